This is an optimization exercise on Yosys and OpenROAD, whose aim is small area, a short achievable clock period and few clock cycles per item, not a production implementation.
Function was checked by simulation only, so behaviour that the tests miss may differ from the original.
Order is by start time. A run may have started before the one above it ended, and the first run may already hold edits.
The series may have gaps, and a smaller design here may also do less where the tests do not look.

[design/flow/config.mk]
export PLATFORM = sky130hd
export DESIGN_NAME = e_mdu
export DESIGN_NICKNAME = e_mdu
export VERILOG_FILES = /design/flow/design.v
export SDC_FILE = /design/flow/constraint.sdc
export NUM_CORES = 4
export LEC_CHECK = 0
export CAP_MARGIN = 20
export CORE_MARGIN = 2
export CORE_UTILIZATION = 25
export SLEW_MARGIN = 20
[design/flow/run.sh]
#!/bin/bash
# synth_recipe.tcl (not shown) runs the flow's synth.tcl, then flattens the netlist and writes it again
# the make line also repeats each setting of config.mk as NAME=value (left out here)
make -C /OpenROAD-flow-scripts/flow DESIGN_CONFIG=/design/flow/config.mk WORK_HOME=/design/flow/orfs CLKGATE_MAP_FILE= SYNTH_SCRIPT=/design/flow/synth_recipe.tcl finish
[design/flow/constraint.sdc]
create_clock -name core_clock -period 110.0 [get_ports {clk}]
set_input_delay 22.0000 -clock core_clock [delete_from_list [all_inputs] [get_ports {clk}]]
set_output_delay 22.0000 -clock core_clock [all_outputs]
set_load 0.01 [all_outputs]
[design/flow/design.v]
package mdu_pkg;
  typedef enum logic [3:0] {
    MD_NONE  = 4'd0,
    MD_MULT  = 4'd1,
    MD_MULTU = 4'd2,
    MD_DIV   = 4'd3,
    MD_DIVU  = 4'd4,
    MD_MTHI  = 4'd5,
    MD_MTLO  = 4'd6,
    MD_MFHI  = 4'd7,
    MD_MFLO  = 4'd8,
    MD_MADD  = 4'd9,
    MD_MADDU = 4'd10,
    MD_MSUB  = 4'd11,
    MD_MSUBU = 4'd12
  } md_op_t;
  localparam int MULT_CYCLES_DEF = 5;
  localparam int DIV_CYCLES_DEF  = 10;
  localparam int CNT_W_DEF       = 4;
endpackage
import mdu_pkg::*;
module mdu_arith (
  input  logic [3:0]  op,
  input  logic [31:0] rs,
  input  logic [31:0] rt,
  input  logic [31:0] hi,
  input  logic [31:0] lo,
  output logic [63:0] result,
  output logic        we
);
  logic        sgn_mul;
  logic        sgn_div;
  logic [63:0] mul_a;
  logic [63:0] mul_b;
  logic [63:0] product;
  logic [31:0] div_a;
  logic [31:0] div_b;
  logic [31:0] quot_mag;
  logic [31:0] rem_mag;
  logic [31:0] quot;
  logic [31:0] rem;
  function automatic logic [31:0] mag32(input logic [31:0] v, input logic is_signed);
    mag32 = (is_signed && v[31]) ? (~v + 32'd1) : v;
  endfunction
  always_comb begin
    sgn_mul = (op == MD_MULT) || (op == MD_MADD) || (op == MD_MSUB);
    sgn_div = (op == MD_DIV);
    mul_a   = {{32{sgn_mul & rs[31]}}, rs};
    mul_b   = {{32{sgn_mul & rt[31]}}, rt};
    product = mul_a * mul_b;
    div_a    = mag32(rs, sgn_div);
    div_b    = mag32(rt, sgn_div);
    quot_mag = (div_b == 32'd0) ? 32'd0 : (div_a / div_b);
    rem_mag  = (div_b == 32'd0) ? 32'd0 : (div_a % div_b);
    quot     = (sgn_div && (rs[31] ^ rt[31])) ? (~quot_mag + 32'd1) : quot_mag;
    rem      = (sgn_div && rs[31]) ? (~rem_mag + 32'd1) : rem_mag;
    result = 64'd0;
    we     = 1'b0;
    case (op)
      MD_MULT, MD_MULTU: begin
        result = product;
        we     = 1'b1;
      end
      MD_DIV, MD_DIVU: begin
        result = {rem, quot};
        we     = (rt != 32'd0);
      end
      MD_MTHI: begin
        result = {rs, lo};
        we     = 1'b1;
      end
      MD_MTLO: begin
        result = {hi, rs};
        we     = 1'b1;
      end
      MD_MADD, MD_MADDU: begin
        result = {hi, lo} + product;
        we     = 1'b1;
      end
      MD_MSUB, MD_MSUBU: begin
        result = {hi, lo} - product;
        we     = 1'b1;
      end
      default: begin
        result = 64'd0;
        we     = 1'b0;
      end
    endcase
  end
endmodule
import mdu_pkg::*;
module e_mdu #(
  parameter int MULT_CYCLES = MULT_CYCLES_DEF,
  parameter int DIV_CYCLES  = DIV_CYCLES_DEF,
  parameter int CNT_W       = CNT_W_DEF
) (
  input  logic        clk,
  input  logic        reset,
  input  logic        start,
  input  logic [3:0]  md_op,
  input  logic [31:0] rs_val,
  input  logic [31:0] rt_val,
  output logic        busy,
  output logic [31:0] mu_result,
  output logic [31:0] hi,
  output logic [31:0] lo
);
  logic [3:0]         op;
  logic [63:0]        arith_result;
  logic               arith_we;
  logic               is_mult;
  logic               is_div;
  logic               is_mt;
  logic [CNT_W-1:0]   cnt_reg,     cnt_next;
  logic               busy_reg,    busy_next;
  logic [63:0]        pend_reg,    pend_next;
  logic               pend_we_reg, pend_we_next;
  logic [31:0]        hi_reg,      hi_next;
  logic [31:0]        lo_reg,      lo_next;
  assign op = md_op;
  mdu_arith u_arith (
    .op     (op),
    .rs     (rs_val),
    .rt     (rt_val),
    .hi     (hi_reg),
    .lo     (lo_reg),
    .result (arith_result),
    .we     (arith_we)
  );
  always_comb begin
    is_mult = (op == MD_MULT) || (op == MD_MULTU);
    is_mult = is_mult || (op == MD_MADD) || (op == MD_MADDU) ||
              (op == MD_MSUB) || (op == MD_MSUBU);
    is_div  = (op == MD_DIV) || (op == MD_DIVU);
    is_mt   = (op == MD_MTHI) || (op == MD_MTLO);
  end
  always_comb begin
    cnt_next     = cnt_reg;
    pend_next    = pend_reg;
    pend_we_next = pend_we_reg;
    hi_next      = hi_reg;
    lo_next      = lo_reg;
    if (cnt_reg != '0) begin
      cnt_next = cnt_reg - CNT_W'(1);
      if (cnt_reg == CNT_W'(1)) begin
        pend_we_next = 1'b0;
        if (pend_we_reg) begin
          hi_next = pend_reg[63:32];
          lo_next = pend_reg[31:0];
        end
      end
    end else if (start) begin
      if (is_mult || is_div) begin
        cnt_next     = is_mult ? CNT_W'(MULT_CYCLES) : CNT_W'(DIV_CYCLES);
        pend_next    = arith_result;
        pend_we_next = arith_we;
      end else if (is_mt && arith_we) begin
        hi_next = arith_result[63:32];
        lo_next = arith_result[31:0];
      end
    end
    busy_next = (cnt_next != '0);
  end
  always_ff @(posedge clk or negedge reset) begin
    if (!reset) begin
      cnt_reg     <= '0;
      busy_reg    <= 1'b0;
      pend_reg    <= 64'd0;
      pend_we_reg <= 1'b0;
      hi_reg      <= 32'd0;
      lo_reg      <= 32'd0;
    end else begin
      cnt_reg     <= cnt_next;
      busy_reg    <= busy_next;
      pend_reg    <= pend_next;
      pend_we_reg <= pend_we_next;
      hi_reg      <= hi_next;
      lo_reg      <= lo_next;
    end
  end
  always_comb begin
    case (op)
      MD_MFHI: mu_result = hi_reg;
      MD_MFLO: mu_result = lo_reg;
      default: mu_result = 32'd0;
    endcase
  end
  assign busy = busy_reg;
  assign hi   = hi_reg;
  assign lo   = lo_reg;
endmodule
==> impl_metrics.toml, run 1 <==
[die]
core_um2 = 336900
row_count = 213
initial_core_util = 0.2514
ioPinCount = 168
die_area_um2 = 343400
die_w_um = 586.0
dieHeight_um = 586.0

[detailed_routing]
antenna_left = 0
post-route-drc-count = 0
wl_met2_um = 198400
vias = 92250
routed_wirelength_um = 461000
drt_iter0_markers = 10540
met1_length_um = 188100
drt_first_pass_iters = 8
met3WireLength_um = 40240
post_drt_via_cell_ratio = 5.363
dr.max_layer_used = "met5"
routedWlPerCell_um = 26.80

[global_route]
antenna_found_initial = 44
grt_max_degree = 111
grt_overflow = 0
grt_pass1_vias = 90920
track_usage = 0.2637
grt_pass1_wl_um = 656800

[placement]
gp_congestion = 1.083
dp_hpwl_um = 379800
port_buffers = 167

[clock_tree]
cts_hold_buf = 0
clock-root-buffer = "clkbuf_16"
clk_pin_slew_worst_paths_ps = 70
clock_sinks = 134
cts_max_level = 4
cts_inserted_buffers = 17
cts_max_path_buffers = 2
clk_latency_ps = 440
cts_tree = "done"

[layout]
layout.nets = 14670
drive_gt1_frac = 0.1906
num-fill-cells = 36450
layout_common_cells = "1960 x buf_4, 1568 x nand2_1, 1305 x inv_1"
syn2layout_area_growth_pct = 25.27
final_common_cell = "buf_4"
largest_reg_flops = 64

[synthesis]
syn_inst = 11020
ys.flop_type = "dfrtp_1"
syn-mean-instance-area_um2 = 7.681
yosys_register_bits = 134
synth-edff-count = 0
ys_warn_count = 2
syn_area_um2 = 84670
yosysUniqueCellTypes = 112
synth-seq-area-share = 0.03960
synthArstFlopShare = 1.000

[sta]
slew_headroom = 0.08367
fin_crit_sh = 0.9645
maxSlewViolCount = 0
hold_viol = 0
rsz0062_at_grt = "no"
tightest_slew_ps = 1369
clock_skew_ps = 12.74
period_minus_slack_ps = 106100
fmax_ghz = 0.009425
finalSetupTns_ps = 0
setup_viol = 0

[job]
cap_violations = 0

[setup_path]
crit_slowest_cell = "o21ai_0"
crit_fanout = 17
worst_path_most_repeated_cell = "buf_4"
crit_arrival_ps = 106420
critPathKind = "input port to flop"
cp_data_required_time_ps = 110320
crit_path_end_kind = "flop"
cpPeakStageDelay_ps = 1040
startpoint_type = "input port"

[outcome]
status = "complete, no violations"

[hold_path]
hold_path_class = "flop to flop"
-- synthesized netlist by cell type, types with 68 or more instances --
| cell type | instances | area, µm² |
|---|---|---|
| nand2_1 | 1569 | 5889 |
| inv_1 | 1306 | 4902 |
| fa_1 | 1127 | 22560 |
| ha_1 | 815 | 10200 |
| nor2_1 | 777 | 2917 |
| a21oi_1 | 689 | 3448 |
| o21ai_0 | 507 | 2537 |
| xnor2_1 | 410 | 3591 |
| clkbuf_1 | 369 | 1385 |
| and2_1 | 294 | 1839 |
| xor2_1 | 260 | 2277 |
| a21o_1 | 230 | 1727 |
| nor3_1 | 216 | 1081 |
| nand3_1 | 202 | 1011 |
| dfrtp_1 | 134 | 3353 |
| buf_1 | 129 | 484.2 |
| a31oi_1 | 121 | 757.0 |
| o21a_1 | 118 | 885.9 |
| or2_2 | 92 | 575.6 |
| nand2b_1 | 91 | 569.3 |
| o211ai_1 | 90 | 675.7 |
| and3_1 | 85 | 531.8 |
| nand4_1 | 85 | 531.8 |
| a211oi_1 | 80 | 600.6 |
| o31ai_1 | 74 | 555.5 |
| mux2_2 | 68 | 765.7 |
| or3_1 | 68 | 425.4 |
-- cells by family (layout without fill, tap and decap cells) --
logic type | Yosys count | after routing | synth area share
and+or+nand+nor | 3739 | 3739 | 0.2054
AOI/OAI and AO/OA | 2573 | 2573 | 0.2006
adders and majority gates | 1942 | 1942 | 0.3869
buffers and inverters | 1839 | 3484 | 0.08229
xor gates and xnor gates | 670 | 670 | 0.06930
DFF | 134 | 134 | 0.03960
muxes | 126 | 126 | 0.01590
other | 0 | 17 | 0
-- through the flow --
step | setup slack, ps | std cells | hold slack, ps | cell area (µm²) | utilization
after floorplan | 7598 | 11020 | 450.2 | 84670 | -
after global placement | 2041 | 17150 | 464.5 | 105200 | 0.3122
after detailed placement | 1292 | 17150 | 471.1 | 105300 | 0.3125
after CTS | 1430 | 17180 | 486.6 | 105800 | 0.3142
after global routing | 21.17 | 17180 | 510.9 | 106000 | 0.3147
final | 3903 | 17200 | 481.2 | 106100 | 0.3149
-- final cells by class --
class | count | area (µm²) | area share
flip-flops and latches | 134 | 3353 | 0.03161
multi-input cells | 9050 | 75090 | 0.7079
diodes | 17 | 42.54 | 0.0004011
inverters | 1308 | 4910 | 0.04629
well taps | 4515 | 5649 | 0.05326
clock inverters | 14 | 163.9 | 0.001545
repair buffers | 2145 | 16440 | 0.1550
clock buffers | 17 | 425.4 | 0.004011
-- path summary, 6_finish.rpt --
path                                     startpoint                        to  slack (ps)  cells past startpoint
max                                       rt_val[1]    hi_reg[27]$_DFFE_PN0P_        3900                    356
min reg2reg                pend_reg[49]$_DFFE_PN0P_  pend_reg[49]$_DFFE_PN0P_         480                      2
max in group asynchronous                     reset    lo_reg[29]$_DFFE_PN0P_       87030                      2
max reg2reg                   lo_reg[0]$_DFFE_PN0P_    hi_reg[26]$_DFFE_PN0P_      104980                     21
min in group asynchronous                     reset     lo_reg[0]$_DFFE_PN0P_       21570                      1
min                        pend_reg[49]$_DFFE_PN0P_  pend_reg[49]$_DFFE_PN0P_         480                      2
-- what timing repair did --
item	CTS	global route
hold endpoints to repair	0	0
setup buffers	0	2
setup endpoints to repair	0	128
resized for setup	0	38
-- layer usage --
| metal | vias up | track usage |
|---|---|---|
| met2 | 4682 | 0.4084 |
| met1 | 45870 | 0.3442 |
| met4 | 4 | 0.1577 |
| met3 | 1009 | 0.04293 |
| li1 | 40690 | - |
| met5 | - | 0 |
-- critical path, delay by kind of cell --
family | cells | cell delay, ps
multiplexers | 3 | 1100
adder cells (fa/ha/maj) | 32 | 10450
XOR/XNOR | 2 | 540
AO/OA/AOI/OAI | 174 | 42720
buffers and inverters | 46 | 8740
AND/OR/NAND/NOR | 99 | 20650
Testbench counts, summed over its fixed seeds: cycles 22,730, ops 4,000.
Power of run 1 is left out: the tool's default activity adds up to more than one toggle a clock period on the data nets, which glitch-free logic cannot reach.
==> run 2: too many edits to list; what changed since run 1 <==
design/flow/design.v: 191 -> 3342 lines; modules unchanged: 0
  mdu_mac: new, 3136 lines, shown in part
  mdu_divstep: new, 22 lines
  e_mdu: edited, 100 -> 166 lines
  removed: mdu_arith
  code outside the modules changed too, not shown
==> module mdu_mac as of run 2, first 121 of 3136 lines <==
module mdu_mac (
  input  logic [31:0] a,
  input  logic [31:0] b,
  input  logic [63:0] c,
  input  logic        sa,
  input  logic        sb,
  input  logic        sub,
  output logic [63:0] y
);
  logic [32:0] A;
  logic [33:0] B;
  logic [16:0] one, two, neg;
  logic [33:0] pp0;
  logic [33:0] pp1;
  logic [33:0] pp2;
  logic [33:0] pp3;
  logic [33:0] pp4;
  logic [33:0] pp5;
  logic [33:0] pp6;
  logic [33:0] pp7;
  logic [33:0] pp8;
  logic [33:0] pp9;
  logic [33:0] pp10;
  logic [33:0] pp11;
  logic [33:0] pp12;
  logic [33:0] pp13;
  logic [33:0] pp14;
  logic [33:0] pp15;
  logic [33:0] pp16;
  logic t1;
  logic t2;
  logic t3;
  logic t4;
  logic t5;
  logic t6;
  logic t7;
  logic t8;
  logic t9;
  logic t10;
  logic t11;
  logic t12;
  logic t13;
  logic t14;
  logic t15;
  logic t16;
  logic t17;
  logic s18;
  logic k19;
  logic s20;
  logic k21;
  logic s22;
  logic k23;
  logic s24;
  logic k25;
  logic s26;
  logic k27;
  logic s28;
  logic k29;
  logic s30;
  logic k31;
  logic s32;
  logic k33;
  logic s34;
  logic k35;
  logic s36;
  logic k37;
  logic s38;
  logic k39;
  logic s40;
  logic k41;
  logic s42;
  logic k43;
  logic s44;
  logic k45;
  logic s46;
  logic k47;
  logic s48;
  logic k49;
  logic s50;
  logic k51;
  logic s52;
  logic k53;
  logic s54;
  logic k55;
  logic s56;
  logic k57;
  logic s58;
  logic k59;
  logic s60;
  logic k61;
  logic s62;
  logic k63;
  logic s64;
  logic k65;
  logic s66;
  logic k67;
  logic s68;
  logic k69;
  logic s70;
  logic k71;
  logic s72;
  logic k73;
  logic s74;
  logic k75;
  logic s76;
  logic k77;
  logic s78;
  logic k79;
  logic s80;
  logic k81;
  logic s82;
  logic k83;
  logic s84;
  logic k85;
  logic s86;
  logic k87;
  logic s88;
  logic k89;
  logic s90;
  logic k91;
  logic s92;
==> module mdu_divstep as of run 2 <==
module mdu_divstep (
  input  logic [31:0] r,
  input  logic        qin,
  input  logic [32:0] dn,
  input  logic        cin,
  output logic [31:0] r_nxt,
  output logic        q
);
  logic [32:0] x;
  logic [33:0] c;
  logic [32:0] s;
  assign x    = {r, qin};
  assign c[0] = cin;
  for (genvar i = 0; i < 33; i++) begin : g_rca
    assign s[i]   = x[i] ^ dn[i] ^ c[i];
    assign c[i+1] = (x[i] & dn[i]) | (x[i] & c[i]) | (dn[i] & c[i]);
  end
  assign q = c[33];
  for (genvar i = 0; i < 32; i++) begin : g_sel
    assign r_nxt[i] = (q & s[i]) | (~q & x[i]);
  end
endmodule
==> module e_mdu as of run 2 <==
module e_mdu (
  input  logic        clk,
  input  logic        reset,
  input  logic        start,
  input  logic [3:0]  md_op,
  input  logic [31:0] rs_val,
  input  logic [31:0] rt_val,
  output logic        busy,
  output logic [31:0] mu_result,
  output logic [31:0] hi,
  output logic [31:0] lo
);
  logic [31:0] hi_reg, lo_reg;
  logic        busy_reg;
  logic [3:0]  cnt_reg;
  logic [32:0] dn_reg;
  logic        cin_reg;
  logic        negq_reg, negr_reg;
  logic [3:0]  op;
  logic        is_mul, is_mac, mul_signed, mul_sub, is_div, div_signed;
  assign op = md_op;
  always_comb begin
    is_mul     = (op == MD_MULT) || (op == MD_MULTU) || (op == MD_MADD) ||
                 (op == MD_MADDU) || (op == MD_MSUB) || (op == MD_MSUBU);
    is_mac     = (op == MD_MADD) || (op == MD_MADDU) || (op == MD_MSUB) || (op == MD_MSUBU);
    mul_signed = (op == MD_MULT) || (op == MD_MADD) || (op == MD_MSUB);
    mul_sub    = (op == MD_MSUB) || (op == MD_MSUBU);
    is_div     = (op == MD_DIV) || (op == MD_DIVU);
    div_signed = (op == MD_DIV);
  end
  logic [63:0] mac_y;
  mdu_mac u_mac (
    .a   (rs_val),
    .b   (rt_val),
    .c   (is_mac ? {hi_reg, lo_reg} : 64'd0),
    .sa  (mul_signed),
    .sb  (mul_signed),
    .sub (mul_sub),
    .y   (mac_y)
  );
  logic        sa, sb;
  logic [31:0] amag, bx;
  logic [5:0]  wa, wb;
  logic [6:0]  nraw;
  logic [3:0]  ncyc;           
  logic [5:0]  nsteps;         
  logic        q_zero;         
  logic [31:0] r_init;
  logic [32:0] q_init;
  logic [32:0] dn_init;
  function automatic logic [5:0] bitlen(input logic [31:0] v);
    bitlen = 6'd0;
    for (int i = 0; i < 32; i++)
      if (v[i]) bitlen = 6'(i + 1);
  endfunction
  always_comb begin
    sa   = div_signed & rs_val[31];
    sb   = div_signed & rt_val[31];
    amag = sa ? (32'd0 - rs_val) : rs_val;
    bx   = rt_val ^ {32{sb}};
    wa   = bitlen(amag);
    wb   = bitlen(bx);
    nraw = {1'b0, wa} - {1'b0, wb} + 7'd1;
    q_zero = (wa < wb);
    case (nraw[5:0])
      6'd0, 6'd1, 6'd2, 6'd3:    ncyc = 4'd1;
      6'd4, 6'd5, 6'd6:          ncyc = 4'd2;
      6'd7, 6'd8, 6'd9:          ncyc = 4'd3;
      6'd10, 6'd11, 6'd12:       ncyc = 4'd4;
      6'd13, 6'd14, 6'd15:       ncyc = 4'd5;
      6'd16, 6'd17, 6'd18:       ncyc = 4'd6;
      6'd19, 6'd20, 6'd21:       ncyc = 4'd7;
      6'd22, 6'd23, 6'd24:       ncyc = 4'd8;
      6'd25, 6'd26, 6'd27:       ncyc = 4'd9;
      6'd28, 6'd29, 6'd30:       ncyc = 4'd10;
      default:                   ncyc = 4'd11;
    endcase
    nsteps = {2'd0, ncyc} + {1'b0, ncyc, 1'b0};
    r_init = 32'((33'(amag)) >> nsteps);
    q_init = 33'((66'(amag)) << (6'd33 - nsteps));
    dn_init = sb ? {1'b1, rt_val} : {1'b1, ~rt_val};
  end
  logic [31:0] r1, r2, r3;
  logic        q1, q2, q3;
  logic        lox_reg;
  logic [31:0] q_step;
  mdu_divstep u_s1 (.r(hi_reg), .qin(lox_reg),    .dn(dn_reg), .cin(cin_reg), .r_nxt(r1), .q(q1));
  mdu_divstep u_s2 (.r(r1),     .qin(lo_reg[31]), .dn(dn_reg), .cin(cin_reg), .r_nxt(r2), .q(q2));
  mdu_divstep u_s3 (.r(r2),     .qin(lo_reg[30]), .dn(dn_reg), .cin(cin_reg), .r_nxt(r3), .q(q3));
  assign q_step = {lo_reg[28:0], q1, q2, q3};
  logic [31:0] hi_next, lo_next;
  logic        busy_next;
  logic [3:0]  cnt_next;
  logic        issue, last, div_go;
  logic        sel_step, sel_mul, sel_rs_hi, sel_rs_lo, sel_init, sel_clr_lo;
  logic        hold_hi, hold_lo, neg_hi, neg_lo;
  logic [31:0] r_or, q_or;
  always_comb begin
    issue      = start & ~busy_reg;
    last       = busy_reg & (cnt_reg == 4'd0);
    div_go     = issue & is_div & (rt_val != 32'd0);
    sel_step   = busy_reg;
    sel_mul    = issue & is_mul;
    sel_rs_hi  = (issue & (op == MD_MTHI)) | (div_go & q_zero);
    sel_rs_lo  = issue & (op == MD_MTLO);
    sel_clr_lo = div_go & q_zero;
    sel_init   = div_go & ~q_zero;
    hold_hi    = ~(sel_step | sel_mul | sel_rs_hi | sel_init);
    hold_lo    = ~(sel_step | sel_mul | sel_rs_lo | sel_clr_lo | sel_init);
    neg_hi     = last & negr_reg;
    neg_lo     = last & negq_reg;
    busy_next  = busy_reg ? ~last : sel_init;
    cnt_next   = busy_reg ? (cnt_reg - 4'd1) : (ncyc - 4'd1);
  end
  for (genvar i = 0; i < 32; i++) begin : g_next
    if (i == 0) begin : g_b0
      assign r_or[i] = 1'b0;
      assign q_or[i] = 1'b0;
    end else begin : g_bn
      assign r_or[i] = |r3[i-1:0];
      assign q_or[i] = |q_step[i-1:0];
    end
    assign hi_next[i] = (sel_step  & (r3[i] ^ (neg_hi & r_or[i]))) |
                        (sel_mul   & mac_y[32+i]) |
                        (sel_rs_hi & rs_val[i]) |
                        (sel_init  & r_init[i]) |
                        (hold_hi   & hi_reg[i]);
    assign lo_next[i] = (sel_step  & (q_step[i] ^ (neg_lo & q_or[i]))) |
                        (sel_mul   & mac_y[i]) |
                        (sel_rs_lo & rs_val[i]) |
                        (sel_init  & q_init[i]) |
                        (hold_lo   & lo_reg[i]);
  end
  always_ff @(posedge clk or negedge reset) begin
    if (!reset) begin
      hi_reg   <= 32'd0;
      lo_reg   <= 32'd0;
      busy_reg <= 1'b0;
      cnt_reg  <= 4'd0;
    end else begin
      hi_reg   <= hi_next;
      lo_reg   <= lo_next;
      busy_reg <= busy_next;
      cnt_reg  <= cnt_next;
    end
  end
  always_ff @(posedge clk) begin
    lox_reg <= (busy_reg & lo_reg[29]) | (~busy_reg & q_init[32]);
    if (start && !busy_reg && is_div) begin
      dn_reg   <= dn_init;
      cin_reg  <= ~sb;
      negq_reg <= sa ^ sb;
      negr_reg <= sa;
    end
  end
  always_comb begin
    case (op)
      MD_MFHI: mu_result = hi_reg;
      MD_MFLO: mu_result = lo_reg;
      default: mu_result = 32'd0;
    endcase
  end
  assign busy = busy_reg;
  assign hi   = hi_reg;
  assign lo   = lo_reg;
endmodule
--- a/design/flow/config.mk
+++ b/design/flow/config.mk
@@ -5,7 +5,8 @@
 export SDC_FILE = /design/flow/constraint.sdc
 export NUM_CORES = 4
 export LEC_CHECK = 0
+export ABC_AREA = 1
 export CAP_MARGIN = 20
 export CORE_MARGIN = 2
-export CORE_UTILIZATION = 25
+export CORE_UTILIZATION = 50
 export SLEW_MARGIN = 20
==> run 2 against run 1 <==
Against the previous run:
- final cell count decreased by 63%
- clock skew is 6.6 ps higher
- maximum frequency is 130% higher
- synthesized cell count down 51%
- hold slack better by 47 ps
- die area down 75%
- routed wire length down 58%
- first-iteration DRC count is 47% lower
- critical path type is now input port to primary output
- non-clock buffer count down 1832
- critical path depth is 350 lower
- core utilization is 23 points higher
- synthesized area down 51%
==> impl_metrics.toml, run 2 <==
[detailed_routing]
routed_wirelength_um = 195600
drt_first_pass_iters = 8
routedWlPerCell_um = 30.42
antenna_left = 0
drt_iter0_markers = 5615
post-route-drc-count = 0
vias = 40900
post_drt_via_cell_ratio = 6.360

[synthesis]
yosysMostFrequentCell = "inv_1"
ys_warn_count = 1
synth-seq-area-share = 0.06798
synth_common_cells = "960 x inv_1, 745 x nand2_1, 669 x fa_1"
synth_top_area_share = 0.3254
yosysUniqueCellTypes = 57
ys.flop_type = "dfrtp_1"
syn_area_um2 = 41160
syn_inst = 5411
yosys_register_bits = 105
syn-mean-instance-area_um2 = 7.606
synthArstFlopShare = 0.6571
synth-edff-count = 35
netlist_top_cells_area = "fa_1 33%, inv_1 8.8%, o22ai_1 8.6%, xnor2_1 7.6%, nand2_1 6.8%"
yosys.area.top_type = "fa_1"

[die]
initial_core_util = 0.5029
die_w_um = 290.9
die_area_um2 = 84630
dieHeight_um = 290.9
row_count = 105
ioPinCount = 168
core_um2 = 81850

[sta]
setup_viol = 0
hold_viol = 0
rsz0062_at_grt = "no"
slew_headroom = 0.2114
tightest_slew_ps = 1171
clock_skew_ps = 19.31
period_minus_slack_ps = 46640
maxSlewViolCount = 0
fmax_ghz = 0.02144
fin_crit_sh = 0.4240
finalSetupTns_ps = 0

[outcome]
status = "complete, no violations"

[layout]
layout_common_cells = "959 x inv_1, 743 x nand2_1, 669 x fa_1"
final_common_cell = "inv_1"
num-fill-cells = 8073
drive_gt1_frac = 0.05878
syn2layout_area_growth_pct = 7.831
layout.nets = 6203

[job]
cap_violations = 0

[global_route]
grtUsageMet3 = 0.1330
busiest_layer = "met2"
track_usage = 0.4598
use_met2 = 0.6700
grt_pass1_vias = 39960
antenna_found_initial = 6
grt_overflow = 0
grt_use_met1 = 0.6163
grt_max_degree = 59
grt_pass1_wl_um = 282700

[clock_tree]
clk_latency_ps = 410
cts_setup_buffers = 0
cts_max_level = 3
cts_max_path_buffers = 2
cts_hold_buf = 0
clock-root-buffer = "clkbuf_16"
clk_pin_slew_worst_paths_ps = 90
cts_tree = "done"
ctsResizeCount = 0
clock_sinks = 105
cts_inserted_buffers = 9

[setup_path]
crit_path_end_kind = "primary output"
critPathKind = "input port to primary output"
cp_data_required_time_ps = 88000
crit_arrival_ps = 24640
crit_fanout = 30
startpoint_type = "input port"

[placement]
gp_congestion = 1.081
port_buffers = 167
dp_hpwl_um = 142300

[hold_path]
hold_path_class = "flop to flop"
## run 2: changes by cell type after synthesis, moves of 230 or more
cell / previous run / this run
nand2_1: 1569 / 745
a21oi_1: 689 / 152
nor2_1: 777 / 241
and2_1: 294 / 0
ha_1: 815 / 109
inv_1: 1306 / 960
o22ai_1: 26 / 567
a21o_1: 230 / 0
fa_1: 1127 / 669
## run 2: cells by family (layout without fill, tap and decap cells)
logic type,Yosys count,in the layout,synth area share
buffers and inverters,1394,1342,0.1275
XOR/XNOR,658,658,0.1400
AND/OR/NAND/NOR,1219,1219,0.1237
flip-flops,105,105,0.06798
AO/OA/AOI/OAI,1253,1253,0.1812
other,0,2,0
adder cells (fa/ha/maj),778,778,0.3585
multiplexers,4,4,0.0009729
## run 2: layout make-up
type | count | area (µm²) | share of cell area
diodes | 2 | 5.005 | 0.0001128
clock buffers | 9 | 225.2 | 0.005075
clock inverters | 7 | 96.34 | 0.002171
inverters | 1013 | 3802 | 0.08568
multi-input cells | 3912 | 33350 | 0.7514
flip-flops and latches | 105 | 2799 | 0.06307
well taps | 1070 | 1339 | 0.03017
repair buffers | 313 | 2765 | 0.06231
## run 2: critical path, stage by stage
cell,delay [ps]
clkdlybuf4s50_1,500
inv_1,60
nor2_1,350
nand2_1,660
o22ai_1,460
clkdlybuf4s50_1,600
## run 2: per-layer routing
metal / share of wire / up-vias
li1: - / 17200
met2: 0.41 / 3099
met4: 0.066 / 4
met5: 0.00013 / -
met1: 0.38 / 19890
met3: 0.14 / 710
## run 2: metrics by stage
stage	setup WS (ps)	std cells	instance area, µm²	util	hold slack [ps]
finish	63360	6431	44380	0.5422	528.6
global route	63220	6429	44380	0.5422	566.4
CTS	63430	6429	44380	0.5422	518.6
detailed placement	63450	6413	44050	0.5382	504.8
global placement	63520	6413	44050	0.5382	505.1
floorplan	65190	5411	41160	-	468.0
## run 2: final timing paths
check	endpoint	slack [ps]	cells after the start	startpoint
min in group asynchronous	lo_reg[2]$_DFF_PN0_	21430	1	reset
max in group asynchronous	hi_reg[22]$_DFF_PN0_	87350	2	reset
min reg2reg	cnt_reg[0]$_DFF_PN0_	530	1	cnt_reg[0]$_DFF_PN0_
max reg2reg	hi_reg[31]$_DFF_PN0_	66670	134	dn_reg[0]$_DFFE_PP_
max	mu_result[27]	63360	6	md_op[3]
min	cnt_reg[0]$_DFF_PN0_	530	1	cnt_reg[0]$_DFF_PN0_
Testbench counts for the RTL of run 2, summed over its fixed seeds: cycles 5,606, ops 4,000.
Power of run 2 is left out for the same reason.
==> run 3: too many edits to list; what changed since run 2 <==
design/flow/design.v: 3342 -> 2774 lines; modules unchanged: 0
  mdu_mac: edited, 3136 -> 2543 lines, shown in part
  mdu_fa: new, 10 lines
  mdu_ha: new, 9 lines
  mdu_divstep: edited, 22 -> 21 lines
  e_mdu: edited, 166 -> 173 lines
==> module mdu_mac as of run 3, first 121 of 2543 lines <==
module mdu_mac (
  input  logic [31:0] a,
  input  logic [31:0] b,
  input  logic [63:0] c,
  input  logic        sa,
  input  logic        sb,
  input  logic        sub,
  output logic [63:0] y
);
  logic [32:0] A;
  logic [33:0] B;
  logic [16:0] one, two, neg;
  logic [33:0] pp0;
  logic [33:0] pp1;
  logic [33:0] pp2;
  logic [33:0] pp3;
  logic [33:0] pp4;
  logic [33:0] pp5;
  logic [33:0] pp6;
  logic [33:0] pp7;
  logic [33:0] pp8;
  logic [33:0] pp9;
  logic [33:0] pp10;
  logic [33:0] pp11;
  logic [33:0] pp12;
  logic [33:0] pp13;
  logic [33:0] pp14;
  logic [33:0] pp15;
  logic [33:0] pp16;
  logic t1;
  logic t2;
  logic t3;
  logic t4;
  logic t5;
  logic t6;
  logic t7;
  logic t8;
  logic t9;
  logic t10;
  logic t11;
  logic t12;
  logic t13;
  logic t14;
  logic t15;
  logic t16;
  logic t17;
  logic s18;
  logic k19;
  logic s20;
  logic k21;
  logic s22;
  logic k23;
  logic s24;
  logic k25;
  logic s26;
  logic k27;
  logic s28;
  logic k29;
  logic s30;
  logic k31;
  logic s32;
  logic k33;
  logic s34;
  logic k35;
  logic s36;
  logic k37;
  logic s38;
  logic k39;
  logic s40;
  logic k41;
  logic s42;
  logic k43;
  logic s44;
  logic k45;
  logic s46;
  logic k47;
  logic s48;
  logic k49;
  logic s50;
  logic k51;
  logic s52;
  logic k53;
  logic s54;
  logic k55;
  logic s56;
  logic k57;
  logic s58;
  logic k59;
  logic s60;
  logic k61;
  logic s62;
  logic k63;
  logic s64;
  logic k65;
  logic s66;
  logic k67;
  logic s68;
  logic k69;
  logic s70;
  logic k71;
  logic s72;
  logic k73;
  logic s74;
  logic k75;
  logic s76;
  logic k77;
  logic s78;
  logic k79;
  logic s80;
  logic k81;
  logic s82;
  logic k83;
  logic s84;
  logic k85;
  logic s86;
  logic k87;
  logic s88;
  logic k89;
  logic s90;
  logic k91;
  logic s92;
==> module mdu_fa as of run 3 <==
module mdu_fa (
  input  logic a,
  input  logic b,
  input  logic c,
  output logic s,
  output logic co
);
  assign s  = a ^ b ^ c;
  assign co = (a & b) | (a & c) | (b & c);
endmodule
==> module mdu_ha as of run 3 <==
module mdu_ha (
  input  logic a,
  input  logic b,
  output logic s,
  output logic co
);
  assign s  = a ^ b;
  assign co = a & b;
endmodule
==> module mdu_divstep, changes in run 3 <==
@@ -12,8 +12,7 @@
   assign x    = {r, qin};
   assign c[0] = cin;
   for (genvar i = 0; i < 33; i++) begin : g_rca
-    assign s[i]   = x[i] ^ dn[i] ^ c[i];
-    assign c[i+1] = (x[i] & dn[i]) | (x[i] & c[i]) | (dn[i] & c[i]);
+    mdu_fa u_fa (.a(x[i]), .b(dn[i]), .c(c[i]), .s(s[i]), .co(c[i+1]));
   end
   assign q = c[33];
   for (genvar i = 0; i < 32; i++) begin : g_sel
==> module e_mdu, changes in run 3 <==
@@ -48,6 +48,7 @@
   logic [31:0] r_init;
   logic [32:0] q_init;
   logic [32:0] dn_init;
+  logic [32:0] rot, qmask;
   function automatic logic [5:0] bitlen(input logic [31:0] v);
     bitlen = 6'd0;
     for (int i = 0; i < 32; i++)
@@ -76,8 +77,14 @@
       default:                   ncyc = 4'd11;
     endcase
     nsteps = {2'd0, ncyc} + {1'b0, ncyc, 1'b0};
-    r_init = 32'((33'(amag)) >> nsteps);
-    q_init = 33'((66'(amag)) << (6'd33 - nsteps));
+    rot = {1'b0, amag};
+    if (ncyc[0]) rot = {rot[2:0],  rot[32:3]};
+    if (ncyc[1]) rot = {rot[5:0],  rot[32:6]};
+    if (ncyc[2]) rot = {rot[11:0], rot[32:12]};
+    if (ncyc[3]) rot = {rot[23:0], rot[32:24]};
+    for (int i = 0; i < 33; i++) qmask[i] = ({2'd0, nsteps} >= 8'(33 - i));
+    r_init = rot[31:0] & ~qmask[31:0];
+    q_init = rot & qmask;
     dn_init = sb ? {1'b1, rt_val} : {1'b1, ~rt_val};
   end
   logic [31:0] r1, r2, r3;
--- a/design/flow/config.mk
+++ b/design/flow/config.mk
@@ -10,3 +10,4 @@
 export CORE_MARGIN = 2
 export CORE_UTILIZATION = 50
 export SLEW_MARGIN = 20
+export SYNTH_HIERARCHICAL = 1
==> run 3 against run 2 <==
Against the previous run:
- register-to-register slack worse by 460 ps
- hold slack better by 21 ps
- synthesized area down 5.2%
- largest cell class unchanged
- routed wire length down 7.2%
- final area down 5.7%
- maximum frequency up 0.23%
- non-clock buffer count down 28
- clock skew down 2.5 ps
- sequential share of layout area up 0.38 points
- highest routed layer unchanged
- critical endpoint is now mu_result[8]
- global-route usage down 1.3 points
- flip-flop and latch count unchanged
- setup slack better by 110 ps
==> impl_metrics.toml, run 3 <==
[layout]
num-fill-cells = 7470
regArea_um2 = 2798
syn2layout_area_growth_pct = 7.218
layout_common_cells = "846 x nand2_1, 679 x fa_1, 559 x o22ai_1"
drive_gt1_frac = 0.06627
final_common_cell = "nand2_1"
diodes = 0
fin_area_um2 = 41840
layout.nets = 5595
multiInputGateArea_um2 = 33430
finalNonFillerCells = 5778

[die]
core_um2 = 77340
ioPinCount = 168
initial_core_util = 0.5045
row_count = 102
die_w_um = 283.4
die_area_um2 = 80290
dieHeight_um = 283.4

[synthesis]
yosysUniqueCellTypes = 60
ys_warn_count = 7
netlist_top_cells_area = "fa_1 35%, xnor2_1 12%, o22ai_1 9.0%, nand2_1 8.3%, dfrtp_1 4.4%"
yosysMostFrequentCell = "nand2_1"
syn_area_um2 = 39020
syn-mean-instance-area_um2 = 8.136
synthArstFlopShare = 0.6571
synth-edff-count = 35
ys.flop_type = "dfrtp_1"
syn_inst = 4796
yosys_register_bits = 105
yosys.area.top_type = "fa_1"
synth_top_area_share = 0.3489
synth_common_cells = "860 x nand2_1, 680 x fa_1, 559 x o22ai_1"
synth-seq-area-share = 0.07170

[clock_tree]
ctsResizeCount = 0
clk_latency_ps = 400
cts_hold_buf = 0
cts_tree = "done"
clock-root-buffer = "clkbuf_16"
clock_sinks = 105
cts_max_path_buffers = 2
cts_setup_buffers = 0
cts_max_level = 3
clk_pin_slew_worst_paths_ps = 90
cts_inserted_buffers = 9

[setup_path]
critPathKind = "input port to primary output"
rrSetupSlack_ps = 66210
worstReg2RegEnd = "lo_reg[31]$_DFF_PN0_"
cp_data_required_time_ps = 88000
ff2ff_path_depth = 118
crit_end = "mu_result[8]"
crit_fanout = 32
startpoint_type = "input port"
cp-startpoint = "md_op[3]"
crit_path_end_kind = "primary output"
crit_arrival_ps = 24540
rr_startpoint = "dn_reg[0]$_DFFE_PP_"

[sta]
fin_ws_ps = 63460
clock_skew_ps = 16.83
setup_viol = 0
finalSetupTns_ps = 0
rsz0062_at_grt = "no"
slew_headroom = 0.2506
fin_crit_sh = 0.4231
tightest_slew_ps = 1121
fmax_ghz = 0.02149
period_minus_slack_ps = 46540
maxSlewViolCount = 0
hold_viol = 0

[detailed_routing]
vias = 37900
drt_iter0_markers = 4949
post-route-drc-count = 0
antenna_left = 0
routedWlPerCell_um = 31.41
post_drt_via_cell_ratio = 6.560
drt_first_pass_iters = 8
routed_wirelength_um = 181500

[placement]
placedCellCount = 5762
gp_congestion = 1.109
port_buffers = 167
dp_hpwl_um = 134500
place_area_um2 = 41540
post-place-ws_ps = 63520

[global_route]
grt_pass1_wl_um = 260800
track_usage = 0.4471
grt_max_degree = 66
grt_pass1_vias = 36900
antenna_found_initial = 5
grt_overflow = 0

[outcome]
status = "complete, no violations"

[job]
cap_violations = 0

[hold_path]
hold_path_class = "flop to flop"
[run 3: cell types whose count changed in the layout (fill, tap and decap cells not counted), sizes merged, moves of 27 or more]
cell | previous run | this run
inv | 997 | 358
xor2 | 300 | 127
xnor2 | 358 | 520
nand2 | 750 | 898
o21ai | 356 | 219
nor2 | 251 | 300
a31oi | 57 | 15
buf | 147 | 119
a221oi | 9 | 36
nand3 | 89 | 116
[run 3: logic make-up (layout without fill, tap and decap cells)]
kind of cell               after synthesis  in the layout  synth area share
adders and majority gates              791            791            0.3845
DFF                                    105            105           0.07170
other                                    1              3        0.00009610
and+or+nand+nor                       1434           1434            0.1544
AOI/OAI and AO/OA                     1069           1069            0.1648
muxes                                    7              7          0.001860
buffers and inverters                  742            682           0.07753
xor gates and xnor gates               647            647            0.1452
[run 3: per-stage QoR]
step,utilization,hold slack (ps)
after detailed placement,0.5371,525.9
after floorplan,-,478.8
after global placement,0.5371,508.2
after global routing,0.5410,560.9
final,0.5410,549.1
after CTS,0.5410,551.6
[run 3: metal layers]
layer	track usage	vias up	part of all wire
li1	-	15790	-
met4	0.2829	8	0.077
met2	0.6510	2927	0.42
met5	0	-	0.00026
met1	0.5805	18600	0.37
met3	0.1349	575	0.13
[run 3: final cells by class]
type | count | share of cell area
Inverter | 381 | 0.03472
Clock inverter | 7 | 0.001705
Multi-Input combinational cell | 3951 | 0.7992
Tap cell | 1040 | 0.03110
Sequential cell | 105 | 0.06687
Timing Repair Buffer | 285 | 0.06107
Clock buffer | 9 | 0.005383
[run 3: how the worst min path moves through the flow]
| stage | start | end | slack (ps) | depth (start not counted) |
|---|---|---|---|---|
| after floorplan | cnt_reg[3]$_DFF_PN0_ | cnt_reg[3]$_DFF_PN0_ | 480 | 2 |
| after global placement | cnt_reg[3]$_DFF_PN0_ | cnt_reg[3]$_DFF_PN0_ | 510 | 2 |
| after detailed placement | cnt_reg[3]$_DFF_PN0_ | cnt_reg[3]$_DFF_PN0_ | 530 | 2 |
| after CTS | cnt_reg[3]$_DFF_PN0_ | cnt_reg[3]$_DFF_PN0_ | 550 | 2 |
| after global routing | cnt_reg[3]$_DFF_PN0_ | cnt_reg[3]$_DFF_PN0_ | 560 | 2 |
| final | cnt_reg[3]$_DFF_PN0_ | cnt_reg[3]$_DFF_PN0_ | 550 | 2 |
[run 3: critical path, stage by stage]
cell and delay (ps):
clkdlybuf4s50_1 550, inv_1 70, nor2_1 250, nand2_1 610
o22ai_1 460, clkdlybuf4s50_1 600
[run 3: modules after synthesis, one instance, submodules excluded]
module | cells inside | flops+latches | copies in the design
e_mdu | 1780 | 105 | 1
mdu_divstep | 104 | 0 | 3
mdu_fa | 1 | 0 | 646
mdu_ha | 1 | 0 | 46
mdu_mac | 2012 | 0 | 1
Testbench counts for the RTL of run 3, summed over its fixed seeds: cycles 5,606, ops 4,000.
Power of run 3 is left out for the same reason.
==> inputs of run 4 (changes only) <==
==> design/flow/flow/run.sh (new file) <==
#!/bin/bash
# Standard layout, with every port buffered by the smallest plain buffer instead of the
# delay buffer that buffer_ports picks by default.
set -e
export BUFFER_PORTS_ARGS="-buffer_cell sky130_fd_sc_hd__buf_1"
bash standard.sh > standard_flow.log 2>&1
==> design/flow/standard.sh (new file) <==
#!/bin/bash
# synth_recipe.tcl (not shown) runs the flow's synth.tcl, then flattens the netlist and writes it again
# the make line also repeats each setting of config.mk as NAME=value (left out here)
make -C /OpenROAD-flow-scripts/flow DESIGN_CONFIG=/design/flow/config.mk WORK_HOME=/design/flow/orfs CLKGATE_MAP_FILE= SYNTH_SCRIPT=/design/flow/synth_recipe.tcl "${@:-finish}"
removed: design/flow/run.sh
==> run 4 against run 3 <==
Against the previous run:
- routed wire length rose by 1.1%
- flip-flop and latch count unchanged
- count of clock-buffer cells in the layout is the same
- die area is the same
- final area decreased by 2.3%
- maximum frequency rose by 1.7%
- core utilization shrank 1.2 points
- highest routed layer unchanged
==> impl_metrics.toml, run 4 <==
[synthesis]
synth_top_area_share = 0.3489
syn-mean-instance-area_um2 = 8.136
syn_inst = 4796
synthArstFlopShare = 0.6571
yosys.area.top_type = "fa_1"
synth_common_cells = "860 x nand2_1, 680 x fa_1, 559 x o22ai_1"
synth-seq-area-share = 0.07170
yosysMostFrequentCell = "nand2_1"
ys.flop_type = "dfrtp_1"
netlist_top_cells_area = "fa_1 35%, xnor2_1 12%, o22ai_1 9.0%, nand2_1 8.3%, dfrtp_1 4.4%"
syn_area_um2 = 39020
yosysUniqueCellTypes = 60
synth-edff-count = 35
yosys_register_bits = 105
ys_warn_count = 7

[setup_path]
path_cells = "buf_1 -> inv_1 -> nor2_1 -> nand2_1 -> o22ai_1 -> buf_1"
cp_data_required_time_ps = 88000
startpoint_type = "input port"
crit_path_end_kind = "primary output"
worst_path_most_repeated_cell = "buf_1"
critical_path.top_delay_family = "simple AND/OR/NAND/NOR gates"
crit_buf_inv = 3
cpPeakStageDelay_ps = 610
crit_arrival_ps = 23780
crit_slowest_cell = "nand2_1"
critPathKind = "input port to primary output"
crit_fanout = 32

[clock_tree]
cts_max_level = 3
clock_sinks = 105
cts_hold_buf = 0
ctsResizeCount = 0
cts_inserted_buffers = 9
cts_setup_buffers = 0
clock-root-buffer = "clkbuf_16"
clk_latency_ps = 390
cts_max_path_buffers = 2
cts_tree = "done"
clk_pin_slew_worst_paths_ps = 90

[layout]
fin_area_um2 = 40890
drive_gt1_frac = 0.06845
layout_common_cells = "846 x nand2_1, 679 x fa_1, 559 x o22ai_1"
syn2layout_area_growth_pct = 4.791
num-fill-cells = 7668
layout.nets = 5605
final_common_cell = "nand2_1"

[sta]
hold_viol = 0
maxSlewViolCount = 0
slew_headroom = 0.1628
period_minus_slack_ps = 45780
finalSetupTns_ps = 0
rsz0062_at_grt = "no"
tightest_slew_ps = 1252
fin_crit_sh = 0.4162
fmax_ghz = 0.02184
setup_viol = 0
clock_skew_ps = 10.73

[die]
die_w_um = 283.4
initial_core_util = 0.5045
ioPinCount = 168
row_count = 102
core_um2 = 77340
dieHeight_um = 283.4
die_area_um2 = 80290

[global_route]
antenna_found_initial = 5
grt_overflow = 0
track_usage = 0.4535
grt_pass1_vias = 37340
grt_pass1_wl_um = 265200
grt_max_degree = 66

[placement]
place_area_um2 = 40580
gp_congestion = 1.088
dp_hpwl_um = 134900
port_buffers = 167

[detailed_routing]
vias = 37860
routedWlPerCell_um = 31.71
antenna_left = 0
post_drt_via_cell_ratio = 6.540
drt_first_pass_iters = 14
drt_iter0_markers = 5006
routed_wirelength_um = 183600
post-route-drc-count = 0

[job]
cap_violations = 0

[outcome]
status = "complete, no violations"

[hold_path]
hold_path_class = "flop to flop"
run 4: cell counts after synthesis:
Identical to the previous run, type by type.
run 4: cell type report:
class	instances	area, µm²	share of cell area
multi-input cells	3951	33430	0.8177
flip-flops and latches	105	2798	0.06842
repair buffers	295	1592	0.03892
inverters	381	1453	0.03553
well taps	1040	1301	0.03182
clock buffers	9	225.2	0.005508
clock inverters	7	85.08	0.002081
diodes	1	2.502	0.00006120
run 4: final timing paths:
check / startpoint / end / slack [ps] / depth (start not counted)
hold / removal: cnt_reg[3]$_DFF_PN0_ / cnt_reg[3]$_DFF_PN0_ / 530 / 2
max in group asynchronous: reset / hi_reg[25]$_DFF_PN0_ / 87280 / 2
setup reg to reg: dn_reg[0]$_DFFE_PP_ / lo_reg[31]$_DFF_PN0_ / 66150 / 118
min in group asynchronous: reset / cnt_reg[0]$_DFF_PN0_ / 21530 / 1
hold reg to reg: cnt_reg[3]$_DFF_PN0_ / cnt_reg[3]$_DFF_PN0_ / 530 / 2
setup / recovery: md_op[3] / mu_result[2] / 64220 / 6
run 4: worst register-to-register path, delay by kind of cell, from the launching register on:
family          cells  cell delay [ps]
fa+ha+maj          97            39510
simple gates       13             2390
compound gates      4              840
flops               1              470
buf+inv             3              390
xor+xnor            1              180
run 4: per-stage QoR:
stage                     worst slack [ps]  hold WS (ps)  utilization  cells
after global routing                 64060         578.1       0.5287   5789
after detailed placement             64270         499.5       0.5247   5772
after floorplan                      65180         478.8            -   4798
final                                64220         525.8       0.5287   5789
after CTS                            64270         523.1       0.5287   5788
after global placement               64380         514.4       0.5247   5772
run 4: kinds of logic after synthesis:
| family | Yosys count | share of synthesized area |
|---|---|---|
| other | 1 | 0.00009610 |
| adder cells (fa/ha/maj) | 791 | 0.3845 |
| buffers and inverters | 742 | 0.07753 |
| AO/OA/AOI/OAI | 1069 | 0.1648 |
| AND/OR/NAND/NOR | 1434 | 0.1544 |
| XOR/XNOR | 647 | 0.1452 |
| multiplexers | 7 | 0.001860 |
| flip-flops | 105 | 0.07170 |
run 4: Yosys stat by module (local to each module, per instance):
module / copies in the design / flops+latches / cells inside / area (µm²)
e_mdu: 1 / 105 / 1780 / 11090
mdu_mac: 1 / 0 / 2012 / 12950
mdu_fa: 646 / 0 / 1 / 20.02
mdu_divstep: 3 / 0 / 104 / 491.7
mdu_ha: 46 / 0 / 1 / 12.51
run 4: layer usage:
| layer | GRT usage | vias to the layer above | wire (µm) |
|---|---|---|---|
| li1 | - | 15810 | - |
| met1 | 0.5841 | 18500 | 67450 |
| met3 | 0.1426 | 623 | 25030 |
| met2 | 0.6423 | 2918 | 74930 |
| met4 | 0.3287 | 8 | 16120 |
| met5 | 0 | - | 50 |
Power of run 4 is left out for the same reason.
==> inputs of run 5 (changes only) <==
==> design/flow/flow/run.sh (replaced) <==
#!/bin/bash
# Standard layout, with every port buffered by the smallest plain buffer instead of the
# delay buffer that buffer_ports picks by default, and timing repair aiming for 65 ns of
# setup slack, so that it sizes up the md_op -> mu_result read path (the one path that
# sets the achieved period) instead of stopping at 0 ns.
set -e
export BUFFER_PORTS_ARGS="-buffer_cell sky130_fd_sc_hd__buf_1"
bash standard.sh SETUP_SLACK_MARGIN=65 finish > standard_flow.log 2>&1
==> run 5 against run 4 <==
Against the previous run:
- final cell count is 0.14% higher
- critical path type unchanged
- critical endpoint is now mu_result[12]
- highest routed layer unchanged
- non-clock buffer count is 4 higher
- largest cell class unchanged
- synthesized area stayed put
==> impl_metrics.toml, run 5 <==
[outcome]
status = "complete, no violations"

[layout]
fin_area_um2 = 41110
layout_common_cells = "844 x nand2_1, 678 x fa_1, 548 x o22ai_1"
drive_gt1_frac = 0.07886
num-fill-cells = 7636
final_common_cell = "nand2_1"
layout.nets = 5612
finalNonFillerCells = 5797
syn2layout_area_growth_pct = 5.352

[global_route]
grt_overflow = 0
grt_max_degree = 66
grt_pass1_wl_um = 265800
track_usage = 0.4546
antenna_found_initial = 6
grt_pass1_vias = 37360

[synthesis]
yosys_register_bits = 105
syn_area_um2 = 39020
yosys.area.top_type = "fa_1"
yosysMostFrequentCell = "nand2_1"
syn-mean-instance-area_um2 = 8.136
synthArstFlopShare = 0.6571
netlist_top_cells_area = "fa_1 35%, xnor2_1 12%, o22ai_1 9.0%, nand2_1 8.3%, dfrtp_1 4.4%"
synth-edff-count = 35
yosysUniqueCellTypes = 60
synth-seq-area-share = 0.07170
ys_warn_count = 7
synth_top_area_share = 0.3489
syn_inst = 4796
ys.flop_type = "dfrtp_1"
synth_common_cells = "860 x nand2_1, 680 x fa_1, 559 x o22ai_1"

[clock_tree]
clk_pin_slew_worst_paths_ps = 90
clk_latency_ps = 390
cts_tree = "done"
cts_max_level = 3
clock-root-buffer = "clkbuf_16"
cts_hold_buf = 0
clock_sinks = 105
cts_max_path_buffers = 2
cts_inserted_buffers = 9

[detailed_routing]
antenna_left = 0
drt_iter0_markers = 4637
vias = 37920
drt_first_pass_iters = 6
post_drt_via_cell_ratio = 6.542
routedWlPerCell_um = 31.80
routed_wirelength_um = 184300
post-route-drc-count = 0

[setup_path]
critical_path.top_delay_family = "buffers and inverters"
cp-startpoint = "md_op[3]"
crit_slowest_cell = "o22ai_1"
startpoint_type = "input port"
cpPeakStageDelay_ps = 220
crit_path_end_kind = "primary output"
rr_startpoint = "dn_reg[0]$_DFFE_PP_"
crit_buf_inv = 3
cp_data_required_time_ps = 88000
ff2ff_path_depth = 118
crit_arrival_ps = 23010
critPathKind = "input port to primary output"
crit_fanout = 16
worstReg2RegEnd = "lo_reg[31]$_DFF_PN0_"
rrSetupSlack_ps = 66370
path_cells = "buf_2 -> inv_1 -> nor2_4 -> nand2_4 -> o22ai_1 -> buf_1"

[hold_path]
hold_path_depth = 2
min-delay-start = "cnt_reg[3]$_DFF_PN0_"
hold_path_class = "flop to flop"
hold_path_end = "cnt_reg[3]$_DFF_PN0_"

[die]
die_w_um = 283.4
core_um2 = 77340
row_count = 102
die_area_um2 = 80290
ioPinCount = 168
initial_core_util = 0.5045
dieHeight_um = 283.4

[sta]
fmax_ghz = 0.02222
setup_viol = 0
hold_slack_ps = 526.5
rsz0062_at_grt = "yes"
clock_skew_ps = 10.62
finalSetupTns_ps = 0
tightest_slew_ps = 1295
period_minus_slack_ps = 45010
maxSlewViolCount = 0
hold_viol = 0
fin_crit_sh = 0.4092
slew_headroom = 0.1337

[placement]
dp_hpwl_um = 134900
gp_congestion = 1.088
place_area_um2 = 40580
port_buffers = 167
placedCellCount = 5772

[job]
cap_violations = 0
[run 5: final cells by class]
cell class | count | area, µm² | share of cell area
Antenna cell | 2 | 5.005 | 0.0001217
Clock buffer | 9 | 225.2 | 0.005478
Clock inverter | 7 | 85.08 | 0.002070
Inverter | 381 | 1458 | 0.03546
Multi-Input combinational cell | 3954 | 33590 | 0.8170
Sequential cell | 105 | 2798 | 0.06805
Tap cell | 1040 | 1301 | 0.03165
Timing Repair Buffer | 299 | 1652 | 0.04018
[run 5: modules after synthesis, one instance, submodules excluded]
| module | times used | flops+latches | cells inside |
|---|---|---|---|
| e_mdu | 1 | 105 | 1780 |
| mdu_ha | 46 | 0 | 1 |
| mdu_divstep | 3 | 0 | 104 |
| mdu_mac | 1 | 0 | 2012 |
| mdu_fa | 646 | 0 | 1 |
[run 5: per-layer routing]
metal / GRT usage / vias up / wire length [µm]
li1: - / 15830 / -
met1: 0.5841 / 18560 / 68420
met2: 0.6483 / 2903 / 75620
met3: 0.1448 / 621 / 24360
met4: 0.3200 / 12 / 15860
met5: 0 / - / 70
[run 5: logic make-up (layout without fill, tap and decap cells)]
kind of cell / Yosys count / in the layout / share of synthesized area
xor+xnor: 647 / 647 / 0.1452
compound gates: 1069 / 1069 / 0.1648
simple gates: 1434 / 1437 / 0.1544
buf+inv: 742 / 696 / 0.07753
fa+ha+maj: 791 / 791 / 0.3845
mux: 7 / 7 / 0.001860
flops: 105 / 105 / 0.07170
other cells: 1 / 5 / 0.00009610
[run 5: how the worst max path moves through the flow]
stage	end	slack, ps	cells after the start
global route	mu_result[12]	64930	7
floorplan	mu_result[0]	65180	5
global placement	mu_result[8]	64380	6
finish	mu_result[12]	64990	6
CTS	mu_result[8]	65020	6
detailed placement	mu_result[2]	64270	6
[run 5: tightest hold or removal path: stages (launching register included)]
cell	delay, ps
dfrtp_1	360
o211ai_1	80
nand2_1	50
[run 5: what timing repair did]
action | CTS | global route
resized for setup | 16 | 37
hold endpoints to repair | 0 | 0
pin swaps | 2 | 2
setup buffers | 1 | 3
gates cloned | 1 | 2
endpoints found under the setup margin | 32 | 34
[run 5: per-stage QoR]
step	utilization	setup slack [ps]
3_5_place_dp	0.5247	64270
6_report	0.5315	64990
2_1_floorplan	-	65180
5_1_grt	0.5315	64930
4_1_cts	0.5296	65020
3_3_place_gp	0.5247	64380
Power of run 5 is left out for the same reason.
==> inputs of run 6 (changes only) <==
--- a/design/flow/design.v
+++ b/design/flow/design.v
@@ -2541,22 +2541,22 @@
   assign r1 = {s1226, s1224, s1222, s1220, s1218, s1216, s1214, s1212, s1210, s1208, s1206, s1204, s1202, s1200, s1198, s1196, s1194, s1192, s1190, s1188, s1186, s1184, s1182, s1180, s1178, s1176, s1174, s1172, s1170, s1168, s1166, s1164, s1162, s1160, s1158, s1156, s1154, s1152, s1150, s1148, s1146, s1144, s1142, s1140, s1138, s1136, s1134, s1132, s1130, s1128, s1126, s1124, s1122, s1120, s1118, s1116, s1114, s1112, s1110, s1108, s1106, s1104, s1102, neg[0]};
   logic [64:0] cy;
   assign cy[0] = 1'b0;
-  for (genvar i = 0; i < 32; i++) begin : g_b0
+  for (genvar i = 0; i < 40; i++) begin : g_b0
     assign y[i] = r0[i] ^ r1[i] ^ cy[i];
     assign cy[i+1] = (r0[i] & r1[i]) | (r0[i] & cy[i]) | (r1[i] & cy[i]);
   end
-  logic [64:32] c0_1, c1_1;
-  logic [63:32] s0_1, s1_1;
-  assign c0_1[32] = 1'b0;
-  assign c1_1[32] = 1'b1;
-  for (genvar i = 32; i < 64; i++) begin : g_b1
+  logic [64:40] c0_1, c1_1;
+  logic [63:40] s0_1, s1_1;
+  assign c0_1[40] = 1'b0;
+  assign c1_1[40] = 1'b1;
+  for (genvar i = 40; i < 64; i++) begin : g_b1
     assign s0_1[i] = r0[i] ^ r1[i] ^ c0_1[i];
     assign c0_1[i+1] = (r0[i] & r1[i]) | (r0[i] & c0_1[i]) | (r1[i] & c0_1[i]);
     assign s1_1[i] = r0[i] ^ r1[i] ^ c1_1[i];
     assign c1_1[i+1] = (r0[i] & r1[i]) | (r0[i] & c1_1[i]) | (r1[i] & c1_1[i]);
   end
-  assign y[63:32] = cy[32] ? s1_1 : s0_1;
-  assign cy[64] = cy[32] ? c1_1[64] : c0_1[64];
+  assign y[63:40] = cy[40] ? s1_1 : s0_1;
+  assign cy[64] = cy[40] ? c1_1[64] : c0_1[64];
 endmodule
 module mdu_fa (
   input  logic a,
==> run 6 against run 5 <==
Against the previous run:
- register-to-register slack better by 240 ps
- count of clock-buffer cells in the layout is 1 higher
- die area fell by 0.42%
- hold slack lost 11 ps
- global-route usage shrank 0.41 points
- non-clock buffer count up 4
- maximum frequency hardly changed
- synthesized cell count is 3.4% lower
- synthesized area fell by 0.43%
==> impl_metrics.toml, run 6 <==
[sta]
finalSetupTns_ps = 0
fmax_ghz = 0.02221
clock_skew_ps = 13.82
maxSlewViolCount = 0
slew_headroom = 0.2142
rsz0062_at_grt = "yes"
period_minus_slack_ps = 45020
hold_viol = 0
fin_crit_sh = 0.4093
setup_viol = 0
tightest_slew_ps = 1175

[clock_tree]
cts_tree = "done"
cts_max_path_buffers = 2
clock_sinks = 105
clk_latency_ps = 390
cts_max_level = 3
clk_pin_slew_worst_paths_ps = 70
cts_inserted_buffers = 9
clock-root-buffer = "clkbuf_16"

[setup_path]
startpoint_type = "input port"
critPathKind = "input port to primary output"
crit_fanout = 8
cpPeakStageDelay_ps = 220
path_cells = "buf_2 -> inv_1 -> nor2_4 -> buf_12 -> nand2_8 -> o22ai_1 -> buf_1"
crit_slowest_cell = "o22ai_1"
crit_path_end_kind = "primary output"
cp_data_required_time_ps = 88000
rr_startpoint = "dn_reg[0]$_DFFE_PP_"
cp-startpoint = "md_op[3]"
crit_arrival_ps = 23020

[detailed_routing]
post-route-drc-count = 0
wl_met2_um = 77030
drt_first_pass_iters = 7
vias = 37560
antenna_left = 0
met1_length_um = 66100
met3WireLength_um = 23830
dr.max_layer_used = "met5"
post_drt_via_cell_ratio = 6.650
routed_wirelength_um = 180700
routedWlPerCell_um = 32.00
drt_iter0_markers = 4849

[synthesis]
yosys.area.top_type = "fa_1"
synth_common_cells = "761 x nand2_1, 689 x fa_1, 564 x o22ai_1"
syn-mean-instance-area_um2 = 8.387
synth-edff-count = 35
synthArstFlopShare = 0.6571
ys.flop_type = "dfrtp_1"
yosysMostFrequentCell = "nand2_1"
syn_area_um2 = 38850
yosysUniqueCellTypes = 80
syn_inst = 4633
synth-seq-area-share = 0.07200
synth_top_area_share = 0.3550
yosys_register_bits = 105
netlist_top_cells_area = "fa_1 35%, xnor2_1 12%, o22ai_1 9.1%, nand2_1 7.4%, dfrtp_1 4.4%"
ys_warn_count = 7

[die]
ioPinCount = 168
dieHeight_um = 282.8
core_um2 = 77210
initial_core_util = 0.5032
die_w_um = 282.8
row_count = 102
die_area_um2 = 79960

[layout]
num-fill-cells = 7517
fin_util = 0.5305
syn2layout_area_growth_pct = 5.426
final_common_cell = "nand2_1"
layout.nets = 5459
layout_common_cells = "745 x nand2_1, 689 x fa_1, 552 x o22ai_1"
drive_gt1_frac = 0.09233

[global_route]
track_usage = 0.4505
grt_max_degree = 66
grt_overflow = 0
antenna_found_initial = 3
grt_pass1_wl_um = 256600
grt_pass1_vias = 36150

[placement]
port_buffers = 167
dp_hpwl_um = 133300
gp_congestion = 1.047

[job]
cap_violations = 0

[outcome]
status = "complete, no violations"

[hold_path]
min-delay-start = "cnt_reg[3]$_DFF_PN0_"
hold_path_class = "flop to flop"
## run 6: area by class of cell
cell class | count | area (µm²) | share of cell area
Tap cell | 1040 | 1301 | 0.03177
Timing Repair Buffer | 303 | 1734 | 0.04233
Clock buffer | 10 | 229.0 | 0.005590
Inverter | 364 | 1478 | 0.03607
Clock inverter | 6 | 51.30 | 0.001252
Sequential cell | 105 | 2798 | 0.06830
Multi-Input combinational cell | 3815 | 33360 | 0.8144
Antenna cell | 4 | 10.01 | 0.0002444
## run 6: Yosys stat by module, one instance, submodules excluded
| module | area (µm²) | copies in the design | cells |
|---|---|---|---|
| e_mdu | 11140 | 1 | 1705 |
| mdu_divstep | 491.7 | 3 | 104 |
| mdu_fa | 20.02 | 646 | 1 |
| mdu_ha | 12.51 | 46 | 1 |
| mdu_mac | 12730 | 1 | 1924 |
## run 6: critical path: cells and delay by family
family / cells / cell delay, ps
AO/OA/AOI/OAI: 1 / 220
AND/OR/NAND/NOR: 2 / 200
buffers and inverters: 4 / 610
## run 6: metrics by stage
stage                     std cells  hold WS (ps)  cell area, µm²  setup slack (ps)
after floorplan                4635         479.2           38860             65190
after global placement         5617         515.2           40360             64390
after detailed placement       5617         508.7           40360             64270
after CTS                      5636         525.3           40710             65010
after global routing           5643         570.6           40950             64950
final                          5647         515.5           40960             64980
## run 6: logic make-up (layout without fill, tap and decap cells)
kind of cell             after synthesis  in the layout  synth area share
flip-flops                           105            105           0.07200
multiplexers                          12             12          0.003381
AO/OA/AOI/OAI                       1074           1074            0.1703
AND/OR/NAND/NOR                     1290           1295            0.1436
other                                  1              7        0.00009651
XOR/XNOR                             641            641            0.1447
buffers and inverters                720            683           0.07838
adder cells (fa/ha/maj)              790            790            0.3875
## run 6: layer usage
metal	up-vias	track usage
met4	2	0.2825
met5	-	0
met2	2968	0.6666
met1	18610	0.5815
met3	592	0.1297
li1	15380	-
## run 6: worst paths after layout
check,end,slack (ps),cells after the start
min reg2reg,cnt_reg[3]$_DFF_PN0_,520,2
max in group asynchronous,cnt_reg[0]$_DFF_PN0_,87380,2
min,cnt_reg[3]$_DFF_PN0_,520,2
max,mu_result[2],64980,7
min in group asynchronous,hi_reg[14]$_DFF_PN0_,21460,1
max reg2reg,hi_reg[31]$_DFF_PN0_,66610,124
## run 6: repair_timing
item,in CTS,in global routing
setup buffers,1,4
cloned,2,3
resized for setup,14,57
setup endpoints to repair,32,32
pin swaps,2,8
hold endpoints to repair,0,0
hold buffers,0,0
Testbench counts for the RTL of run 6, summed over its fixed seeds: cycles 5,606, ops 4,000.
Power of run 6 is left out for the same reason.
==> inputs of run 7 (changes only) <==
--- a/design/flow/config.mk
+++ b/design/flow/config.mk
@@ -6,8 +6,8 @@
 export NUM_CORES = 4
 export LEC_CHECK = 0
 export ABC_AREA = 1
-export CAP_MARGIN = 20
+export CAP_MARGIN = 10
 export CORE_MARGIN = 2
 export CORE_UTILIZATION = 50
-export SLEW_MARGIN = 20
+export SLEW_MARGIN = 10
 export SYNTH_HIERARCHICAL = 1
==> run 7 against run 6 <==
Against the previous run:
- final cell count unchanged
- critical path depth unchanged
- count of clock-buffer cells in the layout unchanged
- flip-flop and latch count unchanged
- via count unchanged
- maximum frequency unchanged
- register-to-register slack about the same
- first-iteration DRC count unchanged
- largest cell class unchanged
- setup slack unchanged
- sequential share of layout area unchanged
- hold slack unchanged
==> impl_metrics.toml, run 7 <==
[sta]
rsz0062_at_grt = "yes"
period_minus_slack_ps = 45020
maxSlewViolCount = 0
tightest_slew_ps = 1175
fin_crit_sh = 0.4093
clock_skew_ps = 13.82
slew_headroom = 0.2142
finalSetupTns_ps = 0
fmax_ghz = 0.02221
setup_viol = 0
hold_viol = 0

[layout]
syn2layout_area_growth_pct = 5.426
multiInputGateArea_um2 = 33360
regArea_um2 = 2798
drive_gt1_frac = 0.09233
layout.nets = 5459
final_common_cell = "nand2_1"
num-fill-cells = 7517
layout_common_cells = "745 x nand2_1, 689 x fa_1, 552 x o22ai_1"

[detailed_routing]
post-route-drc-count = 0
routedWlPerCell_um = 32.00
drt_iter0_markers = 4849
routed_wirelength_um = 180700
vias = 37560
antenna_left = 0
post_drt_via_cell_ratio = 6.650
drt_first_pass_iters = 7

[synthesis]
synth_compound_area_frac = 0.1703
synthArstFlopShare = 0.6571
netlist_top_cells_area = "fa_1 35%, xnor2_1 12%, o22ai_1 9.1%, nand2_1 7.4%, dfrtp_1 4.4%"
synth_top_area_share = 0.3550
synth_comb_area_leader = "adder cells"
yosys_register_bits = 105
synthAdderAreaFrac = 0.3875
synth-simple-area-share = 0.1436
syn_area_um2 = 38850
yosys.area.top_type = "fa_1"
syn_inst = 4633
yosysUniqueCellTypes = 80
ys.flop_type = "dfrtp_1"
synth_common_cells = "761 x nand2_1, 689 x fa_1, 564 x o22ai_1"
synth-seq-area-share = 0.07200
ys_warn_count = 7
muxShareOfSynthArea = 0.003381
yosysMostFrequentCell = "nand2_1"
synthXorXnorAreaFrac = 0.1447
synth-edff-count = 35
syn-mean-instance-area_um2 = 8.387

[clock_tree]
cts_max_path_buffers = 2
clk_pin_slew_worst_paths_ps = 70
clock_sinks = 105
cts_tree = "done"
clk_latency_ps = 390
clock-root-buffer = "clkbuf_16"
cts_inserted_buffers = 9
cts_hold_buf = 0
cts_max_level = 3

[setup_path]
crit_path_end_kind = "primary output"
crit_arrival_ps = 23020
crit_fanout = 8
critPathKind = "input port to primary output"
startpoint_type = "input port"
cp_data_required_time_ps = 88000
cpPeakStageDelay_ps = 220
crit_slowest_cell = "o22ai_1"
path_cells = "buf_2 -> inv_1 -> nor2_4 -> buf_12 -> nand2_8 -> o22ai_1 -> buf_1"

[die]
die_w_um = 282.8
dieHeight_um = 282.8
initial_core_util = 0.5032
core_um2 = 77210
ioPinCount = 168
row_count = 102
die_area_um2 = 79960

[placement]
gp_congestion = 1.047
dp_hpwl_um = 133300
port_buffers = 167

[job]
cap_violations = 0

[global_route]
grt_pass1_wl_um = 256600
grt_max_degree = 66
grt_overflow = 0
track_usage = 0.4505
grt_pass1_vias = 36150
antenna_found_initial = 3

[outcome]
status = "complete, no violations"

[hold_path]
hold_path_class = "flop to flop"
-- run 7: cell counts after synthesis --
Identical to the previous run, type by type.
-- run 7: area by class of cell --
cell class              count  share of cell area
diodes                      4           0.0002444
clock inverters             6            0.001252
multi-input cells        3815              0.8144
clock buffers              10            0.005590
repair buffers            303             0.04233
well taps                1040             0.03177
inverters                 364             0.03607
flip-flops and latches    105             0.06830
-- run 7: path summary, 6_finish.rpt --
kind | start | to | slack (ps) | cells after the start
min | cnt_reg[3]$_DFF_PN0_ | cnt_reg[3]$_DFF_PN0_ | 520 | 2
max in group asynchronous | reset | cnt_reg[0]$_DFF_PN0_ | 87380 | 2
min reg2reg | cnt_reg[3]$_DFF_PN0_ | cnt_reg[3]$_DFF_PN0_ | 520 | 2
max | md_op[3] | mu_result[2] | 64980 | 7
min in group asynchronous | reset | hi_reg[14]$_DFF_PN0_ | 21460 | 1
max reg2reg | dn_reg[0]$_DFFE_PP_ | hi_reg[31]$_DFF_PN0_ | 66610 | 124
-- run 7: repair_timing --
action | CTS | global route
setup buffers | 1 | 4
cloned | 2 | 3
endpoints found under the setup margin | 32 | 32
resized for setup | 14 | 57
pin swaps | 2 | 8
-- run 7: worst max-delay path, delay by kind of cell --
| kind | cells | cell delay, ps |
|---|---|---|
| AOI/OAI and AO/OA | 1 | 220 |
| and+or+nand+nor | 2 | 200 |
| buffers and inverters | 4 | 610 |
-- run 7: kinds of logic (layout without fill, tap and decap cells) --
logic type / Yosys count / in the layout
xor gates and xnor gates: 641 / 641
buffers and inverters: 720 / 683
AOI/OAI and AO/OA: 1074 / 1074
and+or+nand+nor: 1290 / 1295
muxes: 12 / 12
other: 1 / 7
DFF: 105 / 105
adders and majority gates: 790 / 790
-- run 7: modules after synthesis (local to each module, per instance) --
module	cells inside	flops+latches	cell area (µm²)
mdu_mac	1924	0	12730
mdu_divstep	104	0	491.7
e_mdu	1705	105	11140
mdu_fa	1	0	20.02
mdu_ha	1	0	12.51
-- run 7: per-stage QoR --
| step | cells | hold slack, ps | setup slack [ps] | utilization | area (µm²) |
|---|---|---|---|---|---|
| 2_1_floorplan | 4635 | 479.2 | 65190 | - | 38860 |
| 3_3_place_gp | 5617 | 515.2 | 64390 | 0.5227 | 40360 |
| 3_5_place_dp | 5617 | 508.7 | 64270 | 0.5227 | 40360 |
| 4_1_cts | 5636 | 525.3 | 65010 | 0.5272 | 40710 |
| 5_1_grt | 5643 | 570.6 | 64950 | 0.5304 | 40950 |
| 6_report | 5647 | 515.5 | 64980 | 0.5305 | 40960 |
-- run 7: routing by layer --
layer	vias up	wire length, µm	global-route usage
met4	2	13710	0.2825
met2	2968	77030	0.6666
li1	15380	-	-
met5	-	15	0
met1	18610	66100	0.5815
met3	592	23830	0.1297
Power of run 7 is left out for the same reason.
==> inputs of run 8 (changes only) <==
--- a/design/flow/design.v
+++ b/design/flow/design.v
@@ -2541,22 +2541,22 @@
   assign r1 = {s1226, s1224, s1222, s1220, s1218, s1216, s1214, s1212, s1210, s1208, s1206, s1204, s1202, s1200, s1198, s1196, s1194, s1192, s1190, s1188, s1186, s1184, s1182, s1180, s1178, s1176, s1174, s1172, s1170, s1168, s1166, s1164, s1162, s1160, s1158, s1156, s1154, s1152, s1150, s1148, s1146, s1144, s1142, s1140, s1138, s1136, s1134, s1132, s1130, s1128, s1126, s1124, s1122, s1120, s1118, s1116, s1114, s1112, s1110, s1108, s1106, s1104, s1102, neg[0]};
   logic [64:0] cy;
   assign cy[0] = 1'b0;
-  for (genvar i = 0; i < 40; i++) begin : g_b0
+  for (genvar i = 0; i < 44; i++) begin : g_b0
     assign y[i] = r0[i] ^ r1[i] ^ cy[i];
     assign cy[i+1] = (r0[i] & r1[i]) | (r0[i] & cy[i]) | (r1[i] & cy[i]);
   end
-  logic [64:40] c0_1, c1_1;
-  logic [63:40] s0_1, s1_1;
-  assign c0_1[40] = 1'b0;
-  assign c1_1[40] = 1'b1;
-  for (genvar i = 40; i < 64; i++) begin : g_b1
+  logic [64:44] c0_1, c1_1;
+  logic [63:44] s0_1, s1_1;
+  assign c0_1[44] = 1'b0;
+  assign c1_1[44] = 1'b1;
+  for (genvar i = 44; i < 64; i++) begin : g_b1
     assign s0_1[i] = r0[i] ^ r1[i] ^ c0_1[i];
     assign c0_1[i+1] = (r0[i] & r1[i]) | (r0[i] & c0_1[i]) | (r1[i] & c0_1[i]);
     assign s1_1[i] = r0[i] ^ r1[i] ^ c1_1[i];
     assign c1_1[i+1] = (r0[i] & r1[i]) | (r0[i] & c1_1[i]) | (r1[i] & c1_1[i]);
   end
-  assign y[63:40] = cy[40] ? s1_1 : s0_1;
-  assign cy[64] = cy[40] ? c1_1[64] : c0_1[64];
+  assign y[63:44] = cy[44] ? s1_1 : s0_1;
+  assign cy[64] = cy[44] ? c1_1[64] : c0_1[64];
 endmodule
 module mdu_fa (
   input  logic a,
==> design/flow/flow/run.sh (replaced) <==
#!/bin/bash
# Standard layout, with every port buffered by the smallest plain buffer instead of the
# delay buffer that buffer_ports picks by default, and timing repair aiming for 65.4 ns of
# setup slack, so that it sizes up the md_op -> mu_result read path (the one path that
# sets the achieved period) instead of stopping at 0 ns.
set -e
export BUFFER_PORTS_ARGS="-buffer_cell sky130_fd_sc_hd__buf_1"
bash standard.sh SETUP_SLACK_MARGIN=65.4 finish > standard_flow.log 2>&1
--- a/design/flow/config.mk
+++ b/design/flow/config.mk
@@ -6,8 +6,8 @@
 export NUM_CORES = 4
 export LEC_CHECK = 0
 export ABC_AREA = 1
-export CAP_MARGIN = 10
+export CAP_MARGIN = 20
 export CORE_MARGIN = 2
 export CORE_UTILIZATION = 50
-export SLEW_MARGIN = 10
+export SLEW_MARGIN = 20
 export SYNTH_HIERARCHICAL = 1
==> run 8 against run 7 <==
Against the previous run:
- still clean
- hold slack better by 13 ps
- register-to-register slack worse by 250 ps
- routed wire length up 1.3%
- die area down 0.72%
- setup slack better by 130 ps
- non-clock buffer count up 14
- core utilization up 1.1 points
- final area up 0.74%
- count of clock-buffer cells in the layout down 1
- highest routed layer unchanged
==> impl_metrics.toml, run 8 <==
[placement]
placedCellCount = 5587
post-place-ws_ps = 64200
dp_hpwl_um = 134800
gp_congestion = 1.061
port_buffers = 167

[hold_path]
hold_path_class = "flop to flop"

[clock_tree]
cts_max_level = 3
clk_latency_ps = 400
cts_max_path_buffers = 2
clock-root-buffer = "clkbuf_16"
cts_inserted_buffers = 9
cts_hold_buf = 0
cts_tree = "done"
clock_sinks = 105
clk_pin_slew_worst_paths_ps = 80

[sta]
maxSlewViolCount = 0
fin_crit_sh = 0.4081
tightest_slew_ps = 1132
rsz0062_at_grt = "yes"
fmax_ghz = 0.02228
hold_viol = 0
period_minus_slack_ps = 44890
slew_headroom = 0.2425
setup_viol = 0
clock_skew_ps = 20.98
fin_ws_ps = 65110
finalSetupTns_ps = 0

[synthesis]
ys.flop_type = "dfrtp_1"
netlist_top_cells_area = "fa_1 36%, xnor2_1 11%, o22ai_1 9.2%, nand2_1 7.3%, dfrtp_1 4.5%"
syn_inst = 4608
syn_area_um2 = 38570
yosys_register_bits = 105
ys_warn_count = 7
synth_common_cells = "755 x nand2_1, 693 x fa_1, 569 x o22ai_1"
syn-mean-instance-area_um2 = 8.370
synth_top_area_share = 0.3597
yosys.area.top_type = "fa_1"
synth-seq-area-share = 0.07254
yosysMostFrequentCell = "nand2_1"
synth-edff-count = 35
synthArstFlopShare = 0.6571
yosysUniqueCellTypes = 68

[setup_path]
crit_path_end_kind = "primary output"
crit_fanout = 6
crit_arrival_ps = 22890
startpoint_type = "input port"
critPathKind = "input port to primary output"
cp_data_required_time_ps = 88000

[detailed_routing]
post_drt_via_cell_ratio = 6.671
antenna_left = 0
post-route-drc-count = 0
vias = 37490
drt_iter0_markers = 5157
routed_wirelength_um = 183000
drt_first_pass_iters = 8
routedWlPerCell_um = 32.56

[global_route]
grt_overflow = 0
grt_pass1_vias = 36670
track_usage = 0.4629
grt_max_degree = 67
antenna_found_initial = 6
grt_pass1_wl_um = 262400

[layout]
layout.nets = 5446
layout_common_cells = "738 x nand2_1, 692 x fa_1, 537 x o22ai_1"
finalNonFillerCells = 5619
final_common_cell = "nand2_1"
drive_gt1_frac = 0.09459
syn2layout_area_growth_pct = 6.988

[die]
ioPinCount = 168
dieHeight_um = 281.7
core_um2 = 76200
row_count = 101
die_area_um2 = 79380
initial_core_util = 0.5061
die_w_um = 281.7

[job]
cap_violations = 0

[outcome]
status = "complete, no violations"
==> run 8: cell count changes in the layout (fill, tap and decap cells not counted), moves of 12 or more <==
| cell | change |
|---|---|
| o22ai_1 | -15 |
| buf_6 | +14 |
| o21ai_1 | +14 |
| buf_2 | +14 |
| a21oi_1 | +14 |
| clkinv_1 | +12 |
| nand3_1 | +34 |
| o21ai_0 | -32 |
| clkbuf_2 | -25 |
| inv_1 | -26 |
| o22ai_4 | +20 |
==> run 8: worst max-delay path: stages <==
cell and delay (ps):
buf_8 110, nor2_4 180, nand2_8 120, buf_16 170, o22ai_2 140, buf_2 160
==> run 8: layer usage <==
layer  track usage  part of all wire  wire length [µm]  vias to the layer above
met5      0.001221           0.00044                81                        -
met4        0.3112             0.081             14860                       10
met3        0.1434              0.13             23980                      685
met2        0.6656              0.42             76070                     2927
met1        0.5989              0.37             67950                    18530
li1              -                 -                 -                    15340
==> run 8: cell families after synthesis <==
logic type,synth area share
AO/OA/AOI/OAI,0.1670
XOR/XNOR,0.1447
adder cells (fa/ha/maj),0.3918
buffers and inverters,0.07666
flip-flops,0.07254
multiplexers,0.003925
other,0.00009723
AND/OR/NAND/NOR,0.1433
==> run 8: path summary, 6_finish.rpt <==
| check | from | end | slack [ps] | depth (start not counted) |
|---|---|---|---|---|
| setup / recovery | md_op[1] | mu_result[22] | 65110 | 6 |
| hold / removal | cnt_reg[3]$_DFF_PN0_ | cnt_reg[3]$_DFF_PN0_ | 530 | 2 |
| setup reg to reg | cin_reg$_DFFE_PP_ | hi_reg[31]$_DFF_PN0_ | 66360 | 128 |
| hold reg to reg | cnt_reg[3]$_DFF_PN0_ | cnt_reg[3]$_DFF_PN0_ | 530 | 2 |
| max in group asynchronous | reset | hi_reg[27]$_DFF_PN0_ | 87350 | 2 |
| min in group asynchronous | reset | cnt_reg[0]$_DFF_PN0_ | 21450 | 1 |
==> run 8: layout make-up <==
type                       instances  area [µm²]
clock inverter                     7       98.84
fill                            7415       34940
sequential                       105        2798
inverter                         341        1388
timing repair buffer             317        2048
antenna                            1       2.502
multi-input combinational       3809       33420
tap                             1030        1289
clock buffer                       9       225.2
==> run 8: Yosys stat by module (local to each module, per instance) <==
module	copies in the design	area [µm²]	flops+latches	cells
mdu_ha	46	12.51	0	1
mdu_mac	1	12580	0	1887
e_mdu	1	11010	105	1717
mdu_fa	646	20.02	0	1
mdu_divstep	3	491.7	0	104
==> run 8: what timing repair did <==
action                     4_1_cts  5_1_grt
setup buffers                    6        4
cloned                           4        1
resized for setup               70       19
pin swaps                        7        5
setup endpoints to repair       32       38
==> run 8: metrics by stage <==
step	instance area (µm²)	hold WS, ps	util
floorplan	39020	478.8	-
global placement	40440	506.2	0.5306
detailed placement	40440	510.5	0.5306
CTS	41090	528.8	0.5392
global route	41260	580.7	0.5415
finish	41260	528.4	0.5415
Testbench counts for the RTL of run 8, summed over its fixed seeds: cycles 5,606, ops 4,000.
Power of run 8 is left out for the same reason.
==> inputs of run 9 (changes only) <==
--- a/design/flow/design.v
+++ b/design/flow/design.v
@@ -2541,22 +2541,22 @@
   assign r1 = {s1226, s1224, s1222, s1220, s1218, s1216, s1214, s1212, s1210, s1208, s1206, s1204, s1202, s1200, s1198, s1196, s1194, s1192, s1190, s1188, s1186, s1184, s1182, s1180, s1178, s1176, s1174, s1172, s1170, s1168, s1166, s1164, s1162, s1160, s1158, s1156, s1154, s1152, s1150, s1148, s1146, s1144, s1142, s1140, s1138, s1136, s1134, s1132, s1130, s1128, s1126, s1124, s1122, s1120, s1118, s1116, s1114, s1112, s1110, s1108, s1106, s1104, s1102, neg[0]};
   logic [64:0] cy;
   assign cy[0] = 1'b0;
-  for (genvar i = 0; i < 44; i++) begin : g_b0
+  for (genvar i = 0; i < 40; i++) begin : g_b0
     assign y[i] = r0[i] ^ r1[i] ^ cy[i];
     assign cy[i+1] = (r0[i] & r1[i]) | (r0[i] & cy[i]) | (r1[i] & cy[i]);
   end
-  logic [64:44] c0_1, c1_1;
-  logic [63:44] s0_1, s1_1;
-  assign c0_1[44] = 1'b0;
-  assign c1_1[44] = 1'b1;
-  for (genvar i = 44; i < 64; i++) begin : g_b1
+  logic [64:40] c0_1, c1_1;
+  logic [63:40] s0_1, s1_1;
+  assign c0_1[40] = 1'b0;
+  assign c1_1[40] = 1'b1;
+  for (genvar i = 40; i < 64; i++) begin : g_b1
     assign s0_1[i] = r0[i] ^ r1[i] ^ c0_1[i];
     assign c0_1[i+1] = (r0[i] & r1[i]) | (r0[i] & c0_1[i]) | (r1[i] & c0_1[i]);
     assign s1_1[i] = r0[i] ^ r1[i] ^ c1_1[i];
     assign c1_1[i+1] = (r0[i] & r1[i]) | (r0[i] & c1_1[i]) | (r1[i] & c1_1[i]);
   end
-  assign y[63:44] = cy[44] ? s1_1 : s0_1;
-  assign cy[64] = cy[44] ? c1_1[64] : c0_1[64];
+  assign y[63:40] = cy[40] ? s1_1 : s0_1;
+  assign cy[64] = cy[40] ? c1_1[64] : c0_1[64];
 endmodule
 module mdu_fa (
   input  logic a,
==> run 9 against run 8 <==
Against the previous run:
- maximum frequency is essentially flat
- die area grew 0.73%
- final area grew 0.17%
- via count grew 0.35%
- critical path type unchanged
==> impl_metrics.toml, run 9 <==
[die]
die_area_um2 = 79960
initial_core_util = 0.5032
die_w_um = 282.8
dieHeight_um = 282.8
core_um2 = 77210
ioPinCount = 168
row_count = 102

[synthesis]
synth_comb_area_leader = "adder cells"
yosysUniqueCellTypes = 80
syn_area_um2 = 38850
synth-edff-count = 35
synthArstFlopShare = 0.6571
synth_top_area_share = 0.3550
syn_inst = 4633
synth-seq-area-share = 0.07200
yosys_register_bits = 105
netlist_top_cells_area = "fa_1 35%, xnor2_1 12%, o22ai_1 9.1%, nand2_1 7.4%, dfrtp_1 4.4%"
ys.flop_type = "dfrtp_1"
synthXorXnorAreaFrac = 0.1447
synthAdderAreaFrac = 0.3875
muxShareOfSynthArea = 0.003381
synth-simple-area-share = 0.1436
syn-mean-instance-area_um2 = 8.387
yosysMostFrequentCell = "nand2_1"
synth_compound_area_frac = 0.1703
ys_warn_count = 7
synth_common_cells = "761 x nand2_1, 689 x fa_1, 564 x o22ai_1"
yosys.area.top_type = "fa_1"

[global_route]
grt_max_degree = 66
grt_pass1_wl_um = 257300
grt_overflow = 0
track_usage = 0.4496
antenna_found_initial = 6
grt_pass1_vias = 36570

[detailed_routing]
post_drt_via_cell_ratio = 6.657
antenna_left = 0
post-route-drc-count = 0
routed_wirelength_um = 179900
drt_iter0_markers = 5223
drt_first_pass_iters = 6
vias = 37620
routedWlPerCell_um = 31.83

[setup_path]
crit_path_end_kind = "primary output"
ff2ff_path_depth = 123
worstSetupPathDepth = 6
cpPeakStageDelay_ps = 170
crit_arrival_ps = 22850
critPathKind = "input port to primary output"
crit_fanout = 8
crit_slowest_cell = "buf_6"
path_cells = "buf_12 -> nor2_4 -> buf_6 -> nand2_8 -> o22ai_2 -> buf_2"
critical_path.top_delay_family = "buffers and inverters"
rrSetupSlack_ps = 66760
cp-startpoint = "md_op[3]"
startpoint_type = "input port"
crit_end = "mu_result[23]"
crit_buf_inv = 3
rr_startpoint = "dn_reg[0]$_DFFE_PP_"
cp_data_required_time_ps = 88000
worstReg2RegEnd = "hi_reg[30]$_DFF_PN0_"

[clock_tree]
cts_max_level = 3
clock_sinks = 105
cts_max_path_buffers = 2
clock-root-buffer = "clkbuf_16"
clk_pin_slew_worst_paths_ps = 90
clk_latency_ps = 390
cts_tree = "done"
cts_inserted_buffers = 9
cts_hold_buf = 0

[sta]
rsz0062_at_grt = "yes"
fmax_ghz = 0.02230
hold_viol = 0
tightest_slew_ps = 1168
setup_viol = 0
finalSetupTns_ps = 0
period_minus_slack_ps = 44850
maxSlewViolCount = 0
clock_skew_ps = 17.25
slew_headroom = 0.2190
fin_crit_sh = 0.4077

[hold_path]
hold_path_class = "flop to flop"
min-delay-start = "cnt_reg[3]$_DFF_PN0_"

[outcome]
status = "complete, no violations"

[layout]
final_common_cell = "nand2_1"
syn2layout_area_growth_pct = 6.379
layout_common_cells = "745 x nand2_1, 689 x fa_1, 532 x o22ai_1"
layout.nets = 5463
drive_gt1_frac = 0.09833

[job]
cap_violations = 0

[placement]
gp_congestion = 1.083
port_buffers = 167
dp_hpwl_um = 130400
[run 9: per-module statistics from Yosys, one instance, submodules excluded]
module       flip-flops and latches  times used  cell area (µm²)  cells
mdu_ha                            0          46            12.51      1
e_mdu                           105           1            11140   1705
mdu_fa                            0         646            20.02      1
mdu_divstep                       0           3            491.7    104
mdu_mac                           0           1            12730   1924
[run 9: cell type report]
type	count	area (µm²)
antenna	4	10.01
clock buffer	10	229.0
clock inverter	6	75.07
fill	7424	35880
inverter	364	1490
multi-input combinational	3816	33590
sequential	105	2798
tap	1040	1301
timing repair buffer	306	1841
[run 9: how the worst min path moves through the flow]
stage	end	slack, ps	depth (start not counted)
finish	cnt_reg[3]$_DFF_PN0_	520	2
global route	cnt_reg[3]$_DFF_PN0_	560	2
CTS	cnt_reg[3]$_DFF_PN0_	520	2
detailed placement	cnt_reg[3]$_DFF_PN0_	500	2
global placement	cnt_reg[3]$_DFF_PN0_	510	2
floorplan	cnt_reg[3]$_DFF_PN0_	480	2
[run 9: metrics by stage]
stage,hold slack [ps],instance area (µm²),setup slack (ps),std cells,utilization
2_1_floorplan,479.2,39140,65400,4635,-
3_3_place_gp,514.5,40560,64430,5613,0.5252
3_5_place_dp,500.4,40560,64320,5613,0.5252
4_1_cts,523.4,41230,65200,5647,0.5340
5_1_grt,563.5,41330,65130,5648,0.5352
6_report,523.3,41330,65150,5651,0.5353
[run 9: logic make-up after synthesis]
logic type	Yosys count
and+or+nand+nor	1290
AOI/OAI and AO/OA	1074
adders and majority gates	790
buffers and inverters	720
xor gates and xnor gates	641
DFF	105
muxes	12
other	1
[run 9: repair_timing]
action / 4_1_cts / 5_1_grt
endpoints found under the setup margin: 32 / 32
resized for setup: 67 / 14
pin swaps: 10 / 5
gates cloned: 6 / 0
endpoints found under the hold margin: 0 / 0
setup buffers: 12 / 0
[run 9: worst min-delay path: stages, from the launching register on]
cell	delay (ps)
dfrtp_1	360
o211ai_1	80
nand2_1	60
[run 9: layer usage]
metal  part of all wire  global-route usage
met1               0.36              0.5752
met2               0.42              0.6550
met3               0.13              0.1355
met4              0.083              0.3036
met5            0.00051             0.01404
Testbench counts for the RTL of run 9, summed over its fixed seeds: cycles 5,606, ops 4,000.
Power of run 9 is left out for the same reason.
==> inputs of run 10 (changes only) <==
--- a/design/flow/design.v
+++ b/design/flow/design.v
@@ -2541,22 +2541,22 @@
   assign r1 = {s1226, s1224, s1222, s1220, s1218, s1216, s1214, s1212, s1210, s1208, s1206, s1204, s1202, s1200, s1198, s1196, s1194, s1192, s1190, s1188, s1186, s1184, s1182, s1180, s1178, s1176, s1174, s1172, s1170, s1168, s1166, s1164, s1162, s1160, s1158, s1156, s1154, s1152, s1150, s1148, s1146, s1144, s1142, s1140, s1138, s1136, s1134, s1132, s1130, s1128, s1126, s1124, s1122, s1120, s1118, s1116, s1114, s1112, s1110, s1108, s1106, s1104, s1102, neg[0]};
   logic [64:0] cy;
   assign cy[0] = 1'b0;
-  for (genvar i = 0; i < 40; i++) begin : g_b0
+  for (genvar i = 0; i < 44; i++) begin : g_b0
     assign y[i] = r0[i] ^ r1[i] ^ cy[i];
     assign cy[i+1] = (r0[i] & r1[i]) | (r0[i] & cy[i]) | (r1[i] & cy[i]);
   end
-  logic [64:40] c0_1, c1_1;
-  logic [63:40] s0_1, s1_1;
-  assign c0_1[40] = 1'b0;
-  assign c1_1[40] = 1'b1;
-  for (genvar i = 40; i < 64; i++) begin : g_b1
+  logic [64:44] c0_1, c1_1;
+  logic [63:44] s0_1, s1_1;
+  assign c0_1[44] = 1'b0;
+  assign c1_1[44] = 1'b1;
+  for (genvar i = 44; i < 64; i++) begin : g_b1
     assign s0_1[i] = r0[i] ^ r1[i] ^ c0_1[i];
     assign c0_1[i+1] = (r0[i] & r1[i]) | (r0[i] & c0_1[i]) | (r1[i] & c0_1[i]);
     assign s1_1[i] = r0[i] ^ r1[i] ^ c1_1[i];
     assign c1_1[i+1] = (r0[i] & r1[i]) | (r0[i] & c1_1[i]) | (r1[i] & c1_1[i]);
   end
-  assign y[63:40] = cy[40] ? s1_1 : s0_1;
-  assign cy[64] = cy[40] ? c1_1[64] : c0_1[64];
+  assign y[63:44] = cy[44] ? s1_1 : s0_1;
+  assign cy[64] = cy[44] ? c1_1[64] : c0_1[64];
 endmodule
 module mdu_fa (
   input  logic a,
==> design/flow/flow/run.sh (replaced) <==
#!/bin/bash
# Standard layout, with every port buffered by the smallest plain buffer instead of the
# delay buffer that buffer_ports picks by default, and timing repair aiming for 65 ns of
# setup slack, so that it sizes up the md_op -> mu_result read path (the one path that
# sets the achieved period) instead of stopping at 0 ns.
set -e
export BUFFER_PORTS_ARGS="-buffer_cell sky130_fd_sc_hd__buf_1"
bash standard.sh SETUP_SLACK_MARGIN=65 finish > standard_flow.log 2>&1
==> run 10 against run 9 <==
Against the previous run:
- still clean
- routed wire length is 0.59% lower
- core utilization is 0.42 points lower
- register-to-register slack worse by 590 ps
==> impl_metrics.toml, run 10 <==
[detailed_routing]
routedWlPerCell_um = 31.96
routed_wirelength_um = 178800
drt_first_pass_iters = 7
post-route-drc-count = 0
vias = 37540
antenna_left = 0
drt_iter0_markers = 5217
post_drt_via_cell_ratio = 6.710

[die]
core_um2 = 76200
die_area_um2 = 79380
dieHeight_um = 281.7
ioPinCount = 168
row_count = 101
die_w_um = 281.7
initial_core_util = 0.5061

[synthesis]
yosys.area.top_type = "fa_1"
syn_inst = 4608
ys_warn_count = 7
synth-seq-area-share = 0.07254
synth_common_cells = "755 x nand2_1, 693 x fa_1, 569 x o22ai_1"
synthArstFlopShare = 0.6571
yosysUniqueCellTypes = 68
synth-edff-count = 35
syn-mean-instance-area_um2 = 8.370
syn_area_um2 = 38570
yosysMostFrequentCell = "nand2_1"
ys.flop_type = "dfrtp_1"
yosys_register_bits = 105
netlist_top_cells_area = "fa_1 36%, xnor2_1 11%, o22ai_1 9.2%, nand2_1 7.3%, dfrtp_1 4.5%"
synth_top_area_share = 0.3597

[sta]
maxSlewViolCount = 0
tightest_slew_ps = 1097
fin_ws_ps = 65000
hold_viol = 0
fmax_ghz = 0.02222
setup_viol = 0
finalSetupTns_ps = 0
fin_crit_sh = 0.4091
rsz0062_at_grt = "yes"
slew_headroom = 0.2675
period_minus_slack_ps = 45000
clock_skew_ps = 15.66

[setup_path]
critPathKind = "input port to primary output"
crit_end = "mu_result[23]"
path_cells = "buf_2 -> nor2_4 -> nand2_4 -> buf_4 -> o22ai_1 -> buf_1"
worstSetupPathDepth = 6
worstReg2RegEnd = "hi_reg[28]$_DFF_PN0_"
critical_path.top_delay_family = "buffers and inverters"
rrSetupSlack_ps = 66170
rr_startpoint = "dn_reg[0]$_DFFE_PP_"
ff2ff_path_depth = 127
crit_fanout = 5
startpoint_type = "input port"
cp_data_required_time_ps = 88000
cpPeakStageDelay_ps = 210
crit_path_end_kind = "primary output"
cp-startpoint = "md_op[0]"
crit_slowest_cell = "buf_4"
crit_buf_inv = 3
crit_arrival_ps = 23000

[global_route]
grt_overflow = 0
grt_pass1_wl_um = 257400
grt_pass1_vias = 37200
grt_max_degree = 67
track_usage = 0.4493
antenna_found_initial = 3

[placement]
gp_congestion = 1.112
port_buffers = 167
dp_hpwl_um = 130300
post-place-ws_ps = 64270

[layout]
layout_common_cells = "739 x nand2_1, 692 x fa_1, 564 x o22ai_1"
syn2layout_area_growth_pct = 4.931
layout.nets = 5422
fin_util = 0.5311
final_common_cell = "nand2_1"
diodes = 0
drive_gt1_frac = 0.07734

[clock_tree]
clock-root-buffer = "clkbuf_16"
cts_max_level = 3
clk_latency_ps = 400
clk_pin_slew_worst_paths_ps = 90
cts_inserted_buffers = 9
cts_tree = "done"
clock_sinks = 105
cts_hold_buf = 0
cts_max_path_buffers = 2

[outcome]
status = "complete, no violations"

[job]
cap_violations = 0

[hold_path]
hold_path_class = "flop to flop"
run 10: cell types whose count changed in the layout (fill, tap and decap cells not counted), moves of 17 or more:
cell / previous run / this run
o22ai_1: 532 / 564
inv_1: 297 / 272
clkinv_1: 14 / 36
o22ai_2: 25 / 5
o21ai_0: 172 / 141
inv_2: 40 / 23
nand3_1: 76 / 110
run 10: logic make-up (layout without fill, tap and decap cells):
kind of cell,count (synthesis),in the layout,share of synthesized area
simple gates,1305,1305,0.1433
other cells,1,3,0.00009723
mux,14,14,0.003925
xor+xnor,637,637,0.1447
buf+inv,698,652,0.07666
compound gates,1056,1056,0.1670
flops,105,105,0.07254
fa+ha+maj,792,792,0.3918
run 10: worst min-delay path by stage:
stage	end	slack [ps]	cells past startpoint	from
6_report	cnt_reg[3]$_DFF_PN0_	540	2	cnt_reg[3]$_DFF_PN0_
5_1_grt	cnt_reg[3]$_DFF_PN0_	570	2	cnt_reg[3]$_DFF_PN0_
4_1_cts	cnt_reg[3]$_DFF_PN0_	530	2	cnt_reg[3]$_DFF_PN0_
3_5_place_dp	cnt_reg[3]$_DFF_PN0_	510	2	cnt_reg[3]$_DFF_PN0_
3_3_place_gp	cnt_reg[3]$_DFF_PN0_	510	2	cnt_reg[3]$_DFF_PN0_
2_1_floorplan	cnt_reg[3]$_DFF_PN0_	480	2	cnt_reg[3]$_DFF_PN0_
run 10: stage by stage:
step	instances	hold slack (ps)	cell area, µm²
floorplan	4610	478.8	38580
global placement	5570	512.7	39950
detailed placement	5570	510.0	39950
CTS	5588	534.8	40330
global route	5594	571.7	40470
finish	5594	535.9	40470
run 10: area by class of cell:
class                           instances  area (µm²)
Fill cell                            7389       35730
Inverter                              341        1375
Sequential cell                       105        2798
Multi-Input combinational cell       3807       33030
Clock buffer                           10       229.0
Clock inverter                          6       57.56
Tap cell                             1030        1289
Timing Repair Buffer                  295        1692
run 10: per-module statistics from Yosys (local to each module, per instance):
module       copies in the design  area, µm²  cells  flops+latches
e_mdu                           1      11010   1717            105
mdu_ha                         46      12.51      1              0
mdu_fa                        646      20.02      1              0
mdu_mac                         1      12580   1887              0
mdu_divstep                     3      491.7    104              0
run 10: what timing repair did:
item / 4_1_cts / 5_1_grt
cloned: 0 / 2
resized for setup: 27 / 30
pin swaps: 2 / 2
setup buffers: 2 / 4
endpoints found under the setup margin: 32 / 39
endpoints found under the hold margin: 0 / 0
run 10: worst min-delay path: cells and delay by family, from the launching register on:
kind	cells	cell delay [ps]
flip-flops	1	370
AND/OR/NAND/NOR	1	60
AO/OA/AOI/OAI	1	80
run 10: routing by layer:
metal / share of wire / vias to the layer above / track usage
li1: - / 15290 / -
met1: 0.36 / 18470 / 0.5812
met2: 0.42 / 3058 / 0.6573
met3: 0.13 / 715 / 0.1326
met4: 0.078 / 4 / 0.2893
met5: 0.00013 / - / 0
Testbench counts for the RTL of run 10, summed over its fixed seeds: cycles 5,606, ops 4,000.
Power of run 10 is left out for the same reason.

## port drivers added, routing unchanged
Ports are ideal in the flow. The routed layouts listed here were re-timed in OpenROAD.
Step 1 (the two cells are an assumption about what drives the block):
set clk [get_ports {clk}]
set_driving_cell -lib_cell sky130_fd_sc_hd__clkbuf_16 $clk
set_driving_cell -lib_cell sky130_fd_sc_hd__buf_2 [delete_from_list [all_inputs] $clk]
Step 2 adds t to the input delays and takes it off the output delays; t is the mean of the earliest and latest rising clock arrival at the registers after step 1. Input paths then give back, and output paths get back, about the clock's delay inside the block.
Three values: no drivers, after step 1, after step 2; two values: the first two.
run | t (ns) | setup WS [ns] | worst register clock-pin slew, ns | worst slew at a driven data input, ns
run 1 | 0.506 | 3.903 / 3.937 / 3.431 | 0.07 / 0.07 | 0.24
run 2 | 0.453 | 63.357 / 63.324 / 63.324 | 0.10 / 0.10 | 0.07
run 3 | 0.456 | 63.462 / 63.428 / 63.428 | 0.10 / 0.10 | 0.07
run 4 | 0.446 | 64.222 / 64.190 / 64.190 | 0.09 / 0.09 | 0.05
run 5 | 0.444 | 64.993 / 64.961 / 64.961 | 0.09 / 0.09 | 0.05
run 6 | 0.441 | 64.980 / 64.954 / 64.954 | 0.09 / 0.09 | 0.13
run 7 | 0.441 | 64.980 / 64.954 / 64.954 | 0.09 / 0.09 | 0.13
run 8 | 0.446 | 65.113 / 65.064 / 65.064 | 0.09 / 0.09 | 0.07
run 9 | 0.438 | 65.153 / 65.095 / 65.095 | 0.09 / 0.09 | 0.11
run 10 | 0.450 | 65.004 / 64.974 / 64.974 | 0.10 / 0.10 | 0.13
After both steps setup and hold are still met in every run listed. For run 1, which loses most, drivers alone change the setup slack by +0.034 ns; drivers and shift together by -0.472 ns.
